This is an optimization exercise on Yosys and OpenROAD, whose aim is small area, not a production implementation.
Function was checked by simulation only, so behaviour that the tests miss may differ from the original.
The runs stand in the order in which they began. Some may have run side by side, so a run need not build on the results above it, and the first need not be the original design.
Some runs may be left out. An edit can pass the tests and still lose a function that they never use.
Power figures rest on the tool's default switching activity, not on a simulated workload.

`flow/run.sh`:
```
#!/bin/bash
# synth_recipe.tcl (not shown) runs the flow's synth.tcl, then flattens the netlist and writes it again
# the make line also repeats each setting of config.mk as NAME=value (left out here)
make -C /OpenROAD-flow-scripts/flow DESIGN_CONFIG=/design/flow/config.mk WORK_HOME=/design/flow/orfs CLKGATE_MAP_FILE= SYNTH_SCRIPT=/design/flow/synth_recipe.tcl finish
```
`flow/config.mk`:
```
export PLATFORM = sky130hd
export DESIGN_NAME = alu_reservation_station
export DESIGN_NICKNAME = alu_reservation_station
export VERILOG_FILES = /design/flow/design.v
export SDC_FILE = /design/flow/constraint.sdc
export NUM_CORES = 4
export LEC_CHECK = 0
export CAP_MARGIN = 20
export CORE_MARGIN = 2
export CORE_UTILIZATION = 40
export SLEW_MARGIN = 20
```
`flow/constraint.sdc`:
```
create_clock -name core_clock -period 4.0 [get_ports {clk_in}]
set_input_delay 0.8000 -clock core_clock [delete_from_list [all_inputs] [get_ports {clk_in}]]
set_output_delay 0.8000 -clock core_clock [all_outputs]
set_load 0.01 [all_outputs]
```
`flow/design.v`:
```
package alu_reservation_station_pkg;
    localparam int RS_SIZE       = 8;
    localparam int RS_INDEX_BIT  = 3;
    localparam int ROB_INDEX_BIT = 4;
    localparam int TYPE_BIT      = 5;
    localparam logic [TYPE_BIT-1:0] OP_ADD  = 5'd0;
    localparam logic [TYPE_BIT-1:0] OP_SUB  = 5'd1;
    localparam logic [TYPE_BIT-1:0] OP_XOR  = 5'd2;
    localparam logic [TYPE_BIT-1:0] OP_OR   = 5'd3;
    localparam logic [TYPE_BIT-1:0] OP_AND  = 5'd4;
    localparam logic [TYPE_BIT-1:0] OP_SLL  = 5'd5;
    localparam logic [TYPE_BIT-1:0] OP_SRL  = 5'd6;
    localparam logic [TYPE_BIT-1:0] OP_SRA  = 5'd7;
    localparam logic [TYPE_BIT-1:0] OP_SLT  = 5'd8;
    localparam logic [TYPE_BIT-1:0] OP_SLTU = 5'd9;
    localparam logic [TYPE_BIT-1:0] OP_BEQ  = 5'd10;
    localparam logic [TYPE_BIT-1:0] OP_BNE  = 5'd11;
    localparam logic [TYPE_BIT-1:0] OP_BLT  = 5'd12;
    localparam logic [TYPE_BIT-1:0] OP_BGE  = 5'd13;
    localparam logic [TYPE_BIT-1:0] OP_BLTU = 5'd14;
    localparam logic [TYPE_BIT-1:0] OP_BGEU = 5'd15;
    localparam logic [TYPE_BIT-1:0] OP_JALR = 5'd16;
endpackage
module rs_find_first #(
    parameter int N = 8,
    parameter int W = 3
) (
    input  logic [N-1:0] vec,
    output logic [W-1:0] idx,
    output logic         found
);
    always_comb begin
        idx   = '0;
        found = 1'b0;
        for (int i = N - 1; i >= 0; i--) begin
            if (vec[i]) begin
                idx   = W'(i);
                found = 1'b1;
            end
        end
    end
endmodule
import alu_reservation_station_pkg::*;
module rs_snoop (
    input  logic                     pend,
    input  logic [ROB_INDEX_BIT-1:0] q,
    input  logic [31:0]              v,
    input  logic                     a_rdy,
    input  logic [ROB_INDEX_BIT-1:0] a_id,
    input  logic [31:0]              a_val,
    input  logic                     l_rdy,
    input  logic [ROB_INDEX_BIT-1:0] l_id,
    input  logic [31:0]              l_val,
    output logic                     pend_out,
    output logic [31:0]              val_out
);
    logic hit_a;
    logic hit_l;
    assign hit_a    = pend & a_rdy & (q == a_id);
    assign hit_l    = pend & l_rdy & (q == l_id);
    assign pend_out = pend & ~hit_a & ~hit_l;
    assign val_out  = hit_a ? a_val : (hit_l ? l_val : v);
endmodule
import alu_reservation_station_pkg::*;
module alu_reservation_station (
    input  logic                     clk_in,
    input  logic                     rst_in,
    input  logic                     rdy_in,
    input  logic                     clear_in,
    input  logic                     issue_valid,
    input  logic [TYPE_BIT-1:0]      issue_type,
    input  logic [31:0]              issue_vj,
    input  logic [31:0]              issue_vk,
    input  logic                     issue_has_qj,
    input  logic                     issue_has_qk,
    input  logic [ROB_INDEX_BIT-1:0] issue_qj,
    input  logic [ROB_INDEX_BIT-1:0] issue_qk,
    input  logic [ROB_INDEX_BIT-1:0] issue_rob_id,
    output logic                     full_out,
    input  logic                     cdb_alu_ready,
    input  logic [ROB_INDEX_BIT-1:0] cdb_alu_rob_id,
    input  logic [31:0]              cdb_alu_value,
    input  logic                     cdb_lsb_ready,
    input  logic [ROB_INDEX_BIT-1:0] cdb_lsb_rob_id,
    input  logic [31:0]              cdb_lsb_value,
    output logic                     alu_req,
    output logic [TYPE_BIT-1:0]      alu_type,
    output logic [31:0]              alu_r1,
    output logic [31:0]              alu_r2,
    output logic [ROB_INDEX_BIT-1:0] alu_rob_id
);
    logic [RS_SIZE-1:0][TYPE_BIT-1:0]      ent_op;
    logic [RS_SIZE-1:0][31:0]              ent_vj;
    logic [RS_SIZE-1:0][31:0]              ent_vk;
    logic [RS_SIZE-1:0]                    ent_has_qj;
    logic [RS_SIZE-1:0]                    ent_has_qk;
    logic [RS_SIZE-1:0][ROB_INDEX_BIT-1:0] ent_qj;
    logic [RS_SIZE-1:0][ROB_INDEX_BIT-1:0] ent_qk;
    logic [RS_SIZE-1:0][ROB_INDEX_BIT-1:0] ent_rob_id;
    logic [RS_SIZE-1:0][31:0]              woke_vj;
    logic [RS_SIZE-1:0][31:0]              woke_vk;
    logic [RS_SIZE-1:0]                    woke_has_qj;
    logic [RS_SIZE-1:0]                    woke_has_qk;
    logic [31:0]              new_vj;
    logic [31:0]              new_vk;
    logic                     new_has_qj;
    logic                     new_has_qk;
    logic [RS_SIZE-1:0]       valid_q;
    logic [RS_SIZE-1:0]       ready_vec;
    logic [RS_SIZE-1:0]       pick_vec;
    logic [RS_INDEX_BIT-1:0]  free_idx;
    logic [RS_INDEX_BIT-1:0]  sel_idx;
    logic                     free_found;
    logic                     sel_found;
    logic                     alloc_en;
    assign full_out = &valid_q;
    assign alloc_en = issue_valid & free_found;
    rs_find_first #(.N(RS_SIZE), .W(RS_INDEX_BIT)) u_free (
        .vec   (~valid_q),
        .idx   (free_idx),
        .found (free_found)
    );
    rs_find_first #(.N(RS_SIZE), .W(RS_INDEX_BIT)) u_sel (
        .vec   (pick_vec),
        .idx   (sel_idx),
        .found (sel_found)
    );
    always_comb begin
        ready_vec = '0;
        for (int i = 0; i < RS_SIZE; i++) begin
            ready_vec[i] = valid_q[i] & ~ent_has_qj[i] & ~ent_has_qk[i];
        end
    end
    for (genvar i = 0; i < RS_SIZE; i++) begin : g_snoop
        rs_snoop u_snoop_j (
            .pend     (ent_has_qj[i]),
            .q        (ent_qj[i]),
            .v        (ent_vj[i]),
            .a_rdy    (cdb_alu_ready),
            .a_id     (cdb_alu_rob_id),
            .a_val    (cdb_alu_value),
            .l_rdy    (cdb_lsb_ready),
            .l_id     (cdb_lsb_rob_id),
            .l_val    (cdb_lsb_value),
            .pend_out (woke_has_qj[i]),
            .val_out  (woke_vj[i])
        );
        rs_snoop u_snoop_k (
            .pend     (ent_has_qk[i]),
            .q        (ent_qk[i]),
            .v        (ent_vk[i]),
            .a_rdy    (cdb_alu_ready),
            .a_id     (cdb_alu_rob_id),
            .a_val    (cdb_alu_value),
            .l_rdy    (cdb_lsb_ready),
            .l_id     (cdb_lsb_rob_id),
            .l_val    (cdb_lsb_value),
            .pend_out (woke_has_qk[i]),
            .val_out  (woke_vk[i])
        );
    end
    rs_snoop u_new_j (
        .pend     (issue_has_qj),
        .q        (issue_qj),
        .v        (issue_vj),
        .a_rdy    (cdb_alu_ready),
        .a_id     (cdb_alu_rob_id),
        .a_val    (cdb_alu_value),
        .l_rdy    (cdb_lsb_ready),
        .l_id     (cdb_lsb_rob_id),
        .l_val    (cdb_lsb_value),
        .pend_out (new_has_qj),
        .val_out  (new_vj)
    );
    rs_snoop u_new_k (
        .pend     (issue_has_qk),
        .q        (issue_qk),
        .v        (issue_vk),
        .a_rdy    (cdb_alu_ready),
        .a_id     (cdb_alu_rob_id),
        .a_val    (cdb_alu_value),
        .l_rdy    (cdb_lsb_ready),
        .l_id     (cdb_lsb_rob_id),
        .l_val    (cdb_lsb_value),
        .pend_out (new_has_qk),
        .val_out  (new_vk)
    );
    assign pick_vec = ready_vec;
    always_ff @(posedge clk_in or posedge rst_in) begin
        if (rst_in) begin
            valid_q    <= '0;
            alu_req    <= 1'b0;
            alu_type   <= '0;
            alu_r1     <= '0;
            alu_r2     <= '0;
            alu_rob_id <= '0;
            ent_op     <= '0;
            ent_vj     <= '0;
            ent_vk     <= '0;
            ent_has_qj <= '0;
            ent_has_qk <= '0;
            ent_qj     <= '0;
            ent_qk     <= '0;
            ent_rob_id <= '0;
        end else if (rdy_in) begin
            if (clear_in) begin
                valid_q <= '0;
                alu_req <= 1'b0;
            end else begin
                ent_vj     <= woke_vj;
                ent_vk     <= woke_vk;
                ent_has_qj <= woke_has_qj;
                ent_has_qk <= woke_has_qk;
                alu_req <= sel_found;
                if (sel_found) begin
                    alu_type         <= ent_op[sel_idx];
                    alu_r1           <= ent_vj[sel_idx];
                    alu_r2           <= ent_vk[sel_idx];
                    alu_rob_id       <= ent_rob_id[sel_idx];
                    valid_q[sel_idx] <= 1'b0;
                end
                if (alloc_en) begin
                    ent_op[free_idx]     <= issue_type;
                    ent_vj[free_idx]     <= new_vj;
                    ent_vk[free_idx]     <= new_vk;
                    ent_has_qj[free_idx] <= new_has_qj;
                    ent_has_qk[free_idx] <= new_has_qk;
                    ent_qj[free_idx]     <= issue_qj;
                    ent_qk[free_idx]     <= issue_qk;
                    ent_rob_id[free_idx] <= issue_rob_id;
                    valid_q[free_idx]    <= 1'b1;
                end
            end
        end
    end
endmodule
```
==> metrics.cfg, run 1 <==
[timing]
slew_headroom_pct=29.0
worst_slew_pin_slew_ps=1060
period_share_pct=91.2
clock-skew-final_ps=34.3
finalHoldViolations=0
rsz0062_at_grt=no
max_freq_mhz=274
hold_ws_ps=478
setup_viol=0
period_needed_ps=3650
finalMaxSlewViolations=0

[power]
internal_power_mw=18.0
power_density_nw_per_um2=480
pwr-share-seq_pct=38.5
pwr-share-comb_pct=30.7
p_leak_nw=26.9
ir_drop_v=0.000361
p_clk_share_pct=30.8
swShare_pct=35.5
switchingPower_mw=9.91

[clock_tree]
cts_buffers=88
hold_buffers=0
cts_root_buffer=clkbuf_16
cts_setup_buffers=0
clockBufferDepth=3
clock_latency_ps=700
cts.sinks=746
clk_pin_slew_ps=60
cts_resized=0
cts_tree=built
h-tree-depth=3

[floorplan]
ios=237
start_util_pct=40.2
dieArea_um2=127000
num_rows=129
dieWidth_um=356
core_area_um2=123000
die_y_um=356

[logic_synthesis]
netlist_instances=5617
synth_cell_type_count=71
yosys_warnings=2
synth_mux_area_share_pct=13.3
synthFlopType=dfrtp_1
ys_ff_latch=746
async_flop_share_pct=100
synth-adder-area-share_pct=0.252
ys_seq_area_share_pct=37.6
syn_area_um2=49600
synth_nets=5789
synth_comb_area_leader=compound AO/OA/AOI/OAI gates
synth_simple_gate_area_share_pct=13.7
synth_area_per_cell_um2=8.83
synthXorXnorAreaFrac_pct=1.96
synth_compound_area_share_pct=27.2
synth_edf_count=0

[global_routing]
first_global_vias=48242
antenna_found_initial=7
grt_max_degree=114
grt_pass1_wl_mm=332
gr-total-overflow=0
track_usage_pct=34.8

[detailed_routing]
ant_nets=0
num_vias=50008
firstDrtPassIters=10
wl_per_cell_um=31.0
routed_wl_mm=227
first_iter_violations=6948
drt-vias-per-instance=6.84
drc=0

[place]
port_buffers=236
dp_hpwl_mm=135
dp_cells=7148
gp_congestion=0.929

[setup_path]
cp_max_fo=32
worstSetupPathType=flop to flop
cp-start-kind=flop
cp-end-kind=flop
cp.arrival_ps=4240
crit_required_ps=4590

[min_path]
hp-class=flop to flop

[outcome]
status=no timing/DRC/antenna violations

[layout]
instances_no_fill=7312
nets=5773
areaGrowthSynthToFinish_pct=17.3
drive_gt1_share_pct=10.5
utilization_pct=47.2

[run]
cap_violations=0

-- state kept, by name, indices dropped and copies added, names as in the netlist --
register / count
ent_op: 40
ent_rob_id: 32
alu_rob_id: 4
alu_r1: 32
ent_qj: 32
alu_type: 5
alu_r2: 32
alu_req: 1
ent_has_qj: 8
ent_qk: 32
ent_vk: 256
ent_vj: 256
valid_q: 8
ent_has_qk: 8
-- layout make-up --
cell class | instances | area, µm²
multi-input cells | 4132 | 28300
inverters | 65 | 255
clock buffers | 136 | 2690
clock inverters | 24 | 333
flip-flops and latches | 746 | 18700
diodes | 4 | 10.0
repair buffers | 568 | 5930
fillers | 11602 | 65200
well taps | 1637 | 2050
-- per-layer routing --
layer | vias up | GRT usage, % | routed length [µm]
li1 | 20920 | - | -
met5 | - | 0 | 34
met4 | 6 | 16.7 | 11800
met1 | 24683 | 46.6 | 90200
met3 | 826 | 9.28 | 28000
met2 | 3573 | 52.2 | 96900
-- power groups by stage --
stage	clock network, mW	logic (mW)	registers, mW
after floorplan	0	5.04	10.4
after global placement	0	8.25	10.8
after detailed placement	0	8.38	10.8
after CTS	8.66	8.42	10.7
after global routing	8.96	9.15	10.9
final	8.61	8.58	10.7
-- worst max-delay path: stages, from the launching register on --
cell and delay [ps]:
dfrtp_1 480, and3_1 210, o21a_1 210, nor2_1 80, ha_1 190, ha_1 280, ha_1 380, or2_2 340
or4_2 680, buf_4 360, o211ai_1 280
-- kinds of logic (layout without fill, tap and decap cells) --
kind of cell	Yosys count	after routing
xor+xnor	111	111
flops	746	746
fa+ha+maj	10	10
simple gates	1614	1614
mux	654	654
other cells	0	4
compound gates	1743	1743
buf+inv	739	793
-- placed cells by master, fill, tap and decap left out, drive strengths merged, types with 10 or more instances in the layout --
cell,instances
and3,40
a21oi,88
nand3,205
o31ai,66
xor2,62
a211oi,223
clkdlybuf4s50,236
dfrtp,746
nor2,599
a211o,293
nand2,621
mux2,55
a32oi,32
a22o,84
a22oi,84
a31oi,92
o32a,22
ha,10
nand4,26
clkinv,12
clkbuf,136
o21ai,189
a221o,164
mux2i,599
nor3,62
o211ai,264
inv,66
o22ai,27
o22a,32
a32o,46
xnor2,49
buf,332
-- Yosys cell counts, types with 9 or more instances --
library cell	instances	area share, %
dfrtp_1	746	38
nand2_1	621	4.7
mux2i_1	599	12
nor2_1	599	4.5
clkbuf_1	512	3.9
a211o_1	293	5.2
o211ai_1	262	4.0
a211oi_1	222	3.4
nand3_1	205	2.1
a221o_1	164	3.3
o21ai_0	152	1.5
buf_2	123	1.2
a31oi_1	91	1.1
a21oi_1	88	0.89
a22o_1	84	1.5
a22oi_1	84	1.3
o31ai_1	64	0.97
inv_1	63	0.48
xor2_1	62	1.1
nor3_1	60	0.61
mux2_2	55	1.2
xnor2_1	49	0.86
a32o_1	46	0.93
and3_1	40	0.50
o21ai_1	36	0.36
a32oi_1	32	0.56
buf_1	32	0.24
o22a_1	32	0.56
o22ai_1	27	0.34
nand4_1	26	0.33
o32a_1	22	0.44
ha_1	10	0.25
and2_1	9	0.11
nand2b_1	9	0.11
-- final timing paths --
check,to,cells after the start,startpoint,slack [ps]
max reg2reg,ent_vk[93]$_DFFE_PP0P_,10,valid_q[2]$_DFFE_PP0P_,350
max in group asynchronous,ent_vk[81]$_DFFE_PP0P_,5,rst_in,2420
max,ent_vk[93]$_DFFE_PP0P_,10,valid_q[2]$_DFFE_PP0P_,350
min reg2reg,ent_rob_id[29]$_DFFE_PP0P_,2,ent_rob_id[29]$_DFFE_PP0P_,480
min in group asynchronous,ent_vj[190]$_DFFE_PP0P_,2,rst_in,490
min,ent_rob_id[29]$_DFFE_PP0P_,2,ent_rob_id[29]$_DFFE_PP0P_,480
-- metrics by stage --
step	total power, mW	worst slack, ps	TNS [ps]	area [µm²]
2_1_floorplan	15.4	-7030	-5240950	49600
3_3_place_gp	19.0	412	0	55200
3_5_place_dp	19.2	330	0	55200
4_1_cts	27.8	437	0	58200
5_1_grt	29.0	230	0	58200
6_report	27.9	351	0	58200
==> run 2, diff against run 1 <==
==> flow/design.v (replaced) <==
package alu_reservation_station_pkg;
    localparam int RS_SIZE       = 8;
    localparam int RS_INDEX_BIT  = 3;
    localparam int ROB_INDEX_BIT = 4;
    localparam int TYPE_BIT      = 5;
    localparam logic [TYPE_BIT-1:0] OP_ADD  = 5'd0;
    localparam logic [TYPE_BIT-1:0] OP_SUB  = 5'd1;
    localparam logic [TYPE_BIT-1:0] OP_XOR  = 5'd2;
    localparam logic [TYPE_BIT-1:0] OP_OR   = 5'd3;
    localparam logic [TYPE_BIT-1:0] OP_AND  = 5'd4;
    localparam logic [TYPE_BIT-1:0] OP_SLL  = 5'd5;
    localparam logic [TYPE_BIT-1:0] OP_SRL  = 5'd6;
    localparam logic [TYPE_BIT-1:0] OP_SRA  = 5'd7;
    localparam logic [TYPE_BIT-1:0] OP_SLT  = 5'd8;
    localparam logic [TYPE_BIT-1:0] OP_SLTU = 5'd9;
    localparam logic [TYPE_BIT-1:0] OP_BEQ  = 5'd10;
    localparam logic [TYPE_BIT-1:0] OP_BNE  = 5'd11;
    localparam logic [TYPE_BIT-1:0] OP_BLT  = 5'd12;
    localparam logic [TYPE_BIT-1:0] OP_BGE  = 5'd13;
    localparam logic [TYPE_BIT-1:0] OP_BLTU = 5'd14;
    localparam logic [TYPE_BIT-1:0] OP_BGEU = 5'd15;
    localparam logic [TYPE_BIT-1:0] OP_JALR = 5'd16;
endpackage
module rs_find_first #(
    parameter int N = 8
) (
    input  logic [N-1:0] vec,
    output logic [N-1:0] onehot
);
    assign onehot = vec & ~(vec - 1'b1);
endmodule
import alu_reservation_station_pkg::*;
module rs_snoop (
    input  logic                     pend,
    input  logic [ROB_INDEX_BIT-1:0] q,
    input  logic                     a_rdy,
    input  logic [ROB_INDEX_BIT-1:0] a_id,
    input  logic                     l_rdy,
    input  logic [ROB_INDEX_BIT-1:0] l_id,
    output logic                     hit_a,
    output logic                     hit_l
);
    assign hit_a = pend & a_rdy & (q == a_id);
    assign hit_l = pend & l_rdy & (q == l_id);
endmodule
import alu_reservation_station_pkg::*;
module alu_reservation_station (
    input  logic                     clk_in,
    input  logic                     rst_in,
    input  logic                     rdy_in,
    input  logic                     clear_in,
    input  logic                     issue_valid,
    input  logic [TYPE_BIT-1:0]      issue_type,
    input  logic [31:0]              issue_vj,
    input  logic [31:0]              issue_vk,
    input  logic                     issue_has_qj,
    input  logic                     issue_has_qk,
    input  logic [ROB_INDEX_BIT-1:0] issue_qj,
    input  logic [ROB_INDEX_BIT-1:0] issue_qk,
    input  logic [ROB_INDEX_BIT-1:0] issue_rob_id,
    output logic                     full_out,
    input  logic                     cdb_alu_ready,
    input  logic [ROB_INDEX_BIT-1:0] cdb_alu_rob_id,
    input  logic [31:0]              cdb_alu_value,
    input  logic                     cdb_lsb_ready,
    input  logic [ROB_INDEX_BIT-1:0] cdb_lsb_rob_id,
    input  logic [31:0]              cdb_lsb_value,
    output logic                     alu_req,
    output logic [TYPE_BIT-1:0]      alu_type,
    output logic [31:0]              alu_r1,
    output logic [31:0]              alu_r2,
    output logic [ROB_INDEX_BIT-1:0] alu_rob_id
);
    localparam int QB = ROB_INDEX_BIT;
    logic [RS_SIZE-1:0][TYPE_BIT-1:0] ent_op;
    logic [RS_SIZE-1:0][QB-1:0]       ent_rob_id;
    logic [RS_SIZE-1:0][31:0]         ent_vj;
    logic [RS_SIZE-1:0][31:0]         ent_vk;
    logic [RS_SIZE-1:0]               ent_pj;
    logic [RS_SIZE-1:0]               ent_pk;
    logic [RS_SIZE-1:0]               valid_q;
    logic [RS_SIZE-1:0]               sel_q;
    logic [RS_SIZE-1:0] ready_vec;
    logic [RS_SIZE-1:0] pick;
    logic [RS_SIZE-1:0] free_oh;
    logic [RS_SIZE-1:0] alloc;
    logic               go;
    assign go        = rdy_in & ~clear_in;
    assign full_out  = &valid_q;
    assign ready_vec = valid_q & ~ent_pj & ~ent_pk;
    rs_find_first #(.N(RS_SIZE)) u_free (.vec(~valid_q),  .onehot(free_oh));
    rs_find_first #(.N(RS_SIZE)) u_sel  (.vec(ready_vec), .onehot(pick));
    assign alloc = free_oh & {RS_SIZE{rdy_in & issue_valid}};
    logic nj_a, nj_l, nk_a, nk_l;
    logic [31:0] new_vj, new_vk;
    logic        new_pj, new_pk;
    assign new_pj = issue_has_qj & ~nj_a & ~nj_l;
    assign new_pk = issue_has_qk & ~nk_a & ~nk_l;
    rs_snoop u_new_j (.pend(issue_has_qj), .q(issue_qj),
                      .a_rdy(cdb_alu_ready), .a_id(cdb_alu_rob_id),
                      .l_rdy(cdb_lsb_ready), .l_id(cdb_lsb_rob_id),
                      .hit_a(nj_a), .hit_l(nj_l));
    rs_snoop u_new_k (.pend(issue_has_qk), .q(issue_qk),
                      .a_rdy(cdb_alu_ready), .a_id(cdb_alu_rob_id),
                      .l_rdy(cdb_lsb_ready), .l_id(cdb_lsb_rob_id),
                      .hit_a(nk_a), .hit_l(nk_l));
    assign new_vj = nj_a ? cdb_alu_value : nj_l ? cdb_lsb_value :
                    issue_has_qj ? {{(32-QB){1'b0}}, issue_qj} : issue_vj;
    assign new_vk = nk_a ? cdb_alu_value : nk_l ? cdb_lsb_value :
                    issue_has_qk ? {{(32-QB){1'b0}}, issue_qk} : issue_vk;
    for (genvar i = 0; i < RS_SIZE; i++) begin : g_ent
        logic ja, jl, ka, kl;
        rs_snoop u_j (.pend(ent_pj[i]), .q(ent_vj[i][QB-1:0]),
                      .a_rdy(cdb_alu_ready), .a_id(cdb_alu_rob_id),
                      .l_rdy(cdb_lsb_ready), .l_id(cdb_lsb_rob_id),
                      .hit_a(ja), .hit_l(jl));
        rs_snoop u_k (.pend(ent_pk[i]), .q(ent_vk[i][QB-1:0]),
                      .a_rdy(cdb_alu_ready), .a_id(cdb_alu_rob_id),
                      .l_rdy(cdb_lsb_ready), .l_id(cdb_lsb_rob_id),
                      .hit_a(ka), .hit_l(kl));
        logic jn, jw_a, jw_l, jh, kn, kw_a, kw_l, kh;
        assign jn   = alloc[i];
        assign jw_a = ~alloc[i] & rdy_in & ja;
        assign jw_l = ~alloc[i] & rdy_in & ~ja & jl;
        assign jh   = ~jn & ~jw_a & ~jw_l;
        assign kn   = alloc[i];
        assign kw_a = ~alloc[i] & rdy_in & ka;
        assign kw_l = ~alloc[i] & rdy_in & ~ka & kl;
        assign kh   = ~kn & ~kw_a & ~kw_l;
        always_ff @(posedge clk_in) begin
            ent_op[i]     <= (ent_op[i] & {TYPE_BIT{~jn}}) | (issue_type & {TYPE_BIT{jn}});
            ent_rob_id[i] <= (ent_rob_id[i] & {QB{~jn}}) | (issue_rob_id & {QB{jn}});
            ent_vj[i]     <= (ent_vj[i] & {32{jh}}) | (new_vj & {32{jn}}) |
                             (cdb_alu_value & {32{jw_a}}) | (cdb_lsb_value & {32{jw_l}});
            ent_vk[i]     <= (ent_vk[i] & {32{kh}}) | (new_vk & {32{kn}}) |
                             (cdb_alu_value & {32{kw_a}}) | (cdb_lsb_value & {32{kw_l}});
            ent_pj[i]     <= (ent_pj[i] & jh) | (new_pj & jn);
            ent_pk[i]     <= (ent_pk[i] & kh) | (new_pk & kn);
        end
    end
    always_ff @(posedge clk_in or posedge rst_in) begin
        if (rst_in) begin
            valid_q <= '0;
            alu_req <= 1'b0;
        end else if (rdy_in) begin
            if (clear_in) begin
                valid_q <= '0;
                alu_req <= 1'b0;
            end else begin
                valid_q <= (valid_q & ~pick) | alloc;
                alu_req <= |ready_vec;
            end
        end
    end
    always_ff @(posedge clk_in) begin
        sel_q <= (sel_q & {RS_SIZE{~rdy_in}}) | (pick & {RS_SIZE{rdy_in}});
    end
    always_comb begin
        alu_type   = '0;
        alu_rob_id = '0;
        alu_r1     = '0;
        alu_r2     = '0;
        for (int i = 0; i < RS_SIZE; i++) begin
            alu_type   = alu_type   | (ent_op[i]     & {TYPE_BIT{sel_q[i]}});
            alu_rob_id = alu_rob_id | (ent_rob_id[i] & {QB{sel_q[i]}});
            alu_r1     = alu_r1     | (ent_vj[i]     & {32{sel_q[i]}});
            alu_r2     = alu_r2     | (ent_vk[i]     & {32{sel_q[i]}});
        end
    end
endmodule
==> metrics.cfg, run 2 <==
[global_routing]
gr-total-overflow=0  ; unchanged
grt_util_met1_pct=52.4  ; +5.8 points
grt_pass1_wl_mm=252  ; -24%
use_met3_pct=12.4  ; +3.1 points
busiest_layer=met2
grtUsageMet2_pct=56.8  ; +4.6 points
track_usage_pct=39.7  ; +4.8 points
grt_max_degree=74  ; -35%
first_global_vias=34874  ; -28%
antenna_found_initial=4  ; -3

[logic_synthesis]
async_flop_share_pct=1.46  ; -99 points
netlist_instances=3721  ; -34%
synth_edf_count=80  ; +80
yosysTopAreaCell=dfxtp_1
yosys_warnings=1  ; -1
synth.most_common_cell=dfxtp_1
synth_nets=3883  ; -33%
ys_ff_latch=617  ; -17%
synth_area_leaders=dfxtp_1 (32%), a22oi_1 (7.8%), a221o_1 (7.5%), edfxtp_1 (7.2%), clkbuf_1 (4.2%)
synthFlopType=dfxtp_1
ys_top_cells_by_count=dfxtp_1 (528), clkbuf_1 (376), a22oi_1 (349), nand2_1 (344), a221o_1 (251)
synth_cell_type_count=78  ; +9.9%
syn_area_um2=33600  ; -32%
ys_seq_area_share_pct=39.3  ; +1.7 points
yosys.area.top_type_share_pct=31.5  ; -6.1 points
synth_area_per_cell_um2=9.02  ; +2.1%

[timing]
period_share_pct=91.7  ; +0.50 points
rsz0062_at_grt=no
setup_viol=0  ; unchanged
finalHoldViolations=0  ; unchanged
worst_slew_pin_slew_ps=1180  ; +118 ps
slew_headroom_pct=21.2  ; -7.8 points
hold_ws_ps=449  ; -28.7 ps
setup_tns_ps=0  ; unchanged
max_freq_mhz=273  ; -0.55%
period_needed_ps=3670  ; +20.0 ps
finalMaxSlewViolations=0  ; unchanged
clock-skew-final_ps=28.3  ; -6.03 ps

[detailed_routing]
drt-vias-per-instance=7.49  ; +9.6%
firstDrtPassIters=10  ; unchanged
routed_wl_mm=177  ; -22%
first_iter_violations=6566  ; -5.5%
ant_nets=0  ; unchanged
num_vias=36834  ; -26%
wl_per_cell_um=36.0  ; +16%
drc=0  ; unchanged

[clock_tree]
clk_pin_slew_ps=60  ; about the same
clock_latency_ps=640  ; -60 ps
clockBufferDepth=3  ; unchanged
hold_buffers=0  ; unchanged
cts_resized=0  ; unchanged
cts_tree=built
cts_setup_buffers=0  ; unchanged
cts_root_buffer=clkbuf_16
cts_buffers=73  ; -17%
cts.sinks=617  ; -17%
h-tree-depth=3  ; unchanged

[layout]
fillers=7872  ; -32%
register_area_um2=13200  ; -29%
utilization_pct=48.4  ; +1.3 points
drive_gt1_share_pct=12.4  ; +1.9 points
instances_no_fill=4915  ; -33%
layout.cells.most_common_list=dfxtp_1 (528), a22oi_1 (349), nand2_1 (344)
multiInputGateArea_um2=18400  ; -35%
areaGrowthSynthToFinish_pct=20.2
final_common_cell=dfxtp_1
diodes=0  ; -4
nets=3943  ; -32%

[run]
cap_violations=0  ; unchanged

[min_path]
hold_depth=2  ; unchanged
holdPathEnd=ent_vk[62]$_DFF_P_
hp-class=flop to flop
hold_path.startpoint=ent_vk[62]$_DFF_P_

[outcome]
status=no timing/DRC/antenna violations

[floorplan]
ios=237  ; unchanged
start_util_pct=40.3  ; +0.10 points
core_area_um2=83300  ; -33%
die_y_um=294  ; -18%
dieWidth_um=294  ; -18%
num_rows=106  ; -18%
dieArea_um2=86200  ; -32%

[setup_path]
reg2reg_depth=5  ; -5
r2r_setup_slack_ps=800  ; +450 ps
cp_max_fo=11  ; -66%
r2r_end=ent_vj[192]$_DFF_P_
worstSetupPathType=flop to output pin
cp-end-kind=output pin
regToRegStartpoint=valid_q[2]$_DFFE_PP0P_
cp-start-kind=flop
crit_required_ps=3200  ; -1390 ps
cp.arrival_ps=2870  ; -1370 ps

[place]
dp_hpwl_mm=107  ; -21%
port_buffers=236  ; unchanged
gp_congestion=1.03  ; +11%
dp_cells=4786  ; -33%

[power]
p_leak_nw=14.6  ; -46%
power_density_nw_per_um2=499  ; +3.9%
ir_drop_v=0.000303  ; -16%

## run 2: changes by cell type after synthesis, moves of 218 or more
cell,before,now
dfrtp_1,746,9
nor2_1,599,90
a22oi_1,84,349
a211o_1,293,60
dfxtp_1,0,528
nand2_1,621,344
a211oi_1,222,4
mux2i_1,599,11
## run 2: how the worst max path moves through the flow
stage                            startpoint                  end  slack [ps]  cells after the start
final                                  flop            alu_r1[6]         330                      4
after detailed placement  cdb_alu_rob_id[0]  ent_vk[145]$_DFF_P_         340                      8
after global placement    cdb_alu_rob_id[3]   ent_vk[15]$_DFF_P_         320                      9
after CTS                              flop            alu_r1[6]         360                      4
after floorplan                 issue_valid                 flop        1120                      7
after global routing                   flop           alu_r2[20]         320                      4
## run 2: layout make-up
cell class,instances,share of cell area [%]
Multi-Input combinational cell,2559,45.7
Sequential cell,617,32.7
Timing Repair Buffer,495,11.7
Clock buffer,101,5.21
Tap cell,1080,3.35
Clock inverter,28,1.02
Inverter,35,0.332
## run 2: critical path: stages (launching register included)
cell and delay [ps]:
edfxtp_1 640, buf_4 350, a22oi_1 260, nand4_1 370
clkdlybuf4s50_1 610
## run 2: report_power, final
part | internal (mW) | switching, mW | total [mW] | leakage (nW)
clock | 4.27 | 2.91 | 7.18 | 1.23
combinational | 2.20 | 2.51 | 4.71 | 8.21
sequential | 7.37 | 0.849 | 8.22 | 5.18
total | 13.8 | 6.27 | 20.1 | 14.6
## run 2: logic make-up after synthesis
group | after synthesis | share of synthesized area [%]
mux | 43 | 1.40
xor+xnor | 117 | 3.05
buf+inv | 545 | 6.57
flops | 617 | 39.3
compound gates | 1509 | 36.3
simple gates | 890 | 13.3
## run 2: through the flow
| step | total power [mW] | worst slack, ps | cell area, µm² |
|---|---|---|---|
| after detailed placement | 12.9 | 341 | 37800 |
| after global placement | 12.8 | 318 | 37800 |
| final | 20.1 | 331 | 40300 |
| after CTS | 19.9 | 358 | 40300 |
| after floorplan | 10.6 | 1120 | 33600 |
| after global routing | 20.7 | 323 | 40300 |
## run 2: routing by layer
layer | vias to the layer above | share of wire (%)
met2 | 3352 | 41
li1 | 15009 | -
met4 | 6 | 6.4
met5 | - | 0.023
met3 | 709 | 15
met1 | 17758 | 37
==> run 3, diff against run 2 <==
==> flow/flow/run.sh (new file) <==
#!/bin/bash
# Standard layout, with smaller port buffers and no CTS dummy loads.
set -euo pipefail
cd "$(dirname "$0")/.."
bash standard.sh synth > synth.log 2>&1
export BUFFER_PORTS_ARGS="-buffer_cell sky130_fd_sc_hd__buf_1"
export CTS_ARGS="-sink_clustering_enable -repair_clock_nets -dont_use_dummy_load -buf_list sky130_fd_sc_hd__clkbuf_8"
bash standard.sh > layout.log 2>&1
==> flow/standard.sh (new file) <==
#!/bin/bash
# synth_recipe.tcl (not shown) runs the flow's synth.tcl, then flattens the netlist and writes it again
# the make line also repeats each setting of config.mk as NAME=value (left out here)
make -C /OpenROAD-flow-scripts/flow DESIGN_CONFIG=/design/flow/config.mk WORK_HOME=/design/flow/orfs CLKGATE_MAP_FILE= SYNTH_SCRIPT=/design/flow/synth_recipe.tcl "${@:-finish}"
--- a/flow/config.mk
+++ b/flow/config.mk
@@ -5,7 +5,7 @@
 export SDC_FILE = /design/flow/constraint.sdc
 export NUM_CORES = 4
 export LEC_CHECK = 0
-export CAP_MARGIN = 20
+export CAP_MARGIN = 0
 export CORE_MARGIN = 2
 export CORE_UTILIZATION = 40
-export SLEW_MARGIN = 20
+export SLEW_MARGIN = 0
removed: flow/run.sh
==> metrics.cfg, run 3 <==
[global_routing]
grt_max_degree=74  ; unchanged
first_global_vias=34591  ; -0.81%
antenna_found_initial=7  ; +3
grt_pass1_wl_mm=246  ; -2.3%
gr-total-overflow=0  ; unchanged
track_usage_pct=38.5  ; -1.1 points

[logic_synthesis]
synth_cell_type_count=78  ; unchanged
yosys.area.top_type_share_pct=31.5  ; unchanged
synth_simple_gate_area_share_pct=13.3  ; unchanged
synthFlopType=dfxtp_1
synth_area_per_cell_um2=9.02  ; unchanged
netlist_instances=3721  ; unchanged
synth_edf_count=80  ; unchanged
synth_compound_area_share_pct=36.3  ; unchanged
ys_top_cells_by_count=dfxtp_1 (528), clkbuf_1 (376), a22oi_1 (349), nand2_1 (344), a221o_1 (251)
synth_mux_area_share_pct=1.40  ; unchanged
synth_nets=3883  ; unchanged
yosys_warnings=1  ; unchanged
async_flop_share_pct=1.46  ; unchanged
synth_comb_area_leader=compound AO/OA/AOI/OAI gates
synth.most_common_cell=dfxtp_1
ys_seq_area_share_pct=39.3  ; unchanged
synthXorXnorAreaFrac_pct=3.05  ; unchanged
syn_area_um2=33600  ; unchanged
synth_area_leaders=dfxtp_1 (32%), a22oi_1 (7.8%), a221o_1 (7.5%), edfxtp_1 (7.2%), clkbuf_1 (4.2%)
synth-adder-area-share_pct=0  ; unchanged
ys_ff_latch=617  ; unchanged
yosysTopAreaCell=dfxtp_1

[clock_tree]
clock_latency_ps=790  ; +150 ps
cts_setup_buffers=0  ; unchanged
h-tree-depth=3  ; unchanged
cts_buffers=109  ; +49%
cts_tree=built
cts.sinks=617  ; unchanged
cts_root_buffer=clkbuf_8
hold_buffers=0  ; unchanged
clockBufferDepth=3  ; unchanged
clk_pin_slew_ps=60  ; about the same
cts_resized=0  ; unchanged

[power]
p_leak_nw=13.4  ; -8.4%
power_density_nw_per_um2=461  ; -7.5%
pwr-share-comb_pct=24.1  ; +0.7 points
swShare_pct=33.9  ; +2.7 points
switchingPower_mw=5.89  ; -6.1%
ir_drop_v=0.000256  ; -15%
pwr-share-seq_pct=47.4  ; +6.5 points
internal_power_mw=11.5  ; -17%
p_clk_share_pct=28.5  ; -7.2 points

[outcome]
status=no timing/DRC/antenna violations

[timing]
finalMaxSlewViolations=0  ; unchanged
hold_ws_ps=58.5  ; -390 ps
finalHoldViolations=0  ; unchanged
slew_headroom_pct=13.6  ; -7.6 points
max_freq_mhz=272  ; about the same
period_share_pct=91.8  ; about the same
rsz0062_at_grt=no
clock-skew-final_ps=107  ; +78.6 ps
worst_slew_pin_slew_ps=1290  ; +111 ps
setup_viol=0  ; unchanged
period_needed_ps=3670  ; +3.50 ps
setup_tns_ps=0  ; unchanged

[place]
dp_hpwl_mm=105  ; -1.5%
port_buffers=236  ; unchanged
gp_congestion=1.01  ; -1.9%

[detailed_routing]
drc=0  ; unchanged
first_iter_violations=6732  ; +2.5%
wl_per_cell_um=35.5  ; -1.3%
routed_wl_mm=173  ; -2.2%
firstDrtPassIters=10  ; unchanged
num_vias=36799  ; -0.095%
drt-vias-per-instance=7.55  ; +0.81%
ant_nets=0  ; unchanged

[setup_path]
path_cells=buf_4 > a22oi_1 > nand4_1 > buf_1
cp-end-kind=output pin
cp_max_fo=23  ; +12
cp.arrival_ps=2870  ; about the same
crit_required_ps=3200  ; about the same
cpPeakStageDelay_ps=1090  ; +450 ps
critPathSlowestCell=edfxtp_1
cp-start-kind=flop
worstSetupPathType=flop to output pin

[floorplan]
core_area_um2=83300  ; unchanged
num_rows=106  ; unchanged
dieArea_um2=86200  ; unchanged
start_util_pct=40.3  ; unchanged
ios=237  ; unchanged
dieWidth_um=294  ; unchanged
die_y_um=294  ; unchanged

[layout]
nets=3951  ; +0.20%
final_common_cell=dfxtp_1
drive_gt1_share_pct=11.8  ; -0.58 points
areaGrowthSynthToFinish_pct=12.3
layout.cells.most_common_list=dfxtp_1 (528), a22oi_1 (349), nand2_1 (343)

[min_path]
hp-class=input pin to asynchronous set/reset pin

[run]
cap_violations=0  ; unchanged

[run 3: cell counts after synthesis]
No cell type changed its count.
[run 3: logic make-up (layout without fill, tap and decap cells)]
logic type | Yosys count | count (layout)
simple gates | 890 | 890
xor+xnor | 117 | 117
mux | 43 | 43
flops | 617 | 617
other cells | 0 | 4
buf+inv | 545 | 611
compound gates | 1509 | 1509
[run 3: power groups by stage]
stage	Sequential, mW	Combinational (mW)	Clock (mW)
finish	8.24	4.19	4.94
global route	8.33	4.42	5.20
CTS	8.19	4.07	4.92
detailed placement	8.30	4.07	0
global placement	8.30	4.01	0
floorplan	8.01	2.63	0
[run 3: layout make-up]
| cell class | count | area, µm² |
|---|---|---|
| fill | 8082 | 45600 |
| multi-input combinational | 2559 | 18400 |
| sequential | 617 | 13200 |
| timing repair buffer | 467 | 3050 |
| clock buffer | 109 | 1500 |
| tap | 1080 | 1350 |
| inverter | 35 | 134 |
| antenna | 4 | 10.0 |
[run 3: worst max-delay path, delay by kind of cell, from the launching register on]
| family | cells | cell delay [ps] |
|---|---|---|
| and+or+nand+nor | 1 | 200 |
| AOI/OAI and AO/OA | 1 | 160 |
| DFF | 1 | 1090 |
| buffers and inverters | 2 | 720 |
[run 3: per-stage QoR]
step / power (mW) / std cells / util, % / worst slack (ps) / instance area [µm²]
after floorplan: 10.6 / 3721 / - / 1120 / 33600
after global placement: 12.3 / 4758 / 43.4 / 473 / 36200
after detailed placement: 12.4 / 4758 / 43.4 / 447 / 36200
after CTS: 17.2 / 4867 / 45.2 / 451 / 37700
after global routing: 18.0 / 4869 / 45.2 / 372 / 37700
final: 17.4 / 4871 / 45.2 / 327 / 37700
[run 3: path summary, 6_finish.rpt]
kind | from | cells past startpoint | end | slack [ps]
max in group asynchronous | rst_in | 2 | valid_q[5]$_DFFE_PP0P_ | 3660
setup / recovery | flop | 4 | alu_r2[13] | 330
setup reg to reg | valid_q[0]$_DFFE_PP0P_ | 6 | ent_vj[84]$_DFF_P_ | 680
hold / removal | rst_in | 2 | valid_q[1]$_DFFE_PP0P_ | 60
hold reg to reg | ent_vk[62]$_DFF_P_ | 2 | ent_vk[62]$_DFF_P_ | 440
min in group core_clock | issue_type[3] | 1 | flop | 410
[run 3: routing by layer]
metal	track usage, %	part of all wire (%)	vias to the layer above
met1	49.7	37	17665
met5	0.397	0.013	-
met4	23.6	6.6	4
met3	12.6	15	765
met2	55.5	41	3440
li1	-	-	14925
==> run 4, diff against run 3 <==
--- a/flow/design.v
+++ b/flow/design.v
@@ -29,6 +29,19 @@
 );
     assign onehot = vec & ~(vec - 1'b1);
 endmodule
+module rs_onehot_mux #(
+    parameter int N = 8,
+    parameter int W = 32
+) (
+    input  logic [N-1:0][W-1:0] words,
+    input  logic [N-1:0]        sel,
+    output logic [W-1:0]        out
+);
+    always_comb begin
+        out = '0;
+        for (int i = 0; i < N; i++) out = out | (words[i] & {W{sel[i]}});
+    end
+endmodule
 import alu_reservation_station_pkg::*;
 module rs_snoop (
     input  logic                     pend,
@@ -42,6 +55,21 @@
 );
     assign hit_a = pend & a_rdy & (q == a_id);
     assign hit_l = pend & l_rdy & (q == l_id);
+endmodule
+module rs_wsel #(
+    parameter int W = 32
+) (
+    input  logic [W-1:0] q,
+    input  logic [W-1:0] n_val,
+    input  logic [W-1:0] a_val,
+    input  logic [W-1:0] l_val,
+    input  logic         h,
+    input  logic         n,
+    input  logic         a,
+    input  logic         l,
+    output logic [W-1:0] d
+);
+    assign d = (q & {W{h}}) | (n_val & {W{n}}) | (a_val & {W{a}}) | (l_val & {W{l}});
 endmodule
 import alu_reservation_station_pkg::*;
 module alu_reservation_station (
@@ -127,13 +155,18 @@
         assign kw_a = ~alloc[i] & rdy_in & ka;
         assign kw_l = ~alloc[i] & rdy_in & ~ka & kl;
         assign kh   = ~kn & ~kw_a & ~kw_l;
+        logic [31:0] d_vj, d_vk;
+        rs_wsel u_wj (.q(ent_vj[i]), .n_val(new_vj), .a_val(cdb_alu_value),
+                      .l_val(cdb_lsb_value), .h(jh), .n(jn), .a(jw_a), .l(jw_l),
+                      .d(d_vj));
+        rs_wsel u_wk (.q(ent_vk[i]), .n_val(new_vk), .a_val(cdb_alu_value),
+                      .l_val(cdb_lsb_value), .h(kh), .n(kn), .a(kw_a), .l(kw_l),
+                      .d(d_vk));
         always_ff @(posedge clk_in) begin
             ent_op[i]     <= (ent_op[i] & {TYPE_BIT{~jn}}) | (issue_type & {TYPE_BIT{jn}});
             ent_rob_id[i] <= (ent_rob_id[i] & {QB{~jn}}) | (issue_rob_id & {QB{jn}});
-            ent_vj[i]     <= (ent_vj[i] & {32{jh}}) | (new_vj & {32{jn}}) |
-                             (cdb_alu_value & {32{jw_a}}) | (cdb_lsb_value & {32{jw_l}});
-            ent_vk[i]     <= (ent_vk[i] & {32{kh}}) | (new_vk & {32{kn}}) |
-                             (cdb_alu_value & {32{kw_a}}) | (cdb_lsb_value & {32{kw_l}});
+            ent_vj[i]     <= d_vj;
+            ent_vk[i]     <= d_vk;
             ent_pj[i]     <= (ent_pj[i] & jh) | (new_pj & jn);
             ent_pk[i]     <= (ent_pk[i] & kh) | (new_pk & kn);
         end
@@ -155,16 +188,8 @@
     always_ff @(posedge clk_in) begin
         sel_q <= (sel_q & {RS_SIZE{~rdy_in}}) | (pick & {RS_SIZE{rdy_in}});
     end
-    always_comb begin
-        alu_type   = '0;
-        alu_rob_id = '0;
-        alu_r1     = '0;
-        alu_r2     = '0;
-        for (int i = 0; i < RS_SIZE; i++) begin
-            alu_type   = alu_type   | (ent_op[i]     & {TYPE_BIT{sel_q[i]}});
-            alu_rob_id = alu_rob_id | (ent_rob_id[i] & {QB{sel_q[i]}});
-            alu_r1     = alu_r1     | (ent_vj[i]     & {32{sel_q[i]}});
-            alu_r2     = alu_r2     | (ent_vk[i]     & {32{sel_q[i]}});
-        end
-    end
+    rs_onehot_mux #(.N(RS_SIZE), .W(TYPE_BIT)) u_rd_op  (.words(ent_op),     .sel(sel_q), .out(alu_type));
+    rs_onehot_mux #(.N(RS_SIZE), .W(QB))       u_rd_rob (.words(ent_rob_id), .sel(sel_q), .out(alu_rob_id));
+    rs_onehot_mux #(.N(RS_SIZE), .W(32))       u_rd_r1  (.words(ent_vj),     .sel(sel_q), .out(alu_r1));
+    rs_onehot_mux #(.N(RS_SIZE), .W(32))       u_rd_r2  (.words(ent_vk),     .sel(sel_q), .out(alu_r2));
 endmodule
==> flow/flow/run.sh (replaced) <==
#!/bin/bash
# Standard layout, with smaller port buffers and no CTS dummy loads.
set -euo pipefail
cd "$(dirname "$0")/.."
bash standard.sh synth > synth.log 2>&1
export BUFFER_PORTS_ARGS="-buffer_cell sky130_fd_sc_hd__buf_1"
export CTS_ARGS="-sink_clustering_enable -repair_clock_nets -dont_use_dummy_load -buf_list sky130_fd_sc_hd__clkbuf_4 -sink_clustering_size 24"
bash standard.sh > layout.log 2>&1
--- a/flow/config.mk
+++ b/flow/config.mk
@@ -9,3 +9,5 @@
 export CORE_MARGIN = 2
 export CORE_UTILIZATION = 40
 export SLEW_MARGIN = 0
+export SYNTH_HIERARCHICAL = 1
+export SYNTH_MINIMUM_KEEP_SIZE = 0
==> metrics.cfg, run 4 <==
[logic_synthesis]
yosysTopAreaCell=dfxtp_1
synth_area_leaders=dfxtp_1 (33%), a22oi_1 (32%), edfxtp_1 (7.5%), nand2_1 (6.8%), buf_6 (4.1%)
synth.most_common_cell=a22oi_1
synth_cell_type_count=42  ; -46%
ys_ff_latch=617  ; unchanged
synth_area_per_cell_um2=9.27  ; +2.8%
synth_simple_gate_area_share_pct=12.5  ; -0.76 points
synth_edf_count=80  ; unchanged
synth-adder-area-share_pct=0  ; unchanged
synthFlopType=dfxtp_1
ys_top_cells_by_count=a22oi_1 (1370), nand2_1 (586), dfxtp_1 (528), buf_6 (116), buf_2 (87)
yosys_warnings=10  ; +9
async_flop_share_pct=1.46  ; unchanged
netlist_instances=3468  ; -6.8%
ys_seq_area_share_pct=41.1  ; +1.7 points
synth_compound_area_share_pct=35.9  ; -0.48 points
synthXorXnorAreaFrac_pct=2.45  ; -0.60 points
synth_comb_area_leader=compound AO/OA/AOI/OAI gates
syn_area_um2=32100  ; -4.2%
synth_mux_area_share_pct=0.249  ; -1.2 points
yosys.area.top_type_share_pct=32.9  ; +1.4 points
synth_nets=3630  ; -6.5%

[timing]
setup_tns_ps=0  ; unchanged
clock-skew-final_ps=94.7  ; -12.1 ps
period_share_pct=99.7  ; +7.9 points
max_freq_mhz=251  ; -7.9%
rsz0062_at_grt=no
worst_slew_pin_slew_ps=1270  ; -24.1 ps
slew_headroom_pct=14.7  ; +1.0 points
setup_viol=0  ; unchanged
period_needed_ps=3990  ; +315 ps
finalHoldViolations=0  ; unchanged
hold_ws_ps=120  ; +61.9 ps
finalMaxSlewViolations=0  ; unchanged

[place]
gp_congestion=0.895  ; -12%
port_buffers=236  ; unchanged
dp_hpwl_mm=90.4  ; -14%

[clock_tree]
cts.sinks=617  ; unchanged
clock_latency_ps=1060  ; +270 ps
cts_buffers=171  ; +57%
cts_tree=built
clk_pin_slew_ps=60  ; about the same
cts_root_buffer=clkbuf_4
clockBufferDepth=3  ; unchanged
h-tree-depth=4  ; +1

[floorplan]
num_rows=103  ; -2.8%
ios=237  ; unchanged
dieArea_um2=82600  ; -4.1%
die_y_um=287  ; -2.1%
dieWidth_um=287  ; -2.1%
start_util_pct=40.6  ; +0.27 points
core_area_um2=79300  ; -4.8%

[global_routing]
grt_pass1_wl_mm=216  ; -12%
antenna_found_initial=10  ; +3
gr-total-overflow=0  ; unchanged
grt_max_degree=74  ; unchanged
track_usage_pct=35.1  ; -3.4 points
first_global_vias=31870  ; -7.9%

[outcome]
status=no timing/DRC/antenna violations

[min_path]
hold_path.startpoint=issue_rob_id[0]
hold_depth=1
hp-class=input pin to flop

[power]
ir_drop_v=0.000190  ; -26%
power_density_nw_per_um2=431  ; -6.5%
p_leak_nw=13.9  ; +3.5%

[setup_path]
worstSetupPathType=flop to output pin
cp_max_fo=16  ; -30%
cpPeakStageDelay_ps=860  ; -230 ps
cp-end-kind=output pin
cp.arrival_ps=3190  ; +320 ps
crit_buf_inv=2  ; unchanged
r2r_end=ent_vj[99]$_DFF_P_
critPathSlowestCell=edfxtp_1
cp-start-kind=flop
critPathTopFamily=flip-flops
path_cells=buf_4 > a22oi_1 > nand4_1 > buf_1
r2r_setup_slack_ps=910  ; +230 ps
reg2reg_depth=7  ; +1
crit_required_ps=3200  ; about the same
regToRegStartpoint=valid_q[0]$_DFFE_PP0P_

[layout]
nets=3953  ; +0.051%
layout.cells.most_common_list=a22oi_1 (1370), nand2_1 (586), dfxtp_1 (528)
final_common_cell=a22oi_1
areaGrowthSynthToFinish_pct=10.7
drive_gt1_share_pct=12.4  ; +0.60 points

[detailed_routing]
num_vias=33283  ; -9.6%
firstDrtPassIters=7  ; -3
first_iter_violations=4566  ; -32%
routed_wl_mm=150  ; -13%
wl_per_cell_um=31.0  ; -13%
drt-vias-per-instance=6.87  ; -9.0%
drc=0  ; unchanged
ant_nets=0  ; unchanged

[run]
cap_violations=0  ; unchanged

[run 4: cell count changes in the layout (fill, tap and decap cells not counted), sizes merged, moves of 60 or more]
cell and delta:
a21oi -145, a221o -251, a222oi -60, a22o -119
a22oi +1021, a32o -104, nand2 +249, nand4 -90
nor3 -76
[run 4: report_power, final]
group | switching (mW) | total, mW | leakage (nW) | internal [mW]
sequential | 0.560 | 7.61 | 5.15 | 7.05
clock | 2.50 | 4.43 | 0.787 | 1.93
combinational | 2.11 | 3.30 | 7.93 | 1.19
total | 5.17 | 15.3 | 13.9 | 10.2
[run 4: metal layers]
| metal | routed length, µm | GRT usage (%) | part of all wire, % |
|---|---|---|---|
| met3 | 18000 | 9.82 | 12 |
| met5 | 97 | 0 | 0.065 |
| met4 | 7780 | 19.3 | 5.2 |
| met1 | 59100 | 46.1 | 39 |
| met2 | 64800 | 52.0 | 43 |
[run 4: metrics by stage]
step	instances	setup slack (ps)	power (mW)	cell area (µm²)	utilization, %
after detailed placement	4658	275	10.9	34200	43.1
after global placement	4658	344	10.9	34200	43.1
after floorplan	3468	1020	9.42	32100	-
final	4842	12.4	15.3	35600	44.9
after CTS	4834	20.4	15.3	35500	44.8
after global routing	4840	74.3	16.0	35600	44.9
[run 4: timing repair]
item,CTS,global route
hold buffers,1,0
setup endpoints to repair,7,2
gates resized for setup,0,0
endpoints found under the hold margin,9,0
setup buffers,4,5
[run 4: layout make-up]
| class | instances | area, µm² |
|---|---|---|
| fill | 7911 | 43700 |
| multi-input combinational | 2501 | 16600 |
| sequential | 617 | 13200 |
| timing repair buffer | 425 | 2870 |
| tap | 1050 | 1310 |
| clock buffer | 171 | 1280 |
| inverter | 75 | 302 |
| antenna | 3 | 7.51 |
[run 4: logic make-up (layout without fill, tap and decap cells)]
logic type | Yosys count | after routing
AOI/OAI and AO/OA | 1572 | 1572
and+or+nand+nor | 831 | 831
DFF | 617 | 617
buffers and inverters | 350 | 671
xor gates and xnor gates | 90 | 90
muxes | 8 | 8
other | 0 | 3
[run 4: how the worst max path moves through the flow]
stage | start | depth (start not counted) | slack (ps) | end
2_1_floorplan | issue_qj[2] | 8 | 1020 | ent_vj[0]$_DFF_P_
3_3_place_gp | issue_qj[3] | 10 | 340 | ent_vj[184]$_DFF_P_
3_5_place_dp | issue_qj[3] | 8 | 270 | ent_vj[200]$_DFF_P_
4_1_cts | flop | 4 | 20 | alu_r1[0]
5_1_grt | flop | 4 | 70 | alu_r2[10]
6_report | flop | 4 | 10 | alu_r2[10]
[run 4: worst register-to-register path: cells and delay by family (launching register included)]
kind                   cells  cell delay [ps]
DFF                        1              440
AOI/OAI and AO/OA          3              670
buffers and inverters      1              180
and+or+nand+nor            3             1750
[run 4: Yosys stat by module (local to each module, per instance), a selection]
| module | cell area, µm² | flip-flops and latches | copies in the design |
|---|---|---|---|
| alu_reservation_station | 15800 | 617 | 1 |
| rs_wsel | 706 | 0 | 16 |
| rs_snoop | 105 | 0 | 18 |
==> run 5, diff against run 4 <==
--- a/flow/design.v
+++ b/flow/design.v
@@ -30,17 +30,20 @@
     assign onehot = vec & ~(vec - 1'b1);
 endmodule
 module rs_onehot_mux #(
-    parameter int N = 8,
-    parameter int W = 32
-) (
-    input  logic [N-1:0][W-1:0] words,
-    input  logic [N-1:0]        sel,
-    output logic [W-1:0]        out
-);
-    always_comb begin
-        out = '0;
-        for (int i = 0; i < N; i++) out = out | (words[i] & {W{sel[i]}});
-    end
+    parameter int W = 32
+) (
+    input  logic [7:0][W-1:0] words,
+    input  logic [7:0]        sel,
+    output logic [W-1:0]      out
+);
+    logic [W-1:0] y0_n, y1_n, y2_n;
+    rs_aoi3 #(.W(W)) u_y0 (.x0(words[0]), .s0(sel[0]), .x1(words[1]), .s1(sel[1]),
+                           .x2(words[2]), .s2(sel[2]), .y_n(y0_n));
+    rs_aoi3 #(.W(W)) u_y1 (.x0(words[3]), .s0(sel[3]), .x1(words[4]), .s1(sel[4]),
+                           .x2(words[5]), .s2(sel[5]), .y_n(y1_n));
+    rs_aoi2 #(.W(W)) u_y2 (.x0(words[6]), .s0(sel[6]), .x1(words[7]), .s1(sel[7]),
+                           .y_n(y2_n));
+    assign out = ~(y0_n & y1_n & y2_n);
 endmodule
 import alu_reservation_station_pkg::*;
 module rs_snoop (
@@ -56,6 +59,39 @@
     assign hit_a = pend & a_rdy & (q == a_id);
     assign hit_l = pend & l_rdy & (q == l_id);
 endmodule
+module rs_aoi3 #(
+    parameter int W = 32
+) (
+    input  logic [W-1:0] x0,
+    input  logic         s0,
+    input  logic [W-1:0] x1,
+    input  logic         s1,
+    input  logic [W-1:0] x2,
+    input  logic         s2,
+    output logic [W-1:0] y_n
+);
+    assign y_n = ~((x0 & {W{s0}}) | (x1 & {W{s1}}) | (x2 & {W{s2}}));
+endmodule
+module rs_aoi2 #(
+    parameter int W = 32
+) (
+    input  logic [W-1:0] x0,
+    input  logic         s0,
+    input  logic [W-1:0] x1,
+    input  logic         s1,
+    output logic [W-1:0] y_n
+);
+    assign y_n = ~((x0 & {W{s0}}) | (x1 & {W{s1}}));
+endmodule
+module rs_nand_sel #(
+    parameter int W = 32
+) (
+    input  logic [W-1:0] x,
+    input  logic         s,
+    output logic [W-1:0] y_n
+);
+    assign y_n = ~(x & {W{s}});
+endmodule
 module rs_wsel #(
     parameter int W = 32
 ) (
@@ -69,7 +105,11 @@
     input  logic         l,
     output logic [W-1:0] d
 );
-    assign d = (q & {W{h}}) | (n_val & {W{n}}) | (a_val & {W{a}}) | (l_val & {W{l}});
+    logic [W-1:0] take_n, keep_n;
+    rs_aoi3 #(.W(W)) u_take (.x0(n_val), .s0(n), .x1(a_val), .s1(a),
+                             .x2(l_val), .s2(l), .y_n(take_n));
+    rs_nand_sel #(.W(W)) u_keep (.x(q), .s(h), .y_n(keep_n));
+    assign d = ~(take_n & keep_n);
 endmodule
 import alu_reservation_station_pkg::*;
 module alu_reservation_station (
@@ -132,10 +172,8 @@
                       .a_rdy(cdb_alu_ready), .a_id(cdb_alu_rob_id),
                       .l_rdy(cdb_lsb_ready), .l_id(cdb_lsb_rob_id),
                       .hit_a(nk_a), .hit_l(nk_l));
-    assign new_vj = nj_a ? cdb_alu_value : nj_l ? cdb_lsb_value :
-                    issue_has_qj ? {{(32-QB){1'b0}}, issue_qj} : issue_vj;
-    assign new_vk = nk_a ? cdb_alu_value : nk_l ? cdb_lsb_value :
-                    issue_has_qk ? {{(32-QB){1'b0}}, issue_qk} : issue_vk;
+    assign new_vj = {issue_vj[31:QB], issue_has_qj ? issue_qj : issue_vj[QB-1:0]};
+    assign new_vk = {issue_vk[31:QB], issue_has_qk ? issue_qk : issue_vk[QB-1:0]};
     for (genvar i = 0; i < RS_SIZE; i++) begin : g_ent
         logic ja, jl, ka, kl;
         rs_snoop u_j (.pend(ent_pj[i]), .q(ent_vj[i][QB-1:0]),
@@ -147,14 +185,14 @@
                       .l_rdy(cdb_lsb_ready), .l_id(cdb_lsb_rob_id),
                       .hit_a(ka), .hit_l(kl));
         logic jn, jw_a, jw_l, jh, kn, kw_a, kw_l, kh;
-        assign jn   = alloc[i];
-        assign jw_a = ~alloc[i] & rdy_in & ja;
-        assign jw_l = ~alloc[i] & rdy_in & ~ja & jl;
-        assign jh   = ~jn & ~jw_a & ~jw_l;
-        assign kn   = alloc[i];
-        assign kw_a = ~alloc[i] & rdy_in & ka;
-        assign kw_l = ~alloc[i] & rdy_in & ~ka & kl;
-        assign kh   = ~kn & ~kw_a & ~kw_l;
+        assign jn   = alloc[i] & ~nj_a & ~nj_l;
+        assign jw_a = alloc[i] ? nj_a : rdy_in & ja;
+        assign jw_l = alloc[i] ? ~nj_a & nj_l : rdy_in & ~ja & jl;
+        assign jh   = ~alloc[i] & ~(rdy_in & (ja | jl));
+        assign kn   = alloc[i] & ~nk_a & ~nk_l;
+        assign kw_a = alloc[i] ? nk_a : rdy_in & ka;
+        assign kw_l = alloc[i] ? ~nk_a & nk_l : rdy_in & ~ka & kl;
+        assign kh   = ~alloc[i] & ~(rdy_in & (ka | kl));
         logic [31:0] d_vj, d_vk;
         rs_wsel u_wj (.q(ent_vj[i]), .n_val(new_vj), .a_val(cdb_alu_value),
                       .l_val(cdb_lsb_value), .h(jh), .n(jn), .a(jw_a), .l(jw_l),
@@ -163,8 +201,8 @@
                       .l_val(cdb_lsb_value), .h(kh), .n(kn), .a(kw_a), .l(kw_l),
                       .d(d_vk));
         always_ff @(posedge clk_in) begin
-            ent_op[i]     <= (ent_op[i] & {TYPE_BIT{~jn}}) | (issue_type & {TYPE_BIT{jn}});
-            ent_rob_id[i] <= (ent_rob_id[i] & {QB{~jn}}) | (issue_rob_id & {QB{jn}});
+            ent_op[i]     <= (ent_op[i] & {TYPE_BIT{~alloc[i]}}) | (issue_type & {TYPE_BIT{alloc[i]}});
+            ent_rob_id[i] <= (ent_rob_id[i] & {QB{~alloc[i]}}) | (issue_rob_id & {QB{alloc[i]}});
             ent_vj[i]     <= d_vj;
             ent_vk[i]     <= d_vk;
             ent_pj[i]     <= (ent_pj[i] & jh) | (new_pj & jn);
@@ -188,8 +226,8 @@
     always_ff @(posedge clk_in) begin
         sel_q <= (sel_q & {RS_SIZE{~rdy_in}}) | (pick & {RS_SIZE{rdy_in}});
     end
-    rs_onehot_mux #(.N(RS_SIZE), .W(TYPE_BIT)) u_rd_op  (.words(ent_op),     .sel(sel_q), .out(alu_type));
-    rs_onehot_mux #(.N(RS_SIZE), .W(QB))       u_rd_rob (.words(ent_rob_id), .sel(sel_q), .out(alu_rob_id));
-    rs_onehot_mux #(.N(RS_SIZE), .W(32))       u_rd_r1  (.words(ent_vj),     .sel(sel_q), .out(alu_r1));
-    rs_onehot_mux #(.N(RS_SIZE), .W(32))       u_rd_r2  (.words(ent_vk),     .sel(sel_q), .out(alu_r2));
-endmodule
+    rs_onehot_mux #(.W(TYPE_BIT)) u_rd_op  (.words(ent_op),     .sel(sel_q), .out(alu_type));
+    rs_onehot_mux #(.W(QB))       u_rd_rob (.words(ent_rob_id), .sel(sel_q), .out(alu_rob_id));
+    rs_onehot_mux #(.W(32))       u_rd_r1  (.words(ent_vj),     .sel(sel_q), .out(alu_r1));
+    rs_onehot_mux #(.W(32))       u_rd_r2  (.words(ent_vk),     .sel(sel_q), .out(alu_r2));
+endmodule
==> flow/flow/run.sh (replaced) <==
#!/bin/bash
# Standard layout, with smaller port buffers and no CTS dummy loads.
set -euo pipefail
cd "$(dirname "$0")/.."
bash standard.sh synth > synth.log 2>&1
export BUFFER_PORTS_ARGS="-buffer_cell sky130_fd_sc_hd__buf_1"
export CTS_ARGS="-sink_clustering_enable -repair_clock_nets -dont_use_dummy_load -buf_list sky130_fd_sc_hd__clkbuf_8 -sink_clustering_size 16 -sink_clustering_max_diameter 60"
bash standard.sh > layout.log 2>&1
--- a/flow/config.mk
+++ b/flow/config.mk
@@ -7,7 +7,7 @@
 export LEC_CHECK = 0
 export CAP_MARGIN = 0
 export CORE_MARGIN = 2
-export CORE_UTILIZATION = 40
+export CORE_UTILIZATION = 60
 export SLEW_MARGIN = 0
 export SYNTH_HIERARCHICAL = 1
 export SYNTH_MINIMUM_KEEP_SIZE = 0
==> metrics.cfg, run 5 <==
[detailed_routing]
num_vias=31845  ; -4.3%
drc=0  ; unchanged
first_iter_violations=8830  ; +93%
ant_nets=0  ; unchanged
firstDrtPassIters=19  ; +12
wl_per_cell_um=33.1  ; +6.8%
drt-vias-per-instance=7.91  ; +15%
routed_wl_mm=133  ; -11%

[timing]
setup_tns_ps=0  ; unchanged
period_needed_ps=3480  ; -505 ps
clock-skew-final_ps=94.3  ; -0.404 ps
finalMaxSlewViolations=46  ; +46
hold_ws_ps=86.6  ; -33.8 ps
rsz0062_at_grt=no
max_freq_mhz=287  ; +14%
slew_headroom_pct=-4.71  ; -19 points
setup_viol=0  ; unchanged
finalHoldViolations=0  ; unchanged
period_share_pct=87.1  ; -13 points
worst_slack_ps=517  ; +505 ps
worst_slew_pin_slew_ps=1570  ; +303 ps

[global_routing]
gr-total-overflow=0  ; unchanged
grt_pass1_wl_mm=195  ; -10%
first_global_vias=30409  ; -4.6%
track_usage_pct=48.8  ; +14 points
antenna_found_initial=10  ; unchanged
grt_max_degree=71  ; -4.1%

[outcome]
so_faults=capacitance limit, slew limit
status=complete, but fails checks

[clock_tree]
clk_pin_slew_ps=100  ; +40 ps
cts_buffers=47  ; -73%
cts.sinks=617  ; unchanged
cts_root_buffer=clkbuf_8
clock_latency_ps=730  ; -330 ps
cts_setup_buffers=0  ; -4
clockBufferDepth=3  ; unchanged
hold_buffers=0  ; -1
cts_tree=built
cts_resized=0  ; unchanged
h-tree-depth=2  ; -2

[setup_path]
worstSetupPathType=flop to output pin
path_cells=buf_4 > a222oi_1 > nand3_1 > buf_1
crit_buf_inv=2  ; unchanged
r2r_end=ent_vk[227]$_DFF_P_
reg2reg_depth=8  ; +1
critPathTopFamily=compound AO/OA/AOI/OAI gates
critPathSlowestCell=a222oi_1
r2r_setup_slack_ps=530  ; -380 ps
crit_required_ps=3200  ; about the same
cp-start-kind=flop
cpPeakStageDelay_ps=770  ; -90 ps
cp_max_fo=42  ; +26
cp.arrival_ps=2680  ; -510 ps
cp-end-kind=output pin
regToRegStartpoint=valid_q[0]$_DFFE_PP0P_

[logic_synthesis]
ys_seq_area_share_pct=43.4  ; +2.4 points
synth_comb_area_leader=compound AO/OA/AOI/OAI gates
yosysTopAreaCell=dfxtp_1
synth_area_leaders=dfxtp_1 (35%), a222oi_1 (22%), nand2_1 (13%), edfxtp_1 (7.9%), buf_6 (6.4%)
synth_simple_gate_area_share_pct=18.6  ; +6.1 points
synthXorXnorAreaFrac_pct=2.59  ; +0.14 points
yosys.area.top_type_share_pct=34.8  ; +1.9 points
synth_compound_area_share_pct=26.2  ; -9.6 points
synth.most_common_cell=nand2_1
synth_edf_count=80  ; unchanged
yosys_warnings=7  ; -3
netlist_instances=3212  ; -7.4%
async_flop_share_pct=1.46  ; unchanged
ys_ff_latch=617  ; unchanged
ys_top_cells_by_count=nand2_1 (1064), a222oi_1 (676), dfxtp_1 (528), buf_6 (174), nand3_1 (91)
synth_cell_type_count=44  ; +4.8%
synthFlopType=dfxtp_1
synth_mux_area_share_pct=0.296  ; +0.047 points
synth_nets=3374  ; -7.1%
syn_area_um2=30400  ; -5.5%
synth-adder-area-share_pct=0  ; unchanged
synth_area_per_cell_um2=9.46  ; +2.1%

[power]
power.total_mw=13.9  ; -9.3%
ir_drop_v=0.000345  ; +82%
p_leak_nw=13.2  ; -4.7%
power_density_nw_per_um2=433  ; +0.55%

[layout]
layout.cells.most_common_list=nand2_1 (1064), a222oi_1 (676), dfxtp_1 (528)
instances_no_fill=4025  ; -17%
final_common_cell=nand2_1
drive_gt1_share_pct=8.18  ; -4.3 points
fin_area_um2=32100  ; -9.8%
areaGrowthSynthToFinish_pct=5.60
fillers=4356  ; -45%
nets=3515  ; -11%
utilization_pct=64.1  ; +19 points

[place]
dp_cells=3975  ; -15%
post-place-ws_ps=302  ; +27.3 ps
dpl_cell_area_um2=31400  ; -8.1%
dp_hpwl_mm=81.5  ; -9.8%
port_buffers=236  ; unchanged
gp_congestion=0.959  ; +7.2%

[min_path]
hp-class=input pin to asynchronous set/reset pin

[floorplan]
dieArea_um2=52500  ; -37%
die_y_um=229  ; -20%
num_rows=82  ; -20%
dieWidth_um=229  ; -20%
core_area_um2=50100  ; -37%
start_util_pct=60.7  ; +20 points
ios=237  ; unchanged

[run]
cap_violations=3  ; +3

[run 5: cell types whose count changed in the layout (fill, tap and decap cells not counted), moves of 32 or more]
cell / delta
nand3_1: +57
buf_4: -62
a22oi_1: -1297
a222oi_1: +658
o21ai_1: -63
o21ai_4: +32
nand4_1: -73
clkbuf_4: -171
clkbuf_8: +47
o21ai_0: -33
nand2_1: +478
[run 5: final cells by class]
class                   instances  area [µm²]  area share (%)
well taps                     672         841            2.62
inverters                      78         310           0.967
repair buffers                346        2080            6.49
multi-input cells            2263       15000            46.8
flip-flops and latches        617       13200            41.1
diodes                          2        5.00          0.0156
clock buffers                  47         647            2.02
[run 5: layer usage]
| layer | up-vias | wire, µm | GRT usage, % |
|---|---|---|---|
| met4 | 12 | 8770 | 27.8 |
| met5 | - | 79 | 0.460 |
| met3 | 665 | 23300 | 17.8 |
| met2 | 3285 | 55100 | 71.8 |
| li1 | 13000 | - | - |
| met1 | 14883 | 45800 | 61.8 |
[run 5: power breakdown]
| part | leakage [nW] | internal (mW) | switching (mW) |
|---|---|---|---|
| Sequential | 5.17 | 7.16 | 0.651 |
| Combinational | 7.72 | 1.02 | 1.96 |
| Clock | 0.338 | 1.05 | 2.06 |
[run 5: worst max-delay path by stage]
stage                                start                  end  slack [ps]  cells past startpoint
floorplan                           rdy_in    ent_vj[1]$_DFF_P_        1440                      9
detailed placement       cdb_alu_rob_id[2]  ent_vk[136]$_DFF_P_         300                      9
global route        valid_q[0]$_DFFE_PP0P_  ent_vk[230]$_DFF_P_         450                      8
global placement         cdb_alu_rob_id[2]  ent_vk[138]$_DFF_P_         380                      9
finish                                flop           alu_r2[17]         520                      4
CTS                                   flop           alu_r2[17]         610                      4
[run 5: Yosys stat by module, one instance, submodules excluded, a selection]
module,times used,flops+latches,cells inside,cell area (µm²)
rs_wsel,16,0,32,120
rs_snoop,18,0,14,105
alu_reservation_station,1,617,870,14600
[run 5: worst register-to-register path, delay by kind of cell, from the launching register on]
kind | cells | cell delay (ps)
AOI/OAI and AO/OA | 1 | 170
buffers and inverters | 2 | 560
DFF | 1 | 410
and+or+nand+nor | 5 | 2330
[run 5: cell families (layout without fill, tap and decap cells)]
kind of cell | Yosys count | in the layout
AOI/OAI and AO/OA | 853 | 853
xor gates and xnor gates | 90 | 90
buffers and inverters | 332 | 471
DFF | 617 | 617
muxes | 8 | 8
other | 0 | 2
and+or+nand+nor | 1312 | 1312
==> run 6, diff against run 5 <==
--- a/flow/config.mk
+++ b/flow/config.mk
@@ -7,7 +7,7 @@
 export LEC_CHECK = 0
 export CAP_MARGIN = 0
 export CORE_MARGIN = 2
-export CORE_UTILIZATION = 60
+export CORE_UTILIZATION = 45
 export SLEW_MARGIN = 0
 export SYNTH_HIERARCHICAL = 1
 export SYNTH_MINIMUM_KEEP_SIZE = 0
==> metrics.cfg, run 6 <==
[outcome]
status=complete, but fails checks
so_faults=capacitance limit, setup timing

[global_routing]
first_global_vias=31001  ; +1.9%
antenna_found_initial=9  ; -1
track_usage_pct=38.4  ; -10 points
gr-total-overflow=0  ; unchanged
grt_pass1_wl_mm=203  ; +4.3%
grt_max_degree=74  ; +4.2%

[clock_tree]
clk_pin_slew_ps=100  ; about the same
clockBufferDepth=3  ; unchanged
cts_tree=built
clock_latency_ps=750  ; +20 ps
h-tree-depth=2  ; unchanged
cts.sinks=617  ; unchanged
hold_buffers=0  ; unchanged
cts_root_buffer=clkbuf_8
cts_resized=0  ; unchanged
cts_buffers=53  ; +13%

[power]
ir_drop_v=0.000247  ; -28%
power_density_nw_per_um2=437  ; +0.90%
power.total_mw=14.1  ; +1.6%
internal_power_mw=9.36  ; +1.3%
p_clk_share_pct=23.4  ; +1.0 points
pwr-share-comb_pct=21.5  ; about the same
pwr-share-seq_pct=55.1  ; -1.1 points
p_leak_nw=13.2  ; about the same
swShare_pct=33.8  ; +0.19 points
switchingPower_mw=4.78  ; +2.2%

[setup_path]
cp-endpoint=alu_r2[1]
cp.depth=4  ; unchanged
worstSetupPathType=flop to output pin
crit_required_ps=3200  ; about the same
cp-end-kind=output pin
cpPeakStageDelay_ps=830  ; +60 ps
crit_buf_inv=2  ; unchanged
cp_max_fo=14  ; -67%
regToRegStartpoint=valid_q[0]$_DFFE_PP0P_
critPathTopFamily=flip-flops
reg2reg_depth=8  ; unchanged
path_cells=buf_4 > a222oi_1 > nand3_1 > buf_1
cp.arrival_ps=3220  ; +540 ps
r2r_setup_slack_ps=670  ; +140 ps
critPathSlowestCell=edfxtp_1
cp-start-kind=flop
r2r_end=ent_vk[204]$_DFF_P_

[timing]
period_share_pct=100  ; +13 points
setup_viol=1  ; +1
slew_headroom_pct=0.594  ; +5.3 points
finalMaxSlewViolations=0  ; -100%
worst_slack_ps=-16.8  ; -534 ps
period_needed_ps=4020  ; +534 ps
clock-skew-final_ps=124  ; +30.1 ps
max_freq_mhz=249  ; -13%
rsz0062_at_grt=no
worst_slew_pin_slew_ps=1490  ; -77.9 ps
finalHoldViolations=0  ; unchanged
setup_tns_ps=-16.8  ; -16.8 ps

[layout]
nets=3520  ; +0.14%
layout.cells.most_common_list=nand2_1 (1064), a222oi_1 (676), dfxtp_1 (528)
instances_no_fill=4236  ; +5.2%
utilization_pct=48.2  ; -16 points
final_common_cell=nand2_1
areaGrowthSynthToFinish_pct=6.34
drive_gt1_share_pct=8.31  ; +0.14 points

[logic_synthesis]
synth_area_leaders=dfxtp_1 (35%), a222oi_1 (22%), nand2_1 (13%), edfxtp_1 (7.9%), buf_6 (6.4%)
synth_edf_count=80  ; unchanged
synth.most_common_cell=nand2_1
synthFlopType=dfxtp_1
yosys_warnings=7  ; unchanged
async_flop_share_pct=1.46  ; unchanged
ys_ff_latch=617  ; unchanged
netlist_instances=3212  ; unchanged
yosys.area.top_type_share_pct=34.8  ; unchanged
synth_area_per_cell_um2=9.46  ; unchanged
synth_nets=3374  ; unchanged
synth_cell_type_count=44  ; unchanged
ys_seq_area_share_pct=43.4  ; unchanged
yosysTopAreaCell=dfxtp_1
ys_top_cells_by_count=nand2_1 (1064), a222oi_1 (676), dfxtp_1 (528), buf_6 (174), nand3_1 (91)
syn_area_um2=30400  ; unchanged

[detailed_routing]
drc=0  ; unchanged
firstDrtPassIters=17  ; -2
drt-vias-per-instance=7.46  ; -5.7%
first_iter_violations=7729  ; -12%
routed_wl_mm=140  ; +5.4%
ant_nets=0  ; unchanged
wl_per_cell_um=33.1  ; +0.13%
num_vias=31598  ; -0.78%

[floorplan]
num_rows=95  ; +16%
ios=237  ; unchanged
dieWidth_um=264  ; +15%
die_y_um=264  ; +15%
core_area_um2=67000  ; +34%
start_util_pct=45.3  ; -15 points
dieArea_um2=69600  ; +33%

[run]
cap_violations=1  ; -2

[place]
dp_hpwl_mm=85.5  ; +4.9%
port_buffers=236  ; unchanged
gp_congestion=0.941  ; -1.9%
dp_cells=4175  ; +5.0%

[min_path]
hp-class=input pin to asynchronous set/reset pin

-- run 6: final cells by class --
type	count	area, µm²
Multi-Input combinational cell	2263	15000
Sequential cell	617	13200
Fill cell	6376	34700
Inverter	78	310
Tap cell	873	1090
Clock buffer	53	729
Antenna cell	7	17.5
Timing Repair Buffer	345	1960
-- run 6: cells by family after synthesis --
group           share of synthesized area [%]
simple gates                             18.6
compound gates                           26.2
flops                                    43.4
buf+inv                                  8.84
xor+xnor                                 2.59
mux                                     0.296
-- run 6: per-module statistics from Yosys (local to each module, per instance), excerpt --
module,times used,flops+latches,area (µm²),cells
alu_reservation_station,1,617,14600,870
rs_wsel,16,0,120,32
rs_snoop,18,0,105,14
-- run 6: worst reg2reg max path: cells and delay by family, from the launching register on --
family | cells | cell delay (ps)
simple gates | 4 | 1220
flops | 1 | 410
buf+inv | 2 | 530
compound gates | 2 | 1110
-- run 6: worst min path at each step --
stage / from / endpoint / slack (ps) / cells after the start
floorplan: ent_vj[132]$_DFF_P_ / ent_vj[132]$_DFF_P_ / 420 / 2
global route: rst_in / alu_req$_DFFE_PP0P_ / 70 / 2
CTS: rst_in / alu_req$_DFFE_PP0P_ / 30 / 2
finish: rst_in / alu_req$_DFFE_PP0P_ / 40 / 2
detailed placement: ent_vj[107]$_DFF_P_ / ent_vj[107]$_DFF_P_ / 430 / 2
global placement: ent_vk[151]$_DFF_P_ / ent_vk[151]$_DFF_P_ / 430 / 2
-- run 6: through the flow --
step / setup WS, ps / cell area, µm² / hold WS (ps)
3_5_place_dp: 403 / 31600 / 432
5_1_grt: 8.40 / 32300 / 69.8
2_1_floorplan: 1440 / 30400 / 418
3_3_place_gp: 473 / 31600 / 427
6_report: -16.8 / 32300 / 41.1
4_1_cts: 95.1 / 32300 / 30.3
-- run 6: repair_timing --
item                                   CTS  global route
setup endpoints to repair                0             1
setup buffers                            0             1
endpoints found under the hold margin    0             0
-- run 6: power groups by stage --
stage	clock, mW	combinational [mW]	sequential (mW)
floorplan	0	1.75	7.71
global placement	0	2.85	7.85
detailed placement	0	2.94	7.90
CTS	3.33	2.95	7.76
global route	3.52	3.26	7.87
finish	3.31	3.03	7.79
-- run 6: routing by layer --
metal | routed length, µm | vias up | GRT usage (%)
li1 | - | 12978 | -
met1 | 50100 | 15206 | 47.7
met2 | 60800 | 2851 | 59.3
met3 | 19900 | 557 | 10.4
met4 | 9400 | 6 | 23.9
met5 | 46 | - | 0
==> run 7, diff against run 6 <==
--- a/flow/config.mk
+++ b/flow/config.mk
@@ -5,9 +5,10 @@
 export SDC_FILE = /design/flow/constraint.sdc
 export NUM_CORES = 4
 export LEC_CHECK = 0
-export CAP_MARGIN = 0
+export CAP_MARGIN = 20
 export CORE_MARGIN = 2
-export CORE_UTILIZATION = 45
-export SLEW_MARGIN = 0
+export CORE_UTILIZATION = 40
+export SETUP_SLACK_MARGIN = 0.1
+export SLEW_MARGIN = 20
 export SYNTH_HIERARCHICAL = 1
 export SYNTH_MINIMUM_KEEP_SIZE = 0
==> metrics.cfg, run 7 <==
[detailed_routing]
routed_wl_mm=140  ; -0.37%
wl_per_cell_um=32.1  ; -3.0%
ant_nets=0  ; unchanged
drc=0  ; unchanged
drt-vias-per-instance=7.16  ; -4.0%
firstDrtPassIters=14  ; -3
first_iter_violations=7627  ; -1.3%
num_vias=31163  ; -1.4%

[logic_synthesis]
synth_nets=3374  ; unchanged
yosysTopAreaCell=dfxtp_1
ys_seq_area_share_pct=43.4  ; unchanged
ys_ff_latch=617  ; unchanged
synth.most_common_cell=nand2_1
syn_area_um2=30400  ; unchanged
yosys.area.top_type_share_pct=34.8  ; unchanged
synth_cell_type_count=44  ; unchanged
netlist_instances=3212  ; unchanged
yosys_warnings=7  ; unchanged
async_flop_share_pct=1.46  ; unchanged
synth_area_per_cell_um2=9.46  ; unchanged
synth_area_leaders=dfxtp_1 (35%), a222oi_1 (22%), nand2_1 (13%), edfxtp_1 (7.9%), buf_6 (6.4%)
ys_top_cells_by_count=nand2_1 (1064), a222oi_1 (676), dfxtp_1 (528), buf_6 (174), nand3_1 (91)
synth_edf_count=80  ; unchanged
synthFlopType=dfxtp_1

[power]
p_leak_nw=13.3  ; +0.82%
power_density_nw_per_um2=432  ; -1.2%
ir_drop_v=0.000261  ; +5.6%
power.total_mw=14.2  ; +0.37%

[setup_path]
cp-end-kind=output pin
worstSetupPathType=flop to output pin
cpPeakStageDelay_ps=650  ; -180 ps
cp_max_fo=33  ; +19
cp.arrival_ps=2880  ; -340 ps
path_cells=buf_4 > a222oi_1 > nand3_1 > buf_1
cp-start-kind=flop
crit_required_ps=3200  ; about the same
critPathSlowestCell=a222oi_1

[floorplan]
dieArea_um2=78200  ; +12%
start_util_pct=40.2  ; -5.1 points
num_rows=101  ; +6.3%
core_area_um2=75600  ; +13%
dieWidth_um=280  ; +6.0%
ios=237  ; unchanged
die_y_um=280  ; +6.0%

[clock_tree]
hold_buffers=0  ; unchanged
cts_resized=0  ; unchanged
clk_pin_slew_ps=100  ; about the same
h-tree-depth=2  ; unchanged
cts_root_buffer=clkbuf_8
cts.sinks=617  ; unchanged
clockBufferDepth=3  ; unchanged
cts_setup_buffers=0  ; unchanged
cts_tree=built
clock_latency_ps=750  ; about the same
cts_buffers=55  ; +3.8%

[layout]
fillers=7622  ; +20%
drive_gt1_share_pct=8.53  ; +0.22 points
multiInputGateArea_um2=15100  ; +0.53%
instances_no_fill=4350  ; +2.7%
layout.cells.most_common_list=nand2_1 (1064), a222oi_1 (676), dfxtp_1 (528)
areaGrowthSynthToFinish_pct=8.02
register_area_um2=13200  ; unchanged
nets=3527  ; +0.20%
final_common_cell=nand2_1

[global_routing]
grt_pass1_wl_mm=202  ; -0.32%
gr-total-overflow=0  ; unchanged
track_usage_pct=34.4  ; -4.0 points
first_global_vias=29686  ; -4.2%
grt_max_degree=69  ; -6.8%
antenna_found_initial=15  ; +6

[timing]
clock-skew-final_ps=125  ; +0.789 ps
slew_headroom_pct=17.4  ; +17 points
period_share_pct=92.0  ; -8.5 points
rsz0062_at_grt=no
setup_tns_ps=0  ; +16.8 ps
max_freq_mhz=272  ; +9.2%
period_needed_ps=3680  ; -338 ps
setup_viol=0  ; -1
hold_ws_ps=70.3  ; +29.2 ps
worst_slew_pin_slew_ps=1240  ; -254 ps
finalHoldViolations=0  ; unchanged
finalMaxSlewViolations=0  ; unchanged

[place]
gp_congestion=0.953  ; +1.2%
dp_cells=4279  ; +2.5%
dp_hpwl_mm=85.2  ; -0.40%
port_buffers=236  ; unchanged

[min_path]
hp-class=input pin to asynchronous set/reset pin

[run]
cap_violations=0  ; -1

[outcome]
status=no timing/DRC/antenna violations

[run 7: report_power, final]
| group | leakage (nW) | switching [mW] | total [mW] | internal [mW] |
|---|---|---|---|---|
| clock network | 0.396 | 2.14 | 3.35 | 1.22 |
| registers | 5.17 | 0.632 | 7.79 | 7.16 |
| logic | 7.77 | 2.01 | 3.04 | 1.03 |
| total | 13.3 | 4.78 | 14.2 | 9.41 |
[run 7: final timing paths]
| kind | startpoint | endpoint | slack [ps] | cells after the start |
|---|---|---|---|---|
| worst max register to register | valid_q[0]$_DFFE_PP0P_ | ent_vk[168]$_DFF_P_ | 770 | 8 |
| max in group asynchronous | rst_in | valid_q[6]$_DFFE_PP0P_ | 3630 | 2 |
| worst max-delay path | flop | alu_r1[20] | 320 | 4 |
| worst min register to register | ent_vj[238]$_DFF_P_ | ent_vj[238]$_DFF_P_ | 440 | 2 |
| min in group core_clock | ent_vj[238]$_DFF_P_ | ent_vj[238]$_DFF_P_ | 440 | 2 |
| worst min-delay path | rst_in | valid_q[2]$_DFFE_PP0P_ | 70 | 2 |
[run 7: logic make-up after synthesis]
group	synth area share [%]
and+or+nand+nor	18.6
AOI/OAI and AO/OA	26.2
DFF	43.4
buffers and inverters	8.84
xor gates and xnor gates	2.59
muxes	0.296
[run 7: final cells by class]
| type | instances | share of cell area [%] |
|---|---|---|
| inverter | 78 | 0.945 |
| sequential | 617 | 40.2 |
| timing repair buffer | 350 | 6.78 |
| tap | 978 | 3.73 |
| multi-input combinational | 2263 | 46.0 |
| antenna | 9 | 0.0686 |
| clock buffer | 55 | 2.31 |
[run 7: Yosys stat by module, one instance, submodules excluded, excerpt]
module / cells / area (µm²) / flops+latches
rs_wsel: 32 / 120 / 0
alu_reservation_station: 870 / 14600 / 617
rs_snoop: 14 / 105 / 0
[run 7: per-stage QoR]
stage	setup slack [ps]	util, %	area (µm²)
finish	321	43.4	32800
global route	289	43.4	32800
detailed placement	379	42.2	31900
CTS	413	43.2	32700
global placement	444	42.2	31900
floorplan	1440	-	30400
[run 7: routing by layer]
layer	vias up	track usage, %	routed length, µm
li1	13028	-	-
met1	14904	43.9	51500
met2	2687	52.0	59700
met3	530	9.22	19400
met4	14	20.4	9030
met5	-	0.188	86
[run 7: critical path, delay by kind of cell, from the launching register on]
kind	cells	cell delay, ps
AND/OR/NAND/NOR	1	320
buffers and inverters	2	600
flip-flops	1	570
AO/OA/AOI/OAI	1	650
==> run 8, diff against run 7 <==
==> flow/flow/run.sh (replaced) <==
#!/bin/bash
# Standard layout, with smaller port buffers and no CTS dummy loads.
set -euo pipefail
cd "$(dirname "$0")/.."
bash standard.sh synth > synth.log 2>&1
export BUFFER_PORTS_ARGS="-buffer_cell sky130_fd_sc_hd__buf_1"
export CTS_ARGS="-sink_clustering_enable -repair_clock_nets -dont_use_dummy_load -buf_list sky130_fd_sc_hd__clkbuf_4 -sink_clustering_size 24"
bash standard.sh > layout.log 2>&1
==> metrics.cfg, run 8 <==
[outcome]
status=no timing/DRC/antenna violations

[timing]
rsz0062_at_grt=yes
worst_slew_pin_slew_ps=1290  ; +54.6 ps
setup_tns_ps=0  ; unchanged
slew_headroom_pct=13.7  ; -3.7 points
period_share_pct=98.0  ; +6.0 points
max_freq_mhz=255  ; -6.1%
clock-skew-final_ps=150  ; +25.0 ps
finalMaxSlewViolations=0  ; unchanged
finalHoldViolations=0  ; unchanged
period_needed_ps=3920  ; +241 ps
hold_ws_ps=97.5  ; +27.2 ps
setup_viol=0  ; unchanged

[logic_synthesis]
synth_cell_type_count=44  ; unchanged
ys_seq_area_share_pct=43.4  ; unchanged
synth_nets=3374  ; unchanged
yosys_warnings=7  ; unchanged
ys_top_cells_by_count=nand2_1 (1064), a222oi_1 (676), dfxtp_1 (528), buf_6 (174), nand3_1 (91)
ys_ff_latch=617  ; unchanged
yosys.area.top_type_share_pct=34.8  ; unchanged
syn_area_um2=30400  ; unchanged
synth_area_per_cell_um2=9.46  ; unchanged
synth.most_common_cell=nand2_1
synth_edf_count=80  ; unchanged
async_flop_share_pct=1.46  ; unchanged
synth_area_leaders=dfxtp_1 (35%), a222oi_1 (22%), nand2_1 (13%), edfxtp_1 (7.9%), buf_6 (6.4%)
synthFlopType=dfxtp_1
yosysTopAreaCell=dfxtp_1
netlist_instances=3212  ; unchanged

[setup_path]
cp-start-kind=flop
cp_max_fo=33  ; unchanged
crit_required_ps=3200  ; about the same
cp.arrival_ps=3120  ; +240 ps
r2r_end=ent_vk[163]$_DFF_P_
regToRegStartpoint=valid_q[2]$_DFFE_PP0P_
worstSetupPathType=flop to output pin
r2r_setup_slack_ps=780  ; about the same
cp-end-kind=output pin
reg2reg_depth=8  ; unchanged

[global_routing]
grt_pass1_wl_mm=205  ; +1.3%
track_usage_pct=35.0  ; +0.64 points
antenna_found_initial=14  ; -1
gr-total-overflow=0  ; unchanged
grt_max_degree=69  ; unchanged
first_global_vias=30586  ; +3.0%

[detailed_routing]
firstDrtPassIters=15  ; +1
wl_per_cell_um=31.7  ; -1.4%
num_vias=31941  ; +2.5%
drc=0  ; unchanged
routed_wl_mm=141  ; +1.3%
drt-vias-per-instance=7.15  ; -0.19%
first_iter_violations=8145  ; +6.8%
ant_nets=0  ; unchanged

[min_path]
hp-class=input pin to flop
hold_path.startpoint=issue_type[0]
hold_depth=1

[clock_tree]
cts_tree=built
cts_buffers=164  ; +200%
cts.sinks=617  ; unchanged
clock_latency_ps=1090  ; +340 ps
clk_pin_slew_ps=70  ; -30 ps
clockBufferDepth=3  ; unchanged
h-tree-depth=4  ; +2
cts_root_buffer=clkbuf_4

[layout]
areaGrowthSynthToFinish_pct=9.85
drive_gt1_share_pct=11.5  ; +2.9 points
fillers=7610  ; -0.16%
layout.cells.most_common_list=nand2_1 (1064), a222oi_1 (676), dfxtp_1 (528)
final_common_cell=nand2_1
utilization_pct=44.2  ; +0.74 points
nets=3640  ; +3.2%

[place]
gp_congestion=0.953  ; unchanged
dp_hpwl_mm=85.2  ; unchanged
port_buffers=236  ; unchanged

[floorplan]
start_util_pct=40.2  ; unchanged
die_y_um=280  ; unchanged
core_area_um2=75600  ; unchanged
num_rows=101  ; unchanged
ios=237  ; unchanged
dieArea_um2=78200  ; unchanged
dieWidth_um=280  ; unchanged

[run]
cap_violations=0  ; unchanged

[power]
power_density_nw_per_um2=453  ; +4.9%
ir_drop_v=0.000253  ; -2.9%
p_leak_nw=13.7  ; +2.9%

## run 8: Yosys stat by module (local to each module, per instance), a selection
module,copies in the design,area [µm²]
rs_snoop,18,105
rs_wsel,16,120
alu_reservation_station,1,14600
## run 8: critical path: stages, from the launching register on
cell and delay, ps:
edfxtp_1 580, buf_6 300, a222oi_1 620, nand3_1 300, buf_1 200
## run 8: cell type report
cell class / count / area (µm²) / area share, %
timing repair buffer: 354 / 2300 / 6.88
inverter: 78 / 310 / 0.929
sequential: 617 / 13200 / 39.5
multi-input combinational: 2263 / 15100 / 45.2
clock buffer: 164 / 1230 / 3.69
tap: 978 / 1220 / 3.67
antenna: 13 / 32.5 / 0.0974
## run 8: what timing repair did
action	in CTS	in global routing
setup buffers	0	2
resized for setup	2	2
hold buffers	1	0
pin swaps	1	2
hold endpoints to repair	9	0
setup endpoints to repair	8	2
## run 8: worst max-delay path by stage
| stage | from | endpoint | slack [ps] | cells past startpoint |
|---|---|---|---|---|
| after detailed placement | issue_qj[3] | ent_vj[40]$_DFF_P_ | 380 | 9 |
| after global placement | cdb_alu_rob_id[2] | ent_vk[19]$_DFF_P_ | 440 | 9 |
| after CTS | flop | alu_r1[20] | 70 | 4 |
| final | flop | alu_r1[20] | 80 | 4 |
| after floorplan | rdy_in | ent_vj[1]$_DFF_P_ | 1440 | 9 |
| after global routing | flop | alu_r1[9] | 70 | 4 |
## run 8: cell families after synthesis
| group | after synthesis | synth area share, % |
|---|---|---|
| AO/OA/AOI/OAI | 853 | 26.2 |
| XOR/XNOR | 90 | 2.59 |
| buffers and inverters | 332 | 8.84 |
| flip-flops | 617 | 43.4 |
| multiplexers | 8 | 0.296 |
| AND/OR/NAND/NOR | 1312 | 18.6 |
## run 8: metrics by stage
stage	setup slack, ps	area [µm²]	power [mW]	instances
final	80.2	33400	15.1	4467
after global routing	72.4	33400	15.8	4463
after CTS	68.3	33100	15.0	4444
after detailed placement	379	31900	10.9	4279
after global placement	444	31900	10.8	4279
after floorplan	1440	30400	9.47	3212
## run 8: layer usage
metal / wire [µm] / up-vias / GRT usage, % / share of wire [%]
met2: 60300 / 2809 / 52.2 / 43
li1: - / 13328 / - / -
met1: 51000 / 15216 / 43.8 / 36
met4: 9190 / 12 / 22.6 / 6.5
met3: 20900 / 576 / 10.8 / 15
met5: 89 / - / 0 / 0.063
## run 8: power breakdown
part | total [mW] | internal (mW) | switching, mW
clock network | 4.27 | 1.85 | 2.43
logic | 3.05 | 1.04 | 2.02
registers | 7.81 | 7.17 | 0.636

-- static timing again, ports no longer ideal --
How much do the figures lean on ideal ports? The routed layouts below were timed once more, with nothing changed but the port constraints. Step 1 sets driving cells, clkbuf_16 on the clock port and buf_2 on the other inputs (assumed; they add their load-dependent delay and slew). Step 2 moves the port delays by t, midway between the first and last clock arrival at a register: inputs arrive t later, outputs are due t later. That takes back most of the time a late clock gives input paths. a / b / c = ideal ports / drivers / drivers and shift; a / b = the first two.
run | t, ns | setup WS [ns] | worst hold slack (ns) | slew at the worst register clock pin (ns) | worst slew at a driven data input, ns
run 1 | 0.764 | 0.351 / 0.351 / 0.271 | 0.478 / 0.428 / 0.478 | 0.07 / 0.07 | 0.13
run 2 | 0.692 | 0.331 / 0.260 / 0.225 | 0.449 / 0.417 / 0.449 | 0.07 / 0.07 | 0.06
run 3 | 0.796 | 0.327 / 0.265 / 0.232 | 0.059 / 0.019 / 0.442 | 0.07 / 0.07 | 0.05
run 4 | 1.078 | 0.012 / -0.056 / 0.170 | 0.120 / 0.074 / 0.482 | 0.07 / 0.07 | 0.13
run 5 | 0.740 | 0.517 / 0.455 / 0.087 | 0.087 / 0.053 / 0.451 | 0.11 / 0.11 | 0.15
run 6 | 0.751 | -0.017 / -0.076 / 0.090 | 0.041 / 0.014 / 0.449 | 0.11 / 0.11 | 0.15
run 7 | 0.756 | 0.321 / 0.252 / 0.243 | 0.070 / 0.023 / 0.445 | 0.11 / 0.11 | 0.17
run 8 | 1.085 | 0.080 / 0.012 / 0.154 | 0.097 / 0.049 / 0.444 | 0.07 / 0.07 | 0.16
The setup slack of run 5, which loses most, moves by -0.062 ns with the drivers and by -0.430 ns with both steps.
